This design comes from an exercise in tuning for small area on the open sky130 flow, not from production work. In this exercise RTL edits were held to simulation tests only and were not proved equivalent to the original. Order is by start time. A run may have started before the one above it ended, and the first run may already hold edits. Not every run is shown, and edits may drop behaviour that the tests do not exercise. No activity file was given, so power comes from the tool's default toggle rates.

==> flow/design.v <==
`default_nettype none
package stk_mem_pkg;
  typedef logic [5-1:0] ptr_t;
  typedef logic [4-1:0] line_id_t;
  typedef logic [$clog2(2)-1:0] bankid_t;
  typedef logic [$clog2(4)-1:0] engid_t;
  typedef struct packed {
    line_id_t line;
    bankid_t  bank;
  } ptr_split_t;
  typedef union packed {
    ptr_t       flat;
    ptr_split_t split;
  } ptr_u;
endpackage : stk_mem_pkg
`default_nettype wire
`default_nettype none
package stk_uc_pkg;
  typedef enum logic {
    OPCODE_PUSH = 1'b0,
    OPCODE_POP  = 1'b1
  } opcode_t;
  typedef enum logic [1:0] {
    STATUS_OK    = 2'd0,
    STATUS_FULL  = 2'd1,
    STATUS_EMPTY = 2'd2
  } status_t;
endpackage : stk_uc_pkg
`default_nettype wire
`default_nettype none
`timescale 1ns/1ps
module stk_sram #(
  parameter int W = 32
) (
  input wire logic                  i_clk
, input wire logic                  i_ce
, input wire logic                  i_we
, input wire stk_mem_pkg::line_id_t i_addr
, input wire logic [W-1:0]          i_din
, output logic [W-1:0]              o_dout
);
  localparam int ROWS_N = 2 ** 4;
  logic [W-1:0] mem [ROWS_N];
  always_ff @(posedge i_clk) begin
    if (i_ce && i_we) begin
      mem[i_addr] <= i_din;
    end else if (i_ce) begin
      o_dout <= mem[i_addr];
    end
  end
endmodule
`default_nettype wire
`default_nettype none
`timescale 1ns/1ps
module stk_free_list (
  input wire logic              i_clk
, input wire logic              i_rst
, input wire logic              i_alloc
, output stk_mem_pkg::ptr_u     o_alloc_ptr
, output logic                  o_empty
, input wire logic              i_rel
, input wire stk_mem_pkg::ptr_u i_rel_ptr
);
  localparam int LINES_N = 2 ** 5;
  typedef logic [5:0] cnt_t;
  stk_mem_pkg::ptr_t fl_mem [LINES_N];
  cnt_t cnt_r;
  stk_mem_pkg::ptr_t top_idx;
  assign top_idx = cnt_r[5-1:0] - 1'b1;
  assign o_alloc_ptr.flat = fl_mem[top_idx];
  assign o_empty = (cnt_r == '0);
  always_ff @(posedge i_clk) begin
    if (i_rst) begin
      cnt_r <= cnt_t'(LINES_N);
      for (int i = 0; i < LINES_N; i++) begin
        fl_mem[i] <= stk_mem_pkg::ptr_t'(i);
      end
    end else begin
      case ({i_alloc, i_rel})
        2'b11: fl_mem[top_idx] <= i_rel_ptr.flat;
        2'b10: cnt_r <= cnt_r - 1'b1;
        2'b01: begin
          fl_mem[cnt_r[5-1:0]] <= i_rel_ptr.flat;
          cnt_r <= cnt_r + 1'b1;
        end
        default: begin
        end
      endcase
    end
  end
endmodule
`default_nettype wire
`default_nettype none
`timescale 1ns/1ps
module stk_pipe_admit (
  input wire logic                                     i_clk
, input wire logic                                     i_rst
, input wire logic                                     i_cmd_vld
, input wire stk_mem_pkg::engid_t                      i_cmd_engid
, input wire stk_uc_pkg::opcode_t                      i_cmd_opcode
, input wire logic [32-1:0]                    i_cmd_dat
, input wire logic [4-1:0]                   i_head_vld
, input wire stk_mem_pkg::ptr_t [4-1:0]      i_head_ptr
, output logic                                         o_alloc
, input wire stk_mem_pkg::ptr_u                        i_alloc_ptr
, input wire logic                                     i_fl_empty
, output logic [2-1:0]                      o_prev_ce
, output logic [2-1:0]                      o_prev_we
, output stk_mem_pkg::line_id_t                        o_prev_addr
, output stk_mem_pkg::ptr_t                            o_prev_din
, output logic [2-1:0]                      o_dat_ce
, output logic [2-1:0]                      o_dat_we
, output stk_mem_pkg::line_id_t                        o_dat_addr
, output logic [32-1:0]                        o_dat_din
, output logic                                         o_uc_vld
, output stk_mem_pkg::engid_t                          o_uc_engid
, output stk_mem_pkg::bankid_t                         o_uc_bankid
, output stk_uc_pkg::opcode_t                          o_uc_opcode
, output stk_uc_pkg::status_t                          o_uc_status
, output logic                                         o_uc_head_vld
, output logic                                         o_uc_head_dord
, output stk_mem_pkg::ptr_t                            o_uc_head_ptr
);
  typedef logic [2-1:0] bank_vec_t;
  logic                  cmd_vld_r;
  stk_mem_pkg::engid_t                cmd_engid_r;
  stk_uc_pkg::opcode_t               cmd_opcode_r;
  logic [32-1:0] cmd_dat_r;
  logic      is_push;
  logic      cur_head_vld;
  stk_mem_pkg::ptr_u      head_u;
  stk_mem_pkg::ptr_u      line_u;
  stk_uc_pkg::status_t   status;
  logic      cmd_ok;
  bank_vec_t bank_sel;
  always_ff @(posedge i_clk) begin
    if (i_rst) begin
      cmd_vld_r <= 1'b0;
    end else begin
      cmd_vld_r <= i_cmd_vld;
    end
  end
  always_ff @(posedge i_clk) begin
    if (i_cmd_vld) begin
      cmd_engid_r  <= i_cmd_engid;
      cmd_opcode_r <= i_cmd_opcode;
      cmd_dat_r    <= i_cmd_dat;
    end
  end
  assign is_push      = (cmd_opcode_r == stk_uc_pkg::OPCODE_PUSH);
  assign cur_head_vld = i_head_vld[cmd_engid_r];
  assign head_u.flat  = i_head_ptr[cmd_engid_r];
  always_comb begin
    if (is_push) begin
      status = i_fl_empty ? stk_uc_pkg::STATUS_FULL : stk_uc_pkg::STATUS_OK;
    end else begin
      status = cur_head_vld ? stk_uc_pkg::STATUS_OK : stk_uc_pkg::STATUS_EMPTY;
    end
  end
  assign cmd_ok  = cmd_vld_r && (status == stk_uc_pkg::STATUS_OK);
  assign o_alloc = cmd_ok && is_push;
  assign line_u   = is_push ? i_alloc_ptr : head_u;
  assign bank_sel = cmd_ok ? (bank_vec_t'(1) << line_u.split.bank) : '0;
  always_ff @(posedge i_clk) begin
    if (i_rst) begin
      o_prev_ce <= '0;
      o_prev_we <= '0;
      o_dat_ce  <= '0;
      o_dat_we  <= '0;
      o_uc_vld  <= 1'b0;
    end else begin
      o_prev_ce <= bank_sel;
      o_prev_we <= is_push ? bank_sel : '0;
      o_dat_ce  <= bank_sel;
      o_dat_we  <= is_push ? bank_sel : '0;
      o_uc_vld  <= cmd_vld_r;
    end
  end
  always_ff @(posedge i_clk) begin
    if (cmd_vld_r) begin
      o_prev_addr    <= line_u.split.line;
      o_prev_din     <= cur_head_vld ? head_u.flat : i_alloc_ptr.flat;
      o_dat_addr     <= line_u.split.line;
      o_dat_din      <= cmd_dat_r;
      o_uc_engid     <= cmd_engid_r;
      o_uc_bankid    <= line_u.split.bank;
      o_uc_opcode    <= cmd_opcode_r;
      o_uc_status    <= status;
      o_uc_head_vld  <= cmd_ok;
      o_uc_head_dord <= !is_push;
      o_uc_head_ptr  <= line_u.flat;
    end
  end
endmodule
`default_nettype wire
`default_nettype none
`timescale 1ns/1ps
module stk_pipe_mem (
  input wire logic                                     i_clk
, input wire logic                                     i_rst
, input wire logic [2-1:0]                  i_prev_ce
, input wire logic [2-1:0]                  i_prev_we
, input wire stk_mem_pkg::line_id_t                    i_prev_addr
, input wire stk_mem_pkg::ptr_t                        i_prev_din
, input wire logic [2-1:0]                  i_dat_ce
, input wire logic [2-1:0]                  i_dat_we
, input wire stk_mem_pkg::line_id_t                    i_dat_addr
, input wire logic [32-1:0]                    i_dat_din
, input wire logic                                     i_uc_vld
, input wire stk_mem_pkg::engid_t                      i_uc_engid
, input wire stk_mem_pkg::bankid_t                     i_uc_bankid
, input wire stk_uc_pkg::opcode_t                      i_uc_opcode
, input wire stk_uc_pkg::status_t                      i_uc_status
, input wire logic                                     i_uc_head_vld
, input wire logic                                     i_uc_head_dord
, input wire stk_mem_pkg::ptr_t                        i_uc_head_ptr
, output logic                                         o_wrbk_uc_vld
, output stk_mem_pkg::engid_t                          o_wrbk_uc_engid
, output stk_uc_pkg::status_t                          o_wrbk_uc_status
, output logic                                         o_wrbk_uc_head_vld
, output stk_mem_pkg::ptr_t                            o_wrbk_uc_head_ptr
, output stk_mem_pkg::ptr_t                            o_wrbk_uc_rel_ptr
, output logic                                         o_wrbk_uc_dat_vld
, output logic [32-1:0]                        o_wrbk_uc_dat
);
  stk_mem_pkg::ptr_t                  prev_dout [2];
  logic [32-1:0] dat_dout [2];
  stk_mem_pkg::ptr_t                  prev_ptr;
  logic    mdat_uc_vld_r;
  stk_mem_pkg::engid_t  mdat_uc_engid_r;
  stk_mem_pkg::bankid_t mdat_uc_bankid_r;
  stk_uc_pkg::opcode_t mdat_uc_opcode_r;
  stk_uc_pkg::status_t mdat_uc_status_r;
  logic    mdat_uc_head_vld_r;
  logic    mdat_uc_head_dord_r;
  stk_mem_pkg::ptr_t    mdat_uc_head_ptr_r;
  for (genvar bnk = 0; bnk < 2; bnk++) begin : g_bank
    stk_sram #(.W(5)) u_prev_sram (
      .i_clk  (i_clk)
    , .i_ce   (i_prev_ce[bnk])
    , .i_we   (i_prev_we[bnk])
    , .i_addr (i_prev_addr)
    , .i_din  (i_prev_din)
    , .o_dout (prev_dout[bnk])
    );
    stk_sram #(.W(32)) u_dat_sram (
      .i_clk  (i_clk)
    , .i_ce   (i_dat_ce[bnk])
    , .i_we   (i_dat_we[bnk])
    , .i_addr (i_dat_addr)
    , .i_din  (i_dat_din)
    , .o_dout (dat_dout[bnk])
    );
  end : g_bank
  always_ff @(posedge i_clk) begin
    if (i_rst) begin
      mdat_uc_vld_r <= 1'b0;
    end else begin
      mdat_uc_vld_r <= i_uc_vld;
    end
  end
  always_ff @(posedge i_clk) begin
    if (i_uc_vld) begin
      mdat_uc_engid_r     <= i_uc_engid;
      mdat_uc_bankid_r    <= i_uc_bankid;
      mdat_uc_opcode_r    <= i_uc_opcode;
      mdat_uc_status_r    <= i_uc_status;
      mdat_uc_head_vld_r  <= i_uc_head_vld;
      mdat_uc_head_dord_r <= i_uc_head_dord;
      mdat_uc_head_ptr_r  <= i_uc_head_ptr;
    end
  end
  assign prev_ptr = prev_dout[mdat_uc_bankid_r];
  assign o_wrbk_uc_vld      = mdat_uc_vld_r;
  assign o_wrbk_uc_engid    = mdat_uc_engid_r;
  assign o_wrbk_uc_status   = mdat_uc_status_r;
  assign o_wrbk_uc_head_vld = mdat_uc_head_vld_r;
  assign o_wrbk_uc_head_ptr = mdat_uc_head_dord_r ? prev_ptr : mdat_uc_head_ptr_r;
  assign o_wrbk_uc_rel_ptr = mdat_uc_head_ptr_r;
  assign o_wrbk_uc_dat_vld = mdat_uc_vld_r
                          && (mdat_uc_opcode_r == stk_uc_pkg::OPCODE_POP)
                          && (mdat_uc_status_r == stk_uc_pkg::STATUS_OK);
  assign o_wrbk_uc_dat     = dat_dout[mdat_uc_bankid_r];
endmodule
`default_nettype wire
`default_nettype none
`timescale 1ns/1ps
module stk_pipe_wrbk (
  input wire logic                                     i_clk
, input wire logic                                     i_rst
, input wire logic                                     i_wrbk_uc_vld
, input wire stk_mem_pkg::engid_t                      i_wrbk_uc_engid
, input wire stk_uc_pkg::status_t                      i_wrbk_uc_status
, input wire logic                                     i_wrbk_uc_head_vld
, input wire stk_mem_pkg::ptr_t                        i_wrbk_uc_head_ptr
, input wire stk_mem_pkg::ptr_t                        i_wrbk_uc_rel_ptr
, input wire logic                                     i_wrbk_uc_dat_vld
, input wire logic [32-1:0]                    i_wrbk_uc_dat
, output logic [4-1:0]                       o_head_vld
, output stk_mem_pkg::ptr_t [4-1:0]          o_head_ptr
, output logic                                         o_rel
, output stk_mem_pkg::ptr_u                            o_rel_ptr
, output logic                                         o_rsp_vld
, output stk_mem_pkg::engid_t                          o_rsp_engid
, output stk_uc_pkg::status_t                          o_rsp_status
, output logic                                         o_rsp_dat_vld
, output logic [32-1:0]                        o_rsp_dat
);
  logic upd;
  logic bottom;
  assign upd = i_wrbk_uc_vld && (i_wrbk_uc_status == stk_uc_pkg::STATUS_OK);
  assign bottom = i_wrbk_uc_dat_vld && (i_wrbk_uc_head_ptr == i_wrbk_uc_rel_ptr);
  always_ff @(posedge i_clk) begin
    if (i_rst) begin
      o_head_vld <= '0;
    end else if (upd) begin
      o_head_vld[i_wrbk_uc_engid] <= i_wrbk_uc_head_vld && !bottom;
    end
  end
  always_ff @(posedge i_clk) begin
    if (upd) begin
      o_head_ptr[i_wrbk_uc_engid] <= i_wrbk_uc_head_ptr;
    end
  end
  assign o_rel          = i_wrbk_uc_vld && i_wrbk_uc_dat_vld;
  assign o_rel_ptr.flat = i_wrbk_uc_rel_ptr;
  always_ff @(posedge i_clk) begin
    if (i_rst) begin
      o_rsp_vld <= 1'b0;
    end else begin
      o_rsp_vld <= i_wrbk_uc_vld;
    end
  end
  always_ff @(posedge i_clk) begin
    if (i_wrbk_uc_vld) begin
      o_rsp_engid   <= i_wrbk_uc_engid;
      o_rsp_status  <= i_wrbk_uc_status;
      o_rsp_dat_vld <= i_wrbk_uc_dat_vld;
      o_rsp_dat     <= i_wrbk_uc_dat;
    end
  end
endmodule
`default_nettype wire
`default_nettype none
`timescale 1ns/1ps
module stk_top (
  input wire logic                   i_clk
, input wire logic                   i_rst
, input wire logic                   i_cmd_vld
, input wire stk_mem_pkg::engid_t    i_cmd_engid
, input wire stk_uc_pkg::opcode_t    i_cmd_opcode
, input wire logic [32-1:0]  i_cmd_dat
, output logic                       o_rsp_vld
, output stk_mem_pkg::engid_t        o_rsp_engid
, output stk_uc_pkg::status_t        o_rsp_status
, output logic                       o_rsp_dat_vld
, output logic [32-1:0]      o_rsp_dat
);
  logic [4-1:0]    head_vld;
  stk_mem_pkg::ptr_t [4-1:0]    head_ptr;
  logic                      alloc;
  stk_mem_pkg::ptr_u                      alloc_ptr;
  logic                      fl_empty;
  logic                      rel;
  stk_mem_pkg::ptr_u                      rel_ptr;
  logic [2-1:0]   prev_ce;
  logic [2-1:0]   prev_we;
  stk_mem_pkg::line_id_t                  prev_addr;
  stk_mem_pkg::ptr_t                      prev_din;
  logic [2-1:0]   dat_ce;
  logic [2-1:0]   dat_we;
  stk_mem_pkg::line_id_t                  dat_addr;
  logic [32-1:0]     dat_din;
  logic                      uc_vld;
  stk_mem_pkg::engid_t                    uc_engid;
  stk_mem_pkg::bankid_t                   uc_bankid;
  stk_uc_pkg::opcode_t                   uc_opcode;
  stk_uc_pkg::status_t                   uc_status;
  logic                      uc_head_vld;
  logic                      uc_head_dord;
  stk_mem_pkg::ptr_t                      uc_head_ptr;
  logic                      wrbk_uc_vld;
  stk_mem_pkg::engid_t                    wrbk_uc_engid;
  stk_uc_pkg::status_t                   wrbk_uc_status;
  logic                      wrbk_uc_head_vld;
  stk_mem_pkg::ptr_t                      wrbk_uc_head_ptr;
  stk_mem_pkg::ptr_t                      wrbk_uc_rel_ptr;
  logic                      wrbk_uc_dat_vld;
  logic [32-1:0]     wrbk_uc_dat;
  stk_pipe_admit u_admit (
    .i_clk          (i_clk)
  , .i_rst          (i_rst)
  , .i_cmd_vld      (i_cmd_vld)
  , .i_cmd_engid    (i_cmd_engid)
  , .i_cmd_opcode   (i_cmd_opcode)
  , .i_cmd_dat      (i_cmd_dat)
  , .i_head_vld     (head_vld)
  , .i_head_ptr     (head_ptr)
  , .o_alloc        (alloc)
  , .i_alloc_ptr    (alloc_ptr)
  , .i_fl_empty     (fl_empty)
  , .o_prev_ce      (prev_ce)
  , .o_prev_we      (prev_we)
  , .o_prev_addr    (prev_addr)
  , .o_prev_din     (prev_din)
  , .o_dat_ce       (dat_ce)
  , .o_dat_we       (dat_we)
  , .o_dat_addr     (dat_addr)
  , .o_dat_din      (dat_din)
  , .o_uc_vld       (uc_vld)
  , .o_uc_engid     (uc_engid)
  , .o_uc_bankid    (uc_bankid)
  , .o_uc_opcode    (uc_opcode)
  , .o_uc_status    (uc_status)
  , .o_uc_head_vld  (uc_head_vld)
  , .o_uc_head_dord (uc_head_dord)
  , .o_uc_head_ptr  (uc_head_ptr)
  );
  stk_free_list u_free_list (
    .i_clk       (i_clk)
  , .i_rst       (i_rst)
  , .i_alloc     (alloc)
  , .o_alloc_ptr (alloc_ptr)
  , .o_empty     (fl_empty)
  , .i_rel       (rel)
  , .i_rel_ptr   (rel_ptr)
  );
  stk_pipe_mem u_mem (
    .i_clk              (i_clk)
  , .i_rst              (i_rst)
  , .i_prev_ce          (prev_ce)
  , .i_prev_we          (prev_we)
  , .i_prev_addr        (prev_addr)
  , .i_prev_din         (prev_din)
  , .i_dat_ce           (dat_ce)
  , .i_dat_we           (dat_we)
  , .i_dat_addr         (dat_addr)
  , .i_dat_din          (dat_din)
  , .i_uc_vld           (uc_vld)
  , .i_uc_engid         (uc_engid)
  , .i_uc_bankid        (uc_bankid)
  , .i_uc_opcode        (uc_opcode)
  , .i_uc_status        (uc_status)
  , .i_uc_head_vld      (uc_head_vld)
  , .i_uc_head_dord     (uc_head_dord)
  , .i_uc_head_ptr      (uc_head_ptr)
  , .o_wrbk_uc_vld      (wrbk_uc_vld)
  , .o_wrbk_uc_engid    (wrbk_uc_engid)
  , .o_wrbk_uc_status   (wrbk_uc_status)
  , .o_wrbk_uc_head_vld (wrbk_uc_head_vld)
  , .o_wrbk_uc_head_ptr (wrbk_uc_head_ptr)
  , .o_wrbk_uc_rel_ptr  (wrbk_uc_rel_ptr)
  , .o_wrbk_uc_dat_vld  (wrbk_uc_dat_vld)
  , .o_wrbk_uc_dat      (wrbk_uc_dat)
  );
  stk_pipe_wrbk u_wrbk (
    .i_clk              (i_clk)
  , .i_rst              (i_rst)
  , .i_wrbk_uc_vld      (wrbk_uc_vld)
  , .i_wrbk_uc_engid    (wrbk_uc_engid)
  , .i_wrbk_uc_status   (wrbk_uc_status)
  , .i_wrbk_uc_head_vld (wrbk_uc_head_vld)
  , .i_wrbk_uc_head_ptr (wrbk_uc_head_ptr)
  , .i_wrbk_uc_rel_ptr  (wrbk_uc_rel_ptr)
  , .i_wrbk_uc_dat_vld  (wrbk_uc_dat_vld)
  , .i_wrbk_uc_dat      (wrbk_uc_dat)
  , .o_head_vld         (head_vld)
  , .o_head_ptr         (head_ptr)
  , .o_rel              (rel)
  , .o_rel_ptr          (rel_ptr)
  , .o_rsp_vld          (o_rsp_vld)
  , .o_rsp_engid        (o_rsp_engid)
  , .o_rsp_status       (o_rsp_status)
  , .o_rsp_dat_vld      (o_rsp_dat_vld)
  , .o_rsp_dat          (o_rsp_dat)
  );
endmodule
`default_nettype wire
==> flow/run.sh <==
#!/bin/bash
# synth_recipe.tcl (not shown) runs the flow's synth.tcl, then flattens the netlist and writes it again
# the make line also repeats each setting of config.mk as NAME=value (left out here)
make -C /OpenROAD-flow-scripts/flow DESIGN_CONFIG=/design/flow/config.mk WORK_HOME=/design/flow/orfs CLKGATE_MAP_FILE= SYNTH_SCRIPT=/design/flow/synth_recipe.tcl finish
==> flow/config.mk <==
export PLATFORM = sky130hd
export DESIGN_NAME = stk_top
export DESIGN_NICKNAME = stk_top
export VERILOG_FILES = /design/flow/design.v
export SDC_FILE = /design/flow/constraint.sdc
export NUM_CORES = 4
export LEC_CHECK = 0
export CAP_MARGIN = 20
export CORE_MARGIN = 2
export CORE_UTILIZATION = 40
export SLEW_MARGIN = 20
==> flow/constraint.sdc <==
create_clock -name core_clock -period 6.0 [get_ports {i_clk}]
set_input_delay 1.2000 -clock core_clock [delete_from_list [all_inputs] [get_ports {i_clk}]]
set_output_delay 1.2000 -clock core_clock [all_outputs]
set_load 0.01 [all_outputs]
==> reports/summary.txt, run 1 <==
total CTS buffers - 165
DPL Wire Length - 75,860 um
antenna-violating nets left - 0
ys async rst share - 0%
gr ovfl total - 0
compound-cell area share of the yosys netlist - 0.8770%
Synth top cells by count - 1,569 x edfxtp_1, 417 x mux4_2, 88 x nand2_1
CORE AREA - 151,900 um2
cells after synthesis - 2,746
drc violations - 0
post-cts resize count - 0
Setup Total Neg Slack - 0 ns
register clock-pin slew on the reported worst setup and hold paths - 0.06 ns
Via density - 5.579
critical path arrival - 5.10 ns
clk root buf - clkbuf_16
top post-synthesis cells by area - edfxtp_1 77%, mux4_2 15%, mux2_2 0.61%
Mapped Avg Cell Area - 22.29 um2
FMAX - 216.5 MHz
Slew @ Worst Pin - 1.124 ns
Layout area overhead - 14.34%
Fill cells - 12.28k
simple-gate share of the synthesized area - 3.690%
CTS tree - built
worst hold margin - 0.4172 ns
largest family of logic cells by synthesized area - multiplexers
register area - 47,480 um2
number of diodes - 0
status - no timing/DRC/antenna violations
Post-synth EDFFs - 1,569
Synth Register Bits - 1,587
die area - 156,200 um2
Die Span Y - 395.2 um
Final #Nets - 2,962
Clock Tree Buf Depth - 3
sequential share of the synthesized area - 77.57%
Pre-antenna DRT Iters - 5
final worst-path cycle share - 76.97%
Placer Congestion - 0.7941
RSZ-0062 raised after global routing - no
library cells used by synthesis - 62
Yosys top cell area share - 76.98%
setup violators final - 0
clk latency of the worst-skew pair - 0.79 ns
share of layout cells above drive strength 1 - 28.30%
Syn. warnings - 8
ys flop type - edfxtp_1
post-synth top area cell - edfxtp_1
Wirelength per Cell - 27.78 um
initial antenna violation count - 0
Setup Skew - 0.02426 ns
Hold Violations, Final - 0
Max Slew Vio Count - 0
post-synth net total - 2,795
Adder-Cell Fraction of Synth Area - 0.2371%
top-count cell post-synth - edfxtp_1
CP startpoint kind - flop
WL final - 141,100 um
max-cap viol count - 0
Crit Path Max Fanout - 20
global-route wire length before repair - 203,900 um
Rows - 143
Rel. slew slack - 24.61%
post-layout minimum cycle time - 4.618 ns
maximum VDD drop - 0.2969 mV
Starting Density - 40.29%
area of the multi-input gates - 13,190 um2
DRT iter0 DRCs - 2,865
vias in the first global route - 29.16k
gr usage total - 18.06%
# IOs - 76
Setup Fix Bufs, Post-CTS - 0
PwrDens - 338.0 nW/um2
# hold bufs at CTS - 0
DR vias - 28.34k
Die X - 395.2 um
Hold Path Class - reg -> reg
Critical Path RT - 6.48 ns
depth of the CTS H-tree - 4
largest net degree at the start of global routing - 135
kind of critical path - reg -> reg
mux share of post-synthesis cell area - 16.08%
CP endpoint kind - flop
synthesized area - 61,200 um2
clock sink total - 1,587
Leakage Power - 21.40 nW
XOR/XNOR Fraction of Synth Area - 0.2392%
IO Port Bufs - 75
==> cells in the final DEF, fill, tap and decap left out, types with 6 or more instances in the layout <==
cell             Yosys  layout
nor2_1              66      42
a21oi_1              7       7
and2_1              52      52
nor2_4               0      24
bufinv_16            0      10
or2_2               32      32
nand3_1             14      14
o22ai_1             30      30
o21ai_0             16      16
nor3_2               8      16
nor4_1              30      30
nor4_2               6       6
clkinv_1             2      47
ha_1                10       9
clkdlybuf4s50_1      0      73
nand4_1              6       6
dfxtp_1             18      15
xnor2_1              7       7
nor2b_1             12      10
clkbuf_16            0     169
nand2_1             88      88
mux2i_1              8       8
mux2_2              33      33
clkinv_2             0      33
or3_1                7       7
inv_1               29      28
mux4_2             417     417
nand2b_1            40      40
or2_1                6       6
buf_4                6      71
nor3_1              28      20
clkbuf_1            77      27
edfxtp_1          1569    1569
==> logic make-up (layout without fill, tap and decap cells) <==
| logic type | count (synthesis) | count (layout) |
|---|---|---|
| flip-flops | 1587 | 1587 |
| buffers and inverters | 184 | 488 |
| multiplexers | 458 | 458 |
| XOR/XNOR | 15 | 15 |
| AO/OA/AOI/OAI | 79 | 79 |
| adder cells (fa/ha/maj) | 11 | 11 |
| AND/OR/NAND/NOR | 412 | 412 |
==> path summary, 6_finish.rpt <==
path	start	to	slack, ns	cells after the start
setup reg to reg	u_free_list.cnt_r[1]$_SDFFE_PP0P_	u_free_list.fl_mem[24][3]$_SDFFCE_PN1P_	1.38	11
setup / recovery	u_free_list.cnt_r[1]$_SDFFE_PP0P_	u_free_list.fl_mem[24][3]$_SDFFCE_PN1P_	1.38	11
hold / removal	u_admit.cmd_dat_r[21]$_DFFE_PP_	u_admit.o_dat_din[21]$_DFFE_PP_	0.42	0
hold reg to reg	u_admit.cmd_dat_r[21]$_DFFE_PP_	u_admit.o_dat_din[21]$_DFFE_PP_	0.42	0
==> per-layer routing <==
| metal | track usage (%) | part of all wire (%) |
|---|---|---|
| met5 | 0 | 0 |
| met4 | 4.641 | 1.9 |
| met3 | 3.151 | 6.0 |
| met2 | 30.49 | 51 |
| met1 | 24.35 | 41 |
==> critical path: stages (launching register included) <==
cell	delay (ns)
dfxtp_1	0.43
inv_1	0.14
ha_2	0.31
or3b_2	0.53
o41ai_1	0.51
or2_2	0.21
ha_1	0.30
nor2b_1	0.24
or3_1	0.15
nand3_1	0.57
nor3_1	0.64
or2_2	0.27
==> state kept, by name (all words and copies together), names as in the netlist, 6 cells and up <==
| register | cells |
|---|---|
| u_mem.g_bank.u_dat_sram.o_dout | 64 |
| u_free_list.fl_mem | 160 |
| u_admit.cmd_dat_r | 32 |
| u_admit.o_dat_din | 32 |
| u_mem.g_bank.u_prev_sram.mem | 160 |
| u_free_list.cnt_r | 6 |
| u_mem.g_bank.u_dat_sram.mem | 1024 |
| u_wrbk.o_rsp_dat | 32 |
| u_mem.g_bank.u_prev_sram.o_dout | 10 |
| u_wrbk.o_head_ptr | 20 |
==> cell type report <==
cell class	count	area share, %
timing repair buffer	152	1.990
clock inverter	108	1.323
multi-input combinational	975	18.84
sequential	1587	67.85
inverter	32	0.1716
clock buffer	196	6.188
tap	2030	3.630
==> report_power, final <==
| group | total [mW] | switching (mW) | leakage (nW) | internal [mW] |
|---|---|---|---|---|
| clock | 9.85 | 4.23 | 2.57 | 5.62 |
| combinational | 1.22 | 0.642 | 4.61 | 0.578 |
| sequential | 12.6 | 0.213 | 14.2 | 12.4 |
==> per-stage QoR <==
stage | area (um2) | setup WS (ns) | utilization (%) | std cells | power [mW]
after global placement | 64690 | 1.288 | 42.58 | 4775 | 14.01
after floorplan | 61200 | 0.8043 | - | 2746 | 13.63
after global routing | 69980 | 0.8942 | 46.07 | 5080 | 24.39
after CTS | 69980 | 1.271 | 46.07 | 5080 | 23.89
final | 69980 | 1.382 | 46.07 | 5080 | 23.65
after detailed placement | 64720 | 1.232 | 42.61 | 4776 | 14.06
==> run 2: changes to the inputs <==
==> flow/design.v (replaced) <==
`default_nettype none
package stk_mem_pkg;
  typedef logic [5-1:0] ptr_t;
  typedef logic [4-1:0] line_id_t;
  typedef logic [$clog2(2)-1:0] bankid_t;
  typedef logic [$clog2(4)-1:0] engid_t;
  typedef struct packed {
    line_id_t line;
    bankid_t  bank;
  } ptr_split_t;
  typedef union packed {
    ptr_t       flat;
    ptr_split_t split;
  } ptr_u;
endpackage : stk_mem_pkg
`default_nettype wire
`default_nettype none
package stk_uc_pkg;
  typedef enum logic {
    OPCODE_PUSH = 1'b0,
    OPCODE_POP  = 1'b1
  } opcode_t;
  typedef enum logic [1:0] {
    STATUS_OK    = 2'd0,
    STATUS_FULL  = 2'd1,
    STATUS_EMPTY = 2'd2
  } status_t;
endpackage : stk_uc_pkg
`default_nettype wire
`default_nettype none
`timescale 1ns/1ps
module stk_top (
  input wire logic                   i_clk
, input wire logic                   i_rst
, input wire logic                   i_cmd_vld
, input wire logic [1:0]             i_cmd_engid
, input wire logic                   i_cmd_opcode
, input wire logic [32-1:0]  i_cmd_dat
, output logic                       o_rsp_vld
, output logic [1:0]                 o_rsp_engid
, output logic [1:0]                 o_rsp_status
, output logic                       o_rsp_dat_vld
, output logic [32-1:0]      o_rsp_dat
);
  localparam int LINES_N = 32;
  localparam int ENGS_N  = 4;
  localparam int PW      = 5;
  localparam int DW      = 32;
  logic [DW-1:0] dat_mem [LINES_N];
  logic [PW-1:0] prv_mem [LINES_N];
  logic [LINES_N-1:0] used_r;
  logic [PW-1:0] head_r [ENGS_N];
  logic [ENGS_N-1:0] hvld_r;
  logic       a_vld, b_vld, c_vld, d_vld;
  logic [1:0] a_eng, b_eng, c_eng, d_eng;
  logic       a_pop, b_pop, c_pop, d_pop;
  logic       a_fail, b_fail, c_fail, d_fail;
  logic [PW-1:0] c_ptr;
  logic [DW-1:0] d_dat;
  logic [LINES_N-1:0] free_oh;
  logic [PW-1:0]      free_idx;
  logic               full;
  logic               push_ok;
  logic [LINES_N-1:0] wr_oh;
  logic [PW-1:0]      push_prv;
  logic seen;
  always_comb begin
    seen     = 1'b0;
    free_oh  = '0;
    for (int i = 0; i < LINES_N; i++) begin
      free_oh[i] = !used_r[i] && !seen;
      seen       = seen || !used_r[i];
    end
    free_idx = '0;
    for (int i = 0; i < LINES_N; i++) begin
      free_idx = free_idx | (free_oh[i] ? PW'(i) : PW'(0));
    end
  end
  assign full     = &used_r;
  assign push_ok  = i_cmd_vld && !i_cmd_opcode && !full;
  assign wr_oh    = push_ok ? free_oh : '0;
  assign push_prv = hvld_r[i_cmd_engid] ? head_r[i_cmd_engid] : free_idx;
  always_ff @(posedge i_clk) begin
    for (int i = 0; i < LINES_N; i++) begin
      if (wr_oh[i]) begin
        dat_mem[i] <= i_cmd_dat;
        prv_mem[i] <= push_prv;
      end
    end
  end
  logic [PW-1:0]      pop_head;
  logic [PW-1:0]      pop_prv;
  logic               pop_go;
  logic [LINES_N-1:0] pop_oh;
  assign pop_head = head_r[b_eng];
  assign pop_go   = b_vld && b_pop && hvld_r[b_eng];
  always_comb begin
    pop_prv = '0;
    for (int i = 0; i < LINES_N; i++) begin
      pop_oh[i] = (pop_head == PW'(i));
      pop_prv   = pop_prv | (pop_oh[i] ? prv_mem[i] : PW'(0));
    end
  end
  always_ff @(posedge i_clk) begin
    for (int e = 0; e < ENGS_N; e++) begin
      if (i_rst) begin
        hvld_r[e] <= 1'b0;
      end else if (push_ok && (i_cmd_engid == 2'(e))) begin
        hvld_r[e] <= 1'b1;
      end else if (pop_go && (b_eng == 2'(e))) begin
        hvld_r[e] <= (pop_prv != pop_head);
      end
      if (push_ok && (i_cmd_engid == 2'(e))) begin
        head_r[e] <= free_idx;
      end else if (pop_go && (b_eng == 2'(e))) begin
        head_r[e] <= pop_prv;
      end
    end
  end
  always_ff @(posedge i_clk) begin
    if (i_rst) begin
      used_r <= '0;
    end else begin
      used_r <= (used_r | wr_oh) & ~(pop_go ? pop_oh : '0);
    end
  end
  always_ff @(posedge i_clk) begin
    if (i_rst) begin
      a_vld <= 1'b0;
      b_vld <= 1'b0;
      c_vld <= 1'b0;
      d_vld <= 1'b0;
    end else begin
      a_vld <= i_cmd_vld;
      b_vld <= a_vld;
      c_vld <= b_vld;
      d_vld <= c_vld;
    end
  end
  always_ff @(posedge i_clk) begin
    a_eng  <= i_cmd_engid;
    a_pop  <= i_cmd_opcode;
    a_fail <= full;
    b_eng  <= a_eng;
    b_pop  <= a_pop;
    b_fail <= a_fail;
    c_eng  <= b_eng;
    c_pop  <= b_pop;
    c_fail <= b_pop ? !hvld_r[b_eng] : b_fail;
    c_ptr  <= pop_head;
    d_eng  <= c_eng;
    d_pop  <= c_pop;
    d_fail <= c_fail;
  end
  logic [DW-1:0] d_dat_nxt;
  logic [DW-1:0] rd;
  always_comb begin
    rd = '0;
    for (int i = 0; i < LINES_N; i++) begin
      rd = rd | ((c_ptr == PW'(i)) ? dat_mem[i] : '0);
    end
    d_dat_nxt = rd;
  end
  always_ff @(posedge i_clk) begin
    d_dat <= d_dat_nxt;
  end
  assign o_rsp_vld     = d_vld;
  assign o_rsp_engid   = d_eng;
  assign o_rsp_status  = {d_pop && d_fail, !d_pop && d_fail};
  assign o_rsp_dat_vld = d_pop && !d_fail;
  assign o_rsp_dat     = d_dat;
endmodule
`default_nettype wire
==> reports/summary.txt, run 2 <==
Mapped Avg Cell Area - 17.83 um2 (-20%)
FMAX - 213.5 MHz (-1.4%)
r2r startpoint - b_eng[0]$_DFF_P_
clk root buf - clkbuf_16
Starting Density - 40.26% (about the same)
global-route wire length before repair - 215,800 um (+5.8%)
antenna-violating nets left - 0 (unchanged)
worst hold path depth - 0 (unchanged)
# hold bufs at CTS - 0 (unchanged)
die area - 121,500 um2 (-22%)
biggest registers after layout - dat_mem (1024), prv_mem (160)
clock sink total - 1,297 (-18%)
Final #Nets - 2,858 (-3.5%)
Yosys top cell area share - 76.16% (-0.82 points)
Crit path largest cell delay - 0.71 ns (+0.07 ns)
Die X - 348.5 um (-12%)
max-cap viol count - 0 (unchanged)
Overall Power - 19.05 mW (-19%)
IO Port Bufs - 75 (unchanged)
Fill cells - 9,778 (-20%)
gr ovfl total - 0 (unchanged)
Leakage Power - 17.11 nW (-20%)
Die Span Y - 348.5 um (-12%)
depth of the CTS H-tree - 4 (unchanged)
Slew @ Worst Pin - 1.143 ns (+0.01868 ns)
Crit path top cell by count - buf_4
Reg-to-Reg End - hvld_r[0]$_SDFFE_PP0P_
WL final - 155,100 um (+9.9%)
Pre-antenna DRT Iters - 6 (+1)
Via density - 6.446 (+16%)
Int Power - 14.86 mW (-20%)
CP startpoint kind - flop
Hold Violations, Final - 0 (unchanged)
Crit Path Max Fanout - 25 (+25%)
hold worst-path end - b_fail$_DFF_P_
Top reg by flops - dat_mem
worst setup path start - b_eng[0]$_DFF_P_
drc violations - 0 (unchanged)
net switching power - 4.181 mW (-18%)
synthesized area - 47,470 um2 (-22%)
RSZ-0062 raised after global routing - no
largest net degree at the start of global routing - 41 (-70%)
clk latency of the worst-skew pair - 0.77 ns (-0.02 ns)
# IOs - 76 (unchanged)
setup violators final - 0 (unchanged)
maximum VDD drop - 0.2676 mV (-9.9%)
Wirelength per Cell - 34.70 um (+25%)
post-cts resize count - 0 (unchanged)
Reg2Reg Depth - 13 (+2)
post-synth top area cell - edfxtp_1
Layout area overhead - 15.78%
cells after synthesis - 2,663 (-3.0%)
post-synth net total - 2,701 (-3.4%)
gr usage total - 25.34% (+7.3 points)
PwrDens - 346.5 nW/um2 (+2.5%)
commonest non-fill, non-tap cells in the layout - 1,204 x edfxtp_1, 289 x a22oi_1, 139 x clkbuf_16
post-layout minimum cycle time - 4.684 ns (+0.06590 ns)
Max Slew Vio Count - 0 (unchanged)
Clock power frac - 42.4% (+0.8 points)
ys async rst share - 0% (unchanged)
DRT iter0 DRCs - 4,483 (+56%)
top post-synthesis cells by area - edfxtp_1 76%, a22oi_1 4.6%, dfxtp_1 3.9%
CORE AREA - 117,900 um2 (-22%)
Post-synth EDFFs - 1,204 (-23%)
Synth top cells by count - 1,204 x edfxtp_1, 289 x a22oi_1, 122 x a221oi_1
DPL Wire Length - 80,020 um (+5.5%)
Critical-path top delay cell - inv_1
Rel. slew slack - 23.83% (-0.78 points)
vias in the first global route - 27.85k (-4.5%)
worst min-delay path startpoint - a_fail$_DFF_P_
DR vias - 28.81k (+1.7%)
Setup Skew - 0.03496 ns (+0.01070 ns)
worst hold margin - 0.3235 ns (-0.09368 ns)
CTS tree - built
CP endpoint kind - flop
Placer Congestion - 0.8862 (+12%)
Rows - 126 (-12%)
final worst-path cycle share - 78.07% (+1.1 points)
ys flop type - edfxtp_1
Clock Tree Buf Depth - 3 (unchanged)
top-count cell post-synth - edfxtp_1
register share of total power - 52.5% (-0.7 points)
Syn. warnings - 4 (-4)
total CTS buffers - 134 (-19%)
Synth Register Bits - 1,297 (-18%)
status - no timing/DRC/antenna violations
kind of critical path - reg -> reg
Critical Path RT - 6.63 ns (+0.15 ns)
CP Cell Sequence - buf_4 -> mux2i_1 -> mux2_2 -> inv_1 -> buf_4 -> or3_1 -> nor3_1 -> a311oi_1 -> nand4_1 -> a2111oi_2 -> xnor2_1 -> nand3_2 -> o31a_1
Setup Fix Bufs, Post-CTS - 0 (unchanged)
sw frac - 21.95% (+0.45 points)
commonest non-fill, non-tap cell in the layout - edfxtp_1
initial antenna violation count - 6 (+6)
R2R setup slack - 1.32 ns (-0.07 ns)
share of layout cells above drive strength 1 - 13.87% (-14 points)
Setup Total Neg Slack - 0 ns (unchanged)
pre-CTS setup slack - 1.356 ns (+0.1239 ns)
register clock-pin slew on the reported worst setup and hold paths - 0.05 ns (about the same)
Hold Path Class - reg -> reg
critical path arrival - 5.32 ns (+0.22 ns)
sequential share of the synthesized area - 80.08% (+2.5 points)
logic gate share of total power - 5.1% (about the same)
setup ws final - 1.316 ns (-0.06590 ns)
library cells used by synthesis - 79 (+27%)
number of flip-flops in the largest register - 1,024 (unchanged)
==> run 2: critical path, delay by kind of cell, from the launching register on <==
kind / cells / cell delay [ns]
multiplexers: 2 / 0.55
XOR/XNOR: 1 / 0.22
buffers and inverters: 3 / 1.38
AO/OA/AOI/OAI: 3 / 1.27
flip-flops: 1 / 0.53
AND/OR/NAND/NOR: 4 / 0.59
==> run 2: power groups by stage <==
| stage | logic (mW) | clock network (mW) | registers, mW |
|---|---|---|---|
| final | 0.964 | 8.08 | 10.0 |
| after CTS | 0.967 | 8.16 | 10.0 |
| after detailed placement | 0.963 | 0 | 10.2 |
| after global routing | 1.01 | 8.52 | 10.0 |
| after global placement | 0.950 | 0 | 10.2 |
| after floorplan | 0.410 | 0 | 10.2 |
==> run 2: logic make-up after synthesis <==
logic type,after synthesis,synth area share [%]
DFF,1297,80.08
xor gates and xnor gates,5,0.09224
AOI/OAI and AO/OA,667,11.15
and+or+nand+nor,453,5.363
muxes,70,1.792
buffers and inverters,171,1.526
==> run 2: routing by layer <==
metal / wire length [um] / GRT usage (%) / up-vias
li1: - / - / 11500
met1: 59280 / 34.24 / 15000
met2: 73740 / 40.88 / 1990
met3: 16370 / 4.621 / 319
met4: 5655 / 9.747 / 2
met5: 20 / 0 / -
==> run 2: worst max path at each step <==
stage,end,slack [ns],cells after the start
5_1_grt,hvld_r[1]$_SDFFE_PP0P_,1.00,13
2_1_floorplan,dat_mem[28][0]$_DFFE_PP_,0.003,5
4_1_cts,hvld_r[0]$_SDFFE_PP0P_,1.35,13
3_5_place_dp,hvld_r[0]$_SDFFE_PP0P_,1.36,13
6_report,hvld_r[0]$_SDFFE_PP0P_,1.32,13
3_3_place_gp,hvld_r[0]$_SDFFE_PP0P_,1.47,13
==> run 2: stage by stage <==
stage / utilization, % / cells / instance area, um2
2_1_floorplan: - / 2663 / 47470
6_report: 46.61 / 4469 / 54970
4_1_cts: 46.63 / 4463 / 54990
3_5_place_dp: 43.00 / 4220 / 50700
5_1_grt: 46.61 / 4467 / 54960
3_3_place_gp: 42.97 / 4219 / 50670
==> run 2: layout make-up <==
cell class | count | area (um2) | area share (%)
flip-flops and latches | 1297 | 38020 | 69.16
clock inverters | 66 | 613.1 | 1.115
diodes | 6 | 15.01 | 0.02731
multi-input cells | 1195 | 9190 | 16.72
repair buffers | 167 | 1446 | 2.631
well taps | 1536 | 1922 | 3.496
inverters | 25 | 93.84 | 0.1707
clock buffers | 177 | 3671 | 6.679
==> run 3: changes to the inputs <==
--- a/flow/design.v
+++ b/flow/design.v
@@ -28,2 +28,46 @@
 endpackage : stk_uc_pkg
+`default_nettype wire
+`default_nettype none
+`timescale 1ns/1ps
+module stk_aoi3 (
+  input wire logic [2:0] i_s
+, input wire logic [2:0] i_d
+, output logic           o_y
+);
+  assign o_y = !((i_s[0] && i_d[0]) || (i_s[1] && i_d[1]) || (i_s[2] && i_d[2]));
+endmodule
+module stk_aoi2 (
+  input wire logic [1:0] i_s
+, input wire logic [1:0] i_d
+, output logic           o_y
+);
+  assign o_y = !((i_s[0] && i_d[0]) || (i_s[1] && i_d[1]));
+endmodule
+module stk_rd_bit (
+  input wire logic [31:0] i_sel
+, input wire logic [31:0] i_d
+, output logic            o_q
+);
+  logic [10:0] g;
+  for (genvar k = 0; k < 10; k++) begin : g_aoi3
+    stk_aoi3 u_aoi (.i_s(i_sel[k*3 +: 3]), .i_d(i_d[k*3 +: 3]), .o_y(g[k]));
+  end
+  stk_aoi2 u_aoi2 (.i_s(i_sel[31:30]), .i_d(i_d[31:30]), .o_y(g[10]));
+  assign o_q = !(&g);
+endmodule
+module stk_sram #(
+  parameter int W = 32
+) (
+  input wire logic [31:0]     i_sel
+, input wire logic [32*W-1:0] i_d
+, output logic [W-1:0]        o_q
+);
+  for (genvar b = 0; b < W; b++) begin : g_bit
+    logic [31:0] col;
+    for (genvar i = 0; i < 32; i++) begin : g_col
+      assign col[i] = i_d[i*W + b];
+    end
+    stk_rd_bit u_bit (.i_sel(i_sel), .i_d(col), .o_q(o_q[b]));
+  end
+endmodule
 `default_nettype wire
@@ -96,9 +140,10 @@
   assign pop_go   = b_vld && b_pop && hvld_r[b_eng];
+  logic [LINES_N*PW-1:0] prv_flat;
   always_comb begin
-    pop_prv = '0;
     for (int i = 0; i < LINES_N; i++) begin
       pop_oh[i] = (pop_head == PW'(i));
-      pop_prv   = pop_prv | (pop_oh[i] ? prv_mem[i] : PW'(0));
-    end
-  end
+      prv_flat[i*PW +: PW] = prv_mem[i];
+    end
+  end
+  stk_sram #(.W(PW)) u_prv_rd (.i_sel(pop_oh), .i_d(prv_flat), .o_q(pop_prv));
   always_ff @(posedge i_clk) begin
@@ -155,10 +200,11 @@
   logic [DW-1:0] d_dat_nxt;
-  logic [DW-1:0] rd;
+  logic [LINES_N-1:0] rd_oh;
+  logic [LINES_N*DW-1:0] dat_flat;
   always_comb begin
-    rd = '0;
-    for (int i = 0; i < LINES_N; i++) begin
-      rd = rd | ((c_ptr == PW'(i)) ? dat_mem[i] : '0);
-    end
-    d_dat_nxt = rd;
-  end
+    for (int i = 0; i < LINES_N; i++) begin
+      rd_oh[i] = (c_ptr == PW'(i));
+      dat_flat[i*DW +: DW] = dat_mem[i];
+    end
+  end
+  stk_sram #(.W(DW)) u_dat_rd (.i_sel(rd_oh), .i_d(dat_flat), .o_q(d_dat_nxt));
   always_ff @(posedge i_clk) begin
--- a/flow/config.mk
+++ b/flow/config.mk
@@ -11 +11,3 @@
 export SLEW_MARGIN = 20
+export SYNTH_HIERARCHICAL = 1
+export SYNTH_MINIMUM_KEEP_SIZE = 0
==> reports/summary.txt, run 3 <==
FMAX - 232.5 MHz (+8.9%)
initial antenna violation count - 6 (unchanged)
post-cts resize count - 0 (unchanged)
Setup Total Neg Slack - 0 ns (unchanged)
largest net degree at the start of global routing - 41 (unchanged)
drc violations - 0 (unchanged)
Critical Path RT - 6.57 ns (-0.06 ns)
ys flop type - edfxtp_1
ys async rst share - 0% (unchanged)
final instance area - 53,390 um2 (-2.9%)
Setup Fix Bufs, Post-CTS - 0 (unchanged)
Yosys top cell area share - 79.08% (+2.9 points)
final worst-path cycle share - 71.68% (-6.4 points)
die area - 117,000 um2 (-3.7%)
Placer Congestion - 0.8719 (-1.6%)
Die Span Y - 342.1 um (-1.8%)
Crit Path Max Fanout - 12 (-52%)
CORE AREA - 113,900 um2 (-3.4%)
# IOs - 76 (unchanged)
max-cap viol count - 0 (unchanged)
Hold Violations, Final - 0 (unchanged)
clk root buf - clkbuf_16
depth of the CTS H-tree - 3 (-1)
CP Depth - 12 (-1)
Post-synth EDFFs - 1,204 (unchanged)
critical path arrival - 4.87 ns (-0.45 ns)
Pre-antenna DRT Iters - 8 (+2)
Critical-path top delay cell - mux4_2
CP endpoint kind - flop
status - no timing/DRC/antenna violations
CP Cell Sequence - mux4_2 -> and2_1 -> nand2_1 -> nor2_1 -> a222oi_1 -> nand4_1 -> or3_1 -> xor2_1 -> nor3_1 -> nand3_1 -> o21ai_0 -> a21oi_1
Wirelength per Cell - 30.48 um (-12%)
Clock Tree Buf Depth - 3 (unchanged)
Fill cells - 9,512 (-2.7%)
# hold bufs at CTS - 0 (unchanged)
Layout area overhead - 16.78%
Rows - 124 (-1.6%)
Via density - 6.259 (-2.9%)
CP startpoint kind - flop
maximum VDD drop - 0.2764 mV (+3.3%)
clk latency of the worst-skew pair - 0.73 ns (-0.04 ns)
number of flip-flops in the largest register - 1,024 (unchanged)
commonest non-fill, non-tap cells in the layout - 1,204 x edfxtp_1, 370 x a222oi_1, 121 x clkbuf_16
Slew @ Worst Pin - 1.208 ns (+0.06516 ns)
Reg2Reg Depth - 12 (-1)
Syn. warnings - 10 (+6)
WL final - 127,500 um (-18%)
Leakage Power - 16.37 nW (-4.3%)
antenna-violating nets left - 0 (unchanged)
setup violators final - 0 (unchanged)
DPL Wire Length - 73,970 um (-7.6%)
CP delay by family, top - simple AND/OR/NAND/NOR gates
biggest registers after layout - dat_mem (1024), prv_mem (160)
gr usage total - 21.28% (-4.1 points)
synthesized area - 45,720 um2 (-3.7%)
register clock-pin slew on the reported worst setup and hold paths - 0.06 ns (about the same)
Mapped Avg Cell Area - 19.64 um2 (+10%)
DRT iter0 DRCs - 4,911 (+9.5%)
Starting Density - 40.15% (-0.11 points)
CP bufs+invs - 0 (-3)
Top reg by flops - dat_mem
top post-synthesis cells by area - edfxtp_1 79%, a222oi_1 8.1%, dfxtp_1 4.1%
post-synth net total - 2,366 (-12%)
Synth Register Bits - 1,297 (unchanged)
commonest non-fill, non-tap cell in the layout - edfxtp_1
worst hold path depth - 0 (unchanged)
share of layout cells above drive strength 1 - 15.08% (+1.2 points)
Die X - 342.1 um (-1.8%)
Post-DP Area - 49,260 um2 (-2.8%)
global-route wire length before repair - 180,200 um (-16%)
cells after synthesis - 2,328 (-13%)
Rel. slew slack - 19.30% (-4.5 points)
total CTS buffers - 121 (-9.7%)
sequential share of the synthesized area - 83.15% (+3.1 points)
Crit path largest cell delay - 0.73 ns (+0.02 ns)
post-layout minimum cycle time - 4.301 ns (-0.3835 ns)
PwrDens - 350.6 nW/um2 (+1.2%)
library cells used by synthesis - 53 (-33%)
clock sink total - 1,297 (unchanged)
vias in the first global route - 25.48k (-8.5%)
Final Util - 46.89% (+0.27 points)
Max Slew Vio Count - 0 (unchanged)
kind of critical path - reg -> reg
Hold Path Class - reg -> reg
RSZ-0062 raised after global routing - no
gr ovfl total - 0 (unchanged)
Final #Nets - 2,603 (-8.9%)
top-count cell post-synth - edfxtp_1
Setup Skew - 0.03812 ns (+0.003163 ns)
DR vias - 26.19k (-9.1%)
IO Port Bufs - 75 (unchanged)
post-synth top area cell - edfxtp_1
CTS tree - built
Synth top cells by count - 1,204 x edfxtp_1, 370 x a222oi_1, 144 x nor2_1
-- run 3: per-stage QoR --
stage	hold slack, ns	std cells	power, mW	setup WS (ns)
4_1_cts	0.3285	4181	18.86	1.735
6_report	0.3254	4185	18.72	1.699
3_5_place_dp	0.3143	3951	11.07	1.506
5_1_grt	0.3351	4184	19.23	1.468
2_1_floorplan	0.3096	2328	10.54	0.1016
3_3_place_gp	0.3124	3947	11.05	1.536
-- run 3: logic make-up (layout without fill, tap and decap cells) --
family / count (synthesis) / count (layout) / synth area share, %
flops: 1297 / 1297 / 83.15
simple gates: 467 / 467 / 5.252
buf+inv: 39 / 383 / 0.3503
compound gates: 501 / 501 / 10.42
mux: 19 / 19 / 0.7334
xor+xnor: 5 / 5 / 0.09580
other cells: 0 / 1 / 0
-- run 3: modules after synthesis (local to each module, per instance), a selection --
module,flip-flops and latches,cells inside,times used,area [um2]
stk_aoi3,0,1,370,10.01
stk_rd_bit,0,4,37,23.77
stk_aoi2,0,1,37,12.51
stk_top,1297,1773,1,40670
-- run 3: power breakdown --
part           leakage [nW]  total, mW  internal (mW)  switching [mW]
clock network          2.01       7.85           4.54            3.31
logic                  2.73      0.866          0.296           0.571
registers              11.6       10.0           9.96          0.0392
-- run 3: worst paths after layout --
path,start,end,slack (ns)
hold reg to reg,a_eng[1]$_DFF_P_,b_eng[1]$_DFF_P_,0.33
setup / recovery,b_eng[1]$_DFF_P_,hvld_r[2]$_SDFFE_PP0P_,1.70
setup reg to reg,b_eng[1]$_DFF_P_,hvld_r[2]$_SDFFE_PP0P_,1.70
hold / removal,a_eng[1]$_DFF_P_,b_eng[1]$_DFF_P_,0.33
-- run 3: layer usage --
metal / global-route usage [%] / up-vias / part of all wire [%]
li1: - / 10900 / -
met1: 29.52 / 13550 / 40
met2: 34.25 / 1534 / 47
met3: 4.045 / 195 / 10
met4: 6.314 / 6 / 2.6
met5: 0 / - / 0.032
-- run 3: area by class of cell --
cell class / instances / area [um2] / share of cell area, %
Sequential cell: 1297 / 38020 / 71.20
Multi-Input combinational cell: 992 / 8014 / 15.01
Clock buffer: 155 / 3266 / 6.116
Tap cell: 1512 / 1892 / 3.543
Timing Repair Buffer: 142 / 1294 / 2.423
Clock inverter: 75 / 868.3 / 1.626
Inverter: 11 / 41.29 / 0.07733
Antenna cell: 1 / 2.502 / 0.004687
==> run 4: changes to the inputs <==
--- a/flow/config.mk
+++ b/flow/config.mk
@@ -9,3 +9,6 @@
 export CORE_MARGIN = 2
-export CORE_UTILIZATION = 40
+export CORE_UTILIZATION = 65
+export CTS_BUF_LIST = sky130_fd_sc_hd__clkbuf_4 sky130_fd_sc_hd__clkbuf_8
+export CTS_CLUSTER_SIZE = 30
+export PLACE_DENSITY = 0.75
 export SLEW_MARGIN = 20
==> reports/summary.txt, run 4 <==
status - no timing/DRC/antenna violations
post-synth net total - 2,366 (unchanged)
mux share of post-synthesis cell area - 0.7334% (unchanged)
pre-CTS setup slack - 1.612 ns (+0.1056 ns)
vias in the first global route - 26.49k (+4.0%)
Max Slew Vio Count - 0 (unchanged)
global-route wire length before repair - 176,000 um (-2.3%)
FMAX - 233.2 MHz (+0.27%)
Starting Density - 65.52% (+25 points)
Mapped Avg Cell Area - 19.64 um2 (unchanged)
max-cap viol count - 0 (unchanged)
worst hold margin - 0.3149 ns (-0.01045 ns)
initial antenna violation count - 7 (+1)
IO Port Bufs - 75 (unchanged)
depth of the CTS H-tree - 4 (+1)
commonest non-fill, non-tap cell in the layout - edfxtp_1
ys async rst share - 0% (unchanged)
r2r startpoint - b_eng[1]$_DFF_P_
register share of total power - 56.6% (+3.2 points)
largest net degree at the start of global routing - 41 (unchanged)
Pre-antenna DRT Iters - 10 (+2)
Layout area overhead - 14.16%
ys flop type - edfxtp_1
synthesized area - 45,720 um2 (unchanged)
Top reg by flops - dat_mem
sw frac - 21.41% (+0.49 points)
Crit Path Max Fanout - 11 (-1)
gr usage total - 33.72% (+12 points)
share of layout cells above drive strength 1 - 19.03% (+3.9 points)
DR vias - 27.19k (+3.8%)
PwrDens - 338.9 nW/um2 (-3.3%)
Int Power - 13.90 mW (-6.1%)
number of flip-flops in the largest register - 1,024 (unchanged)
# hold bufs at CTS - 0 (unchanged)
Post-DP Area - 48,500 um2 (-1.5%)
# IOs - 76 (unchanged)
final worst-path cycle share - 71.48% (-0.19 points)
sequential share of the synthesized area - 83.15% (unchanged)
kind of critical path - reg -> reg
post-layout minimum cycle time - 4.289 ns (-0.01154 ns)
net switching power - 3.788 mW (-3.3%)
clk root buf - clkbuf_8
Leakage Power - 16.34 nW (-0.21%)
simple-gate share of the synthesized area - 5.252% (unchanged)
Yosys top cell area share - 79.08% (unchanged)
largest family of logic cells by synthesized area - compound AO/OA/AOI/OAI gates
biggest registers after layout - dat_mem (1024), prv_mem (160)
Setup Fix Bufs, Post-CTS - 0 (unchanged)
Synth Register Bits - 1,297 (unchanged)
Die Span Y - 269.2 um (-21%)
CP startpoint kind - flop
Fill cells - 3,910 (-59%)
logic gate share of total power - 4.8% (+0.2 points)
CP endpoint kind - flop
Hold Path Class - reg -> reg
register clock-pin slew on the reported worst setup and hold paths - 0.06 ns (about the same)
Slew @ Worst Pin - 1.285 ns (+0.07714 ns)
Die X - 269.2 um (-21%)
post-synth top area cell - edfxtp_1
Rows - 97 (-22%)
Synth top cells by count - 1,204 x edfxtp_1, 370 x a222oi_1, 144 x nor2_1
gr ovfl total - 0 (unchanged)
CORE AREA - 69,790 um2 (-39%)
cells after synthesis - 2,328 (unchanged)
drc violations - 0 (unchanged)
setup ws final - 1.711 ns (+0.01154 ns)
final instance area - 52,200 um2 (-2.2%)
commonest non-fill, non-tap cells in the layout - 1,204 x edfxtp_1, 370 x a222oi_1, 202 x clkbuf_8
Final #Nets - 2,674 (+2.7%)
die area - 72,480 um2 (-38%)
XOR/XNOR Fraction of Synth Area - 0.09578% (unchanged)
WL final - 122,300 um (-4.1%)
clk latency of the worst-skew pair - 0.85 ns (+0.12 ns)
antenna-violating nets left - 0 (unchanged)
Clock Tree Buf Depth - 3 (unchanged)
Placer Congestion - 0.9478 (+8.7%)
Critical Path RT - 6.71 ns (+0.14 ns)
post-cts resize count - 0 (unchanged)
critical path arrival - 5.00 ns (+0.13 ns)
Post-synth EDFFs - 1,204 (unchanged)
top-count cell post-synth - edfxtp_1
worst min-delay path startpoint - a_pop$_DFF_P_
total CTS buffers - 190 (+57%)
setup violators final - 0 (unchanged)
Syn. warnings - 10 (unchanged)
Hold Violations, Final - 0 (unchanged)
DPL Wire Length - 70,460 um (-4.8%)
DRT iter0 DRCs - 5,213 (+6.1%)
Wirelength per Cell - 32.76 um (+7.5%)
top post-synthesis cells by area - edfxtp_1 79%, a222oi_1 8.1%, dfxtp_1 4.1%
maximum VDD drop - 0.2584 mV (-6.5%)
clock sink total - 1,297 (unchanged)
CTS tree - built
RSZ-0062 raised after global routing - no
compound-cell area share of the yosys netlist - 10.42% (unchanged)
Via density - 7.283 (+16%)
library cells used by synthesis - 53 (unchanged)
Setup Skew - 0.05250 ns (+0.01438 ns)
Adder-Cell Fraction of Synth Area - 0% (unchanged)
worst setup path start - b_eng[1]$_DFF_P_
Rel. slew slack - 14.14% (-5.2 points)
Clock power frac - 38.6% (-3.3 points)
Setup Total Neg Slack - 0 ns (unchanged)
-- run 4: critical path: stages (launching register included) --
cell,delay (ns)
dfxtp_1,0.68
mux4_2,0.68
nand2b_1,0.50
nor2_1,0.24
a222oi_1,0.44
nand4_1,0.21
or3_1,0.52
xor2_1,0.20
nor3_1,0.16
nand3_1,0.18
o21ai_0,0.23
a21oi_1,0.10
-- run 4: path summary, 6_finish.rpt --
| check | endpoint | slack (ns) | cells after the start |
|---|---|---|---|
| setup reg to reg | hvld_r[1]$_SDFFE_PP0P_ | 1.71 | 11 |
| setup / recovery | hvld_r[1]$_SDFFE_PP0P_ | 1.71 | 11 |
| hold reg to reg | b_pop$_DFF_P_ | 0.31 | 0 |
| hold / removal | b_pop$_DFF_P_ | 0.31 | 0 |
-- run 4: area by class of cell --
type	instances	area [um2]	share of cell area, %
diodes	2	5.005	0.009589
clock buffers	274	3321	6.362
clock inverters	73	409.1	0.7839
inverters	11	41.29	0.07911
multi-input cells	992	8018	15.36
flip-flops and latches	1297	38020	72.84
well taps	940	1176	2.253
repair buffers	144	1209	2.316
-- run 4: per-stage QoR --
| stage | utilization, % | instances | power [mW] |
|---|---|---|---|
| floorplan | - | 2328 | 10.54 |
| global placement | 69.50 | 3382 | 11.01 |
| detailed placement | 69.50 | 3382 | 11.04 |
| CTS | 74.85 | 3729 | 17.75 |
| global route | 74.79 | 3732 | 18.19 |
| finish | 74.79 | 3733 | 17.69 |
-- run 4: cells by family after synthesis --
kind of cell / after synthesis
multiplexers: 19
XOR/XNOR: 5
AND/OR/NAND/NOR: 467
AO/OA/AOI/OAI: 501
buffers and inverters: 39
flip-flops: 1297
-- run 4: power by group through the flow --
stage	Clock [mW]	Combinational (mW)	Sequential, mW
3_3_place_gp	0	0.817	10.2
2_1_floorplan	0	0.326	10.2
5_1_grt	7.29	0.887	10.0
4_1_cts	6.90	0.840	10.0
3_5_place_dp	0	0.835	10.2
6_report	6.84	0.846	10.0
-- run 4: per-module statistics from Yosys, one instance, submodules excluded, a selection --
module,cells,cell area [um2],flip-flops and latches
stk_aoi3,1,10.01,0
stk_rd_bit,4,23.77,0
stk_top,1773,40670,1297
stk_aoi2,1,12.51,0
-- run 4: layer usage --
| layer | share of wire (%) | vias to the layer above | track usage (%) |
|---|---|---|---|
| met5 | 0.0057 | - | 0 |
| met4 | 4.2 | 2 | 14.53 |
| met3 | 13 | 317 | 8.211 |
| met2 | 47 | 2203 | 52.79 |
| met1 | 35 | 13600 | 46.02 |
| li1 | - | 11070 | - |
==> run 5: changes to the inputs <==
--- a/flow/config.mk
+++ b/flow/config.mk
@@ -9,6 +9,5 @@
 export CORE_MARGIN = 2
-export CORE_UTILIZATION = 65
-export CTS_BUF_LIST = sky130_fd_sc_hd__clkbuf_4 sky130_fd_sc_hd__clkbuf_8
-export CTS_CLUSTER_SIZE = 30
-export PLACE_DENSITY = 0.75
+export CORE_UTILIZATION = 55
+export CTS_BUF_LIST = sky130_fd_sc_hd__clkbuf_2 sky130_fd_sc_hd__clkbuf_4 sky130_fd_sc_hd__clkbuf_8
+export PLACE_DENSITY = 0.7
 export SLEW_MARGIN = 20
==> reports/summary.txt, run 5 <==
status - no timing/DRC/antenna violations
WL final - 124,000 um (+1.4%)
cells after synthesis - 2,328 (unchanged)
Wirelength per Cell - 32.00 um (-2.3%)
synthesized area - 45,720 um2 (unchanged)
max-cap viol count - 0 (unchanged)
final instance area - 52,980 um2 (+1.5%)
Synth Register Bits - 1,297 (unchanged)
Clock Tree Buf Depth - 3 (unchanged)
top post-synthesis cells by area - edfxtp_1 79%, a222oi_1 8.1%, dfxtp_1 4.1%
number of flip-flops in the largest register - 1,024 (unchanged)
Crit path largest cell delay - 0.71 ns (+0.03 ns)
Hold Violations, Final - 0 (unchanged)
post-synth net total - 2,366 (unchanged)
setup ws final - 1.758 ns (+0.04747 ns)
Post-synth EDFFs - 1,204 (unchanged)
Placer Congestion - 0.8984 (-5.2%)
Mapped Avg Cell Area - 19.64 um2 (unchanged)
Max Slew Vio Count - 0 (unchanged)
global-route wire length before repair - 177,200 um (+0.65%)
Yosys top cell area share - 79.08% (unchanged)
Critical Path RT - 6.70 ns (about the same)
Setup Total Neg Slack - 0 ns (unchanged)
Via density - 6.989 (-4.0%)
# hold bufs at CTS - 0 (unchanged)
Rows - 105 (+8.2%)
depth of the CTS H-tree - 4 (unchanged)
ys async rst share - 0% (unchanged)
total CTS buffers - 193 (+1.6%)
RSZ-0062 raised after global routing - no
post-synth top area cell - edfxtp_1
top-count cell post-synth - edfxtp_1
drc violations - 0 (unchanged)
sequential share of the synthesized area - 83.15% (unchanged)
CP endpoint kind - flop
CP Cell Sequence - mux4_2 -> nand2b_1 -> nor2_1 -> a222oi_1 -> nand4_1 -> or3_1 -> xor2_1 -> nor3_1 -> nand3_1 -> o21ai_0 -> a21oi_1
commonest non-fill, non-tap cells in the layout - 1,204 x edfxtp_1, 370 x a222oi_1, 217 x clkbuf_8
die area - 85,450 um2 (+18%)
DR vias - 27.08k (-0.42%)
FMAX - 235.8 MHz (+1.1%)
gr ovfl total - 0 (unchanged)
Syn. warnings - 10 (unchanged)
largest net degree at the start of global routing - 41 (unchanged)
share of layout cells above drive strength 1 - 19.91% (+0.89 points)
Setup Skew - 0.04240 ns (-0.01010 ns)
Layout area overhead - 15.87%
Synth top cells by count - 1,204 x edfxtp_1, 370 x a222oi_1, 144 x nor2_1
Rel. slew slack - 20.77% (+6.6 points)
CP startpoint kind - flop
Die X - 292.3 um (+8.6%)
final worst-path cycle share - 70.69% (-0.79 points)
clk root buf - clkbuf_8
gr usage total - 28.69% (-5.0 points)
IO Port Bufs - 75 (unchanged)
CORE AREA - 82,240 um2 (+18%)
post-cts resize count - 0 (unchanged)
pre-CTS setup slack - 1.295 ns (-0.3164 ns)
Setup Fix Bufs, Post-CTS - 0 (unchanged)
CTS tree - built
register clock-pin slew on the reported worst setup and hold paths - 0.06 ns (about the same)
maximum VDD drop - 0.2189 mV (-15%)
critical path arrival - 4.94 ns (-0.06 ns)
Fill cells - 5,422 (+39%)
Pre-antenna DRT Iters - 7 (-3)
Crit Path Max Fanout - 11 (unchanged)
Starting Density - 55.59% (-9.9 points)
ys flop type - edfxtp_1
# IOs - 76 (unchanged)
DRT iter0 DRCs - 5,636 (+8.1%)
Overall Power - 18.40 mW (+4.0%)
CP bufs+invs - 0 (unchanged)
Final #Nets - 2,674 (unchanged)
antenna-violating nets left - 0 (unchanged)
commonest non-fill, non-tap cell in the layout - edfxtp_1
biggest registers after layout - dat_mem (1024), prv_mem (160)
kind of critical path - reg -> reg
vias in the first global route - 26.53k (+0.15%)
Slew @ Worst Pin - 1.186 ns (-0.09916 ns)
worst hold margin - 0.3178 ns (+0.002880 ns)
DPL Wire Length - 70,440 um (about the same)
clock sink total - 1,297 (unchanged)
Leakage Power - 16.62 nW (+1.7%)
post-layout minimum cycle time - 4.242 ns (-0.04747 ns)
Critical-path top delay cell - mux4_2
Die Span Y - 292.3 um (+8.6%)
R2R setup slack - 1.76 ns (+0.05 ns)
Post-DP Area - 48,780 um2 (+0.57%)
PwrDens - 347.4 nW/um2 (+2.5%)
initial antenna violation count - 7 (unchanged)
CP delay by family, top - simple AND/OR/NAND/NOR gates
library cells used by synthesis - 53 (unchanged)
clk latency of the worst-skew pair - 0.86 ns (about the same)
setup violators final - 0 (unchanged)
Top reg by flops - dat_mem
Hold Path Class - reg -> reg
-- run 5: cell counts after synthesis --
Identical to the previous run, type by type.
-- run 5: layer usage --
metal,routed length (um),part of all wire (%),vias up,GRT usage (%)
met5,54,0.044,-,0
met4,4051,3.3,8,10.76
met3,15620,13,287,7.117
met2,58050,47,1997,45.08
met1,46210,37,13680,39.33
li1,-,-,11100,-
-- run 5: cell families (layout without fill, tap and decap cells) --
logic type,Yosys count,count (layout),synth area share (%)
and+or+nand+nor,467,467,5.252
buffers and inverters,39,513,0.3503
xor gates and xnor gates,5,5,0.09580
other,0,2,0
AOI/OAI and AO/OA,501,501,10.42
DFF,1297,1297,83.15
muxes,19,19,0.7334
-- run 5: where the power goes --
part	internal [mW]	total [mW]	switching (mW)	leakage (nW)
Clock	4.15	7.52	3.36	2.23
Combinational	0.298	0.869	0.571	2.76
Sequential	9.97	10.0	0.0477	11.6
Total	14.4	18.4	3.98	16.6
-- run 5: final cells by class --
class                   instances  area (um2)  area share (%)
well taps                    1070        1339           2.527
multi-input cells             992        8018           15.13
clock buffers                 289        3527           6.658
flip-flops and latches       1297       38020           71.76
diodes                          2       5.005        0.009447
repair buffers                141        1384           2.612
clock inverters                72       645.6           1.219
inverters                      11       41.29         0.07794
-- run 5: path summary, 6_finish.rpt --
| path | start | endpoint | depth (start not counted) |
|---|---|---|---|
| setup / recovery | b_eng[1]$_DFF_P_ | hvld_r[3]$_SDFFE_PP0P_ | 11 |
| hold / removal | c_pop$_DFF_P_ | d_pop$_DFF_P_ | 0 |
| setup reg to reg | b_eng[1]$_DFF_P_ | hvld_r[3]$_SDFFE_PP0P_ | 11 |
| hold reg to reg | c_pop$_DFF_P_ | d_pop$_DFF_P_ | 0 |
-- run 5: Yosys stat by module, one instance, submodules excluded, excerpt --
module      times used  cells
stk_aoi2            37      1
stk_top              1   1773
stk_rd_bit          37      4
stk_aoi3           370      1
-- run 5: per-stage QoR --
stage                     instances  util, %
after floorplan                2328        -
after global placement         3498    59.02
after detailed placement       3507    59.32
after CTS                      3868    64.39
after global routing           3873    64.41
final                          3874    64.42
==> run 6: changes to the inputs <==
--- a/flow/config.mk
+++ b/flow/config.mk
@@ -7,8 +7,10 @@
 export LEC_CHECK = 0
-export CAP_MARGIN = 20
+export CAP_MARGIN = 5
 export CORE_MARGIN = 2
 export CORE_UTILIZATION = 55
-export CTS_BUF_LIST = sky130_fd_sc_hd__clkbuf_2 sky130_fd_sc_hd__clkbuf_4 sky130_fd_sc_hd__clkbuf_8
+export CTS_BUF_LIST = sky130_fd_sc_hd__clkbuf_8
+export CTS_CLUSTER_DIAMETER = 60
+export CTS_CLUSTER_SIZE = 16
 export PLACE_DENSITY = 0.7
-export SLEW_MARGIN = 20
+export SLEW_MARGIN = 5
 export SYNTH_HIERARCHICAL = 1
==> reports/summary.txt, run 6 <==
Fill cells - 5,673 (+4.6%)
commonest non-fill, non-tap cell in the layout - edfxtp_1
ys flop type - edfxtp_1
Int Power - 11.82 mW (-18%)
sw frac - 22.18% (+0.55 points)
die area - 85,450 um2 (unchanged)
kind of critical path - reg -> reg
IO Port Bufs - 75 (unchanged)
CP bufs+invs - 0 (unchanged)
total CTS buffers - 95 (-51%)
# IOs - 76 (unchanged)
Leakage Power - 15.37 nW (-7.6%)
largest net degree at the start of global routing - 41 (unchanged)
gr usage total - 28.04% (-0.65 points)
pre-CTS setup slack - 1.277 ns (-0.01818 ns)
CTS tree - built
Synth Register Bits - 1,297 (unchanged)
setup ws final - 1.740 ns (-0.01817 ns)
status - no timing/DRC/antenna violations
drc violations - 0 (unchanged)
top-count cell post-synth - edfxtp_1
PwrDens - 302.0 nW/um2 (-13%)
setup violators final - 0 (unchanged)
share of layout cells above drive strength 1 - 11.55% (-8.4 points)
Pre-antenna DRT Iters - 10 (+3)
Reg2Reg Depth - 11 (unchanged)
register share of total power - 65.8% (+11 points)
Post-DP Area - 48,540 um2 (-0.50%)
final instance area - 50,320 um2 (-5.0%)
Setup Skew - 0.04566 ns (+0.003258 ns)
FMAX - 234.8 MHz (-0.43%)
WL final - 121,200 um (-2.2%)
Setup Fix Bufs, Post-CTS - 0 (unchanged)
antenna-violating nets left - 0 (unchanged)
clk root buf - clkbuf_8
initial antenna violation count - 6 (-1)
Die Span Y - 292.3 um (unchanged)
hold worst-path end - b_eng[1]$_DFF_P_
Setup Total Neg Slack - 0 ns (unchanged)
Wirelength per Cell - 32.96 um (+3.0%)
placed cells - 3,498 (-0.26%)
logic gate share of total power - 5.7% (+1.0 points)
R2R setup slack - 1.74 ns (-0.02 ns)
Post-synth EDFFs - 1,204 (unchanged)
commonest non-fill, non-tap cells in the layout - 1,204 x edfxtp_1, 370 x a222oi_1, 99 x nor2_1, 99 x clkbuf_8, 93 x dfxtp_1
vias in the first global route - 25.18k (-5.1%)
Clock Tree Buf Depth - 3 (unchanged)
CP delay by family, top - simple AND/OR/NAND/NOR gates
Overall Power - 15.20 mW (-17%)
# hold bufs at CTS - 0 (unchanged)
clock sink total - 1,297 (unchanged)
cells after synthesis - 2,328 (unchanged)
register clock-pin slew on the reported worst setup and hold paths - 0.10 ns (+0.04 ns)
DPL Wire Length - 69,170 um (-1.8%)
Starting Density - 55.59% (unchanged)
maximum VDD drop - 0.1681 mV (-23%)
RSZ-0062 raised after global routing - no
library cells used by synthesis - 53 (unchanged)
r2r startpoint - b_eng[1]$_DFF_P_
post-synth net total - 2,366 (unchanged)
synthesized area - 45,720 um2 (unchanged)
Max Slew Vio Count - 0 (unchanged)
DR vias - 26.17k (-3.3%)
Crit path largest cell delay - 0.74 ns (+0.03 ns)
Crit Path Max Fanout - 12 (+1)
DRT iter0 DRCs - 5,573 (-1.1%)
sequential share of the synthesized area - 83.15% (unchanged)
CP startpoint kind - flop
post-layout minimum cycle time - 4.260 ns (+0.01817 ns)
Final #Nets - 2,564 (-4.1%)
Rel. slew slack - 2.963% (-18 points)
post-synth top area cell - edfxtp_1
global-route wire length before repair - 173,200 um (-2.3%)
Critical-path top delay cell - mux4_2
CP Cell Sequence - mux4_2 -> nand2_1 -> nor2_1 -> a222oi_1 -> nand4_1 -> or3_1 -> xor2_1 -> nor3_1 -> nand3_1 -> o21ai_0 -> a21oi_1
CORE AREA - 82,240 um2 (unchanged)
Hold Violations, Final - 0 (unchanged)
depth of the CTS H-tree - 3 (-1)
Die X - 292.3 um (unchanged)
Top reg by flops - dat_mem
gr ovfl total - 0 (unchanged)
Hold Path Class - reg -> reg
CP endpoint kind - flop
Critical Path RT - 6.62 ns (-0.08 ns)
Rows - 105 (unchanged)
Syn. warnings - 10 (unchanged)
Synth top cells by count - 1,204 x edfxtp_1, 370 x a222oi_1, 144 x nor2_1
number of flip-flops in the largest register - 1,024 (unchanged)
critical path arrival - 4.88 ns (-0.06 ns)
Reg-to-Reg End - hvld_r[0]$_SDFFE_PP0P_
worst min-delay path startpoint - a_eng[1]$_DFF_P_
ys async rst share - 0% (unchanged)
Mapped Avg Cell Area - 19.64 um2 (unchanged)
clk latency of the worst-skew pair - 0.76 ns (-0.10 ns)
Placer Congestion - 0.8984 (unchanged)
post-cts resize count - 0 (unchanged)
biggest registers after layout - dat_mem (1024), prv_mem (160)
final worst-path cycle share - 71.00% (+0.30 points)
Yosys top cell area share - 79.08% (unchanged)
net switching power - 3.371 mW (-15%)
max-cap viol count - 0 (unchanged)
Clock power frac - 28.5% (-12 points)
worst hold path depth - 0 (unchanged)
Slew @ Worst Pin - 1.452 ns (+0.2664 ns)
non-filler cells, final - 3,679 (-5.0%)
Layout area overhead - 10.05%
Via density - 7.114 (+1.8%)
top post-synthesis cells by area - edfxtp_1 79%, a222oi_1 8.1%, dfxtp_1 4.1%
[run 6: cell counts after synthesis]
Identical to the previous run, type by type.
[run 6: cells by family after synthesis]
group	synth area share [%]
AO/OA/AOI/OAI	10.42
XOR/XNOR	0.09580
buffers and inverters	0.3503
flip-flops	83.15
multiplexers	0.7334
AND/OR/NAND/NOR	5.252
[run 6: modules after synthesis, one instance, submodules excluded, excerpt]
module	cells inside	flip-flops and latches
stk_top	1773	1297
stk_rd_bit	4	0
stk_aoi2	1	0
stk_aoi3	1	0
[run 6: layout make-up]
type | instances | area [um2] | share of cell area, %
Antenna cell | 3 | 7.507 | 0.01492
Clock buffer | 99 | 1363 | 2.708
Clock inverter | 78 | 381.6 | 0.7584
Inverter | 11 | 41.29 | 0.08206
Multi-Input combinational cell | 992 | 7991 | 15.88
Sequential cell | 1297 | 38020 | 75.56
Tap cell | 1070 | 1339 | 2.661
Timing Repair Buffer | 129 | 1176 | 2.337
[run 6: metrics by stage]
step | util (%) | hold WS (ns)
after floorplan | - | 0.3096
after global placement | 59.02 | 0.3097
after detailed placement | 59.02 | 0.3121
after CTS | 61.14 | 0.3357
after global routing | 61.17 | 0.3396
final | 61.18 | 0.3348
[run 6: worst max-delay path by stage]
stage / start / end / cells past startpoint
detailed placement: i_cmd_vld / dat_mem[18][14]$_DFFE_PP_ / 6
finish: b_eng[1]$_DFF_P_ / hvld_r[0]$_SDFFE_PP0P_ / 11
CTS: b_eng[1]$_DFF_P_ / hvld_r[3]$_SDFFE_PP0P_ / 11
global placement: i_cmd_vld / dat_mem[18][29]$_DFFE_PP_ / 6
global route: b_eng[1]$_DFF_P_ / hvld_r[1]$_SDFFE_PP0P_ / 11
floorplan: i_cmd_vld / dat_mem[22][0]$_DFFE_PP_ / 3
[run 6: per-layer routing]
| metal | vias up | part of all wire (%) | GRT usage [%] |
|---|---|---|---|
| met1 | 13350 | 37 | 39.48 |
| met5 | - | 0.040 | 0 |
| li1 | 10760 | - | - |
| met2 | 1816 | 47 | 44.38 |
| met3 | 239 | 12 | 5.569 |
| met4 | 6 | 3.1 | 9.706 |
[run 6: worst reg2reg max path: cells and delay by family, from the launching register on]
| kind | cells | cell delay [ns] |
|---|---|---|
| compound gates | 3 | 0.68 |
| xor+xnor | 1 | 0.21 |
| flops | 1 | 0.67 |
| mux | 1 | 0.74 |
| simple gates | 6 | 1.87 |
[run 6: power by group through the flow]
| stage | clock network (mW) | logic, mW | registers [mW] |
|---|---|---|---|
| 6_report | 4.33 | 0.859 | 10.0 |
| 2_1_floorplan | 0 | 0.326 | 10.2 |
| 3_5_place_dp | 0 | 0.847 | 10.2 |
| 5_1_grt | 4.72 | 0.902 | 10.0 |
| 4_1_cts | 4.39 | 0.851 | 10.0 |
| 3_3_place_gp | 0 | 0.832 | 10.2 |
==> run 7: changes to the inputs <==
--- a/flow/config.mk
+++ b/flow/config.mk
@@ -10,5 +10,5 @@
 export CORE_UTILIZATION = 55
-export CTS_BUF_LIST = sky130_fd_sc_hd__clkbuf_8
+export CTS_BUF_LIST = sky130_fd_sc_hd__clkbuf_16
 export CTS_CLUSTER_DIAMETER = 60
-export CTS_CLUSTER_SIZE = 16
+export CTS_CLUSTER_SIZE = 25
 export PLACE_DENSITY = 0.7
==> reports/summary.txt, run 7 <==
Rel. slew slack - 3.965% (+1.0 points)
cells after synthesis - 2,328 (unchanged)
Die X - 292.3 um (unchanged)
Rows - 105 (unchanged)
number of flip-flops in the largest register - 1,024 (unchanged)
status - no timing/DRC/antenna violations
Hold Violations, Final - 0 (unchanged)
Placer Congestion - 0.8984 (unchanged)
Hold Path Class - reg -> reg
top post-synthesis cells by area - edfxtp_1 79%, a222oi_1 8.1%, dfxtp_1 4.1%
IO Port Bufs - 75 (unchanged)
# IOs - 76 (unchanged)
Syn. warnings - 10 (unchanged)
Pre-antenna DRT Iters - 8 (-2)
DRT iter0 DRCs - 5,648 (+1.3%)
final worst-path cycle share - 72.84% (+1.8 points)
post-cts resize count - 0 (unchanged)
CP startpoint kind - flop
Mapped Avg Cell Area - 19.64 um2 (unchanged)
Die Span Y - 292.3 um (unchanged)
share of layout cells above drive strength 1 - 12.22% (+0.67 points)
ys flop type - edfxtp_1
largest net degree at the start of global routing - 41 (unchanged)
Setup Skew - 0.03768 ns (-0.007973 ns)
global-route wire length before repair - 173,300 um (+0.11%)
sequential share of the synthesized area - 83.15% (unchanged)
vias in the first global route - 25.08k (-0.41%)
Clock Tree Buf Depth - 3 (unchanged)
Synth Register Bits - 1,297 (unchanged)
final instance area - 51,160 um2 (+1.7%)
Final #Nets - 2,546 (-0.70%)
CORE AREA - 82,240 um2 (unchanged)
DPL Wire Length - 69,170 um (unchanged)
Slew @ Worst Pin - 1.437 ns (-0.01499 ns)
Synth top cells by count - 1,204 x edfxtp_1, 370 x a222oi_1, 144 x nor2_1
commonest non-fill, non-tap cell in the layout - edfxtp_1
DR vias - 26.24k (+0.27%)
Setup Total Neg Slack - 0 ns (unchanged)
total CTS buffers - 77 (-19%)
commonest non-fill, non-tap cells in the layout - 1,204 x edfxtp_1, 370 x a222oi_1, 99 x nor2_1
# hold bufs at CTS - 0 (unchanged)
clk root buf - clkbuf_16
Wirelength per Cell - 33.29 um (+1.0%)
gr ovfl total - 0 (unchanged)
post-synth top area cell - edfxtp_1
top-count cell post-synth - edfxtp_1
CTS tree - built
Post-synth EDFFs - 1,204 (unchanged)
depth of the CTS H-tree - 3 (unchanged)
Leakage Power - 15.56 nW (+1.3%)
Setup Fix Bufs, Post-CTS - 0 (unchanged)
post-synth net total - 2,366 (unchanged)
maximum VDD drop - 0.2134 mV (+27%)
Top reg by flops - dat_mem
clk latency of the worst-skew pair - 0.67 ns (-0.09 ns)
setup violators final - 0 (unchanged)
Max Slew Vio Count - 0 (unchanged)
clock sink total - 1,297 (unchanged)
Via density - 7.208 (+1.3%)
Starting Density - 55.59% (unchanged)
Critical Path RT - 6.52 ns (-0.10 ns)
max-cap viol count - 0 (unchanged)
WL final - 121,200 um (about the same)
FMAX - 228.8 MHz (-2.5%)
Post-DP Area - 48,540 um2 (unchanged)
die area - 85,450 um2 (unchanged)
register clock-pin slew on the reported worst setup and hold paths - 0.09 ns (about the same)
drc violations - 0 (unchanged)
initial antenna violation count - 7 (+1)
critical path arrival - 4.89 ns (about the same)
gr usage total - 28.07% (+0.028 points)
library cells used by synthesis - 53 (unchanged)
antenna-violating nets left - 0 (unchanged)
biggest registers after layout - dat_mem (1024), prv_mem (160)
RSZ-0062 raised after global routing - no
Yosys top cell area share - 79.08% (unchanged)
Crit Path Max Fanout - 11 (-1)
ys async rst share - 0% (unchanged)
kind of critical path - reg -> reg
post-layout minimum cycle time - 4.370 ns (+0.1107 ns)
synthesized area - 45,720 um2 (unchanged)
Layout area overhead - 11.90%
CP endpoint kind - flop
PwrDens - 323.9 nW/um2 (+7.3%)
run 7: changes by cell type in the layout (fill, tap and decap cells not counted), moves of 2 or more:
cell        previous run  this run
bufinv_16              0         2
inv_1                 73        24
clkinv_2               3         7
inv_8                  1         7
inv_6                  2         9
clkbuf_8              99         0
diode_2                3         1
clkbuf_16              0        79
clkinv_8               3        11
clkinvlp_4             2         4
run 7: final cells by class:
class / count / area, um2
diodes: 1 / 2.502
flip-flops and latches: 1297 / 38020
multi-input cells: 992 / 7991
clock inverters: 62 / 621.8
well taps: 1070 / 1339
clock buffers: 79 / 1977
repair buffers: 129 / 1171
inverters: 11 / 41.29
fillers: 5545 / 31080
run 7: routing by layer:
layer	share of wire (%)	routed length [um]	vias up	global-route usage (%)
li1	-	-	10740	-
met1	37	45010	13370	39.79
met2	47	57410	1919	44.76
met3	13	15310	207	5.372
met4	2.8	3424	6	8.705
met5	0.035	43	-	0
run 7: final timing paths:
| path | startpoint | endpoint | slack [ns] | cells after the start |
|---|---|---|---|---|
| worst max-delay path | b_eng[1]$_DFF_P_ | hvld_r[0]$_SDFFE_PP0P_ | 1.63 | 12 |
| worst max register to register | b_eng[1]$_DFF_P_ | hvld_r[0]$_SDFFE_PP0P_ | 1.63 | 12 |
| worst min-delay path | c_pop$_DFF_P_ | d_pop$_DFF_P_ | 0.33 | 0 |
| worst min register to register | c_pop$_DFF_P_ | d_pop$_DFF_P_ | 0.33 | 0 |
run 7: critical path: stages, from the launching register on:
cell      delay (ns)
dfxtp_1         0.67
mux4_2          0.71
and2_1          0.27
nand2_1         0.21
nor2_1          0.15
a222oi_1        0.37
nand4_1         0.27
or3_1           0.57
xor2_1          0.21
nor3_1          0.24
nand3_1         0.21
o21ai_0         0.25
a21oi_1         0.10
run 7: Yosys stat by module (local to each module, per instance), excerpt:
module | flops+latches | cells inside | area (um2)
stk_rd_bit | 0 | 4 | 23.77
stk_aoi3 | 0 | 1 | 10.01
stk_top | 1297 | 1773 | 40670
stk_aoi2 | 0 | 1 | 12.51
run 7: power breakdown:
group / switching (mW) / internal [mW]
registers: 0.0476 / 9.96
logic: 0.565 / 0.294
clock network: 3.07 / 2.64
total: 3.69 / 12.9
run 7: cell families after synthesis:
group           Yosys count  share of synthesized area (%)
mux                      19                         0.7334
flops                  1297                          83.15
xor+xnor                  5                        0.09580
compound gates          501                          10.42
simple gates            467                          5.252
buf+inv                  39                         0.3503
run 7: stage by stage:
| stage | instances | setup WS [ns] | power, mW | util (%) | hold slack [ns] |
|---|---|---|---|---|---|
| finish | 3641 | 1.630 | 16.57 | 62.21 | 0.3259 |
| global route | 3640 | 1.381 | 17.01 | 62.20 | 0.3202 |
| CTS | 3639 | 1.718 | 16.63 | 62.18 | 0.3214 |
| detailed placement | 3498 | 1.277 | 11.05 | 59.02 | 0.3121 |
| global placement | 3498 | 1.359 | 11.04 | 59.02 | 0.3097 |
| floorplan | 2328 | 0.1016 | 10.54 | - | 0.3096 |
==> run 8: changes to the inputs <==
==> flow/flow/run.sh (new file) <==
#!/bin/bash
set -o pipefail
export CTS_ARGS="-sink_clustering_enable -repair_clock_nets -sink_clustering_size 25 -sink_clustering_max_diameter 60 -buf_list sky130_fd_sc_hd__clkbuf_16 -dont_use_dummy_load"
bash standard.sh finish > standard_flow.log 2>&1
==> flow/standard.sh (new file) <==
#!/bin/bash
# synth_recipe.tcl (not shown) runs the flow's synth.tcl, then flattens the netlist and writes it again
# the make line also repeats each setting of config.mk as NAME=value (left out here)
make -C /OpenROAD-flow-scripts/flow DESIGN_CONFIG=/design/flow/config.mk WORK_HOME=/design/flow/orfs CLKGATE_MAP_FILE= SYNTH_SCRIPT=/design/flow/synth_recipe.tcl "${@:-finish}"
--- a/flow/config.mk
+++ b/flow/config.mk
@@ -7,5 +7,5 @@
 export LEC_CHECK = 0
-export CAP_MARGIN = 5
+export CAP_MARGIN = 15
 export CORE_MARGIN = 2
-export CORE_UTILIZATION = 55
+export CORE_UTILIZATION = 65
 export CTS_BUF_LIST = sky130_fd_sc_hd__clkbuf_16
@@ -13,4 +13,4 @@
 export CTS_CLUSTER_SIZE = 25
-export PLACE_DENSITY = 0.7
-export SLEW_MARGIN = 5
+export PLACE_DENSITY = 0.78
+export SLEW_MARGIN = 15
 export SYNTH_HIERARCHICAL = 1
removed: flow/run.sh
==> reports/summary.txt, run 8 <==
status - no timing/DRC/antenna violations
initial antenna violation count - 6 (-1)
hold worst-path end - b_eng[1]$_DFF_P_
depth of the CTS H-tree - 3 (unchanged)
Rows - 97 (-7.6%)
die area - 72,480 um2 (-15%)
met3 global-route usage - 7.329% (+2.0 points)
Setup Fix Bufs, Post-CTS - 0 (unchanged)
DPL Wire Length - 70,170 um (+1.4%)
busiest layer in global routing - met2
Final #Nets - 2,552 (+0.24%)
DR vias - 26.24k (-0.027%)
Hold Violations, Final - 0 (unchanged)
WL final - 120,600 um (-0.53%)
post-synth top area cell - edfxtp_1
cells after synthesis - 2,328 (unchanged)
Layout area overhead - 9.794%
clock sink total - 1,297 (unchanged)
Die Span Y - 269.2 um (-7.9%)
library cells used by synthesis - 53 (unchanged)
# IOs - 76 (unchanged)
CORE AREA - 69,790 um2 (-15%)
number of flip-flops in the largest register - 1,024 (unchanged)
Synth top cells by count - 1,204 x edfxtp_1, 370 x a222oi_1, 144 x nor2_1
largest net degree at the start of global routing - 41 (unchanged)
Setup Total Neg Slack - 0 ns (unchanged)
kind of critical path - reg -> reg
drc violations - 0 (unchanged)
ys async rst share - 0% (unchanged)
global-route wire length before repair - 173,700 um (+0.20%)
GRT met2 Usage - 51.15% (+6.4 points)
M1 GR Usage - 47.98% (+8.2 points)
share of layout cells above drive strength 1 - 11.46% (-0.75 points)
critical path arrival - 4.86 ns (-0.03 ns)
synthesized area - 45,720 um2 (unchanged)
ys flop type - edfxtp_1
Yosys top cell area share - 79.08% (unchanged)
Placer Congestion - 0.9201 (+2.4%)
RSZ-0062 raised after global routing - no
post-cts resize count - 0 (unchanged)
total CTS buffers - 69 (-10%)
final worst-path cycle share - 73.08% (+0.24 points)
post-layout minimum cycle time - 4.385 ns (+0.01470 ns)
commonest non-fill, non-tap cells in the layout - 1,204 x edfxtp_1, 370 x a222oi_1, 99 x nor2_1
Fill cells - 4,039 (-27%)
Leakage Power - 15.19 nW (-2.4%)
Syn. warnings - 10 (unchanged)
clk root buf - clkbuf_16
Starting Density - 65.52% (+9.9 points)
PwrDens - 308.3 nW/um2 (-4.8%)
Clock Tree Buf Depth - 3 (unchanged)
Top reg by flops - dat_mem
max-cap viol count - 0 (unchanged)
DRT iter0 DRCs - 5,710 (+1.1%)
Via density - 7.596 (+5.4%)
Die X - 269.2 um (-7.9%)
worst min-delay path startpoint - a_eng[1]$_DFF_P_
Pre-antenna DRT Iters - 12 (+4)
sequential share of the synthesized area - 83.15% (unchanged)
# hold bufs at CTS - 0 (unchanged)
setup violators final - 0 (unchanged)
Critical Path RT - 6.47 ns (-0.05 ns)
worst hold path depth - 0 (unchanged)
r2r startpoint - b_eng[1]$_DFF_P_
CP startpoint kind - flop
commonest non-fill, non-tap cell in the layout - edfxtp_1
Crit Path Max Fanout - 11 (unchanged)
Reg-to-Reg End - hvld_r[2]$_SDFFE_PP0P_
CP endpoint kind - flop
post-synth net total - 2,366 (unchanged)
Setup Skew - 0.08491 ns (+0.04723 ns)
top post-synthesis cells by area - edfxtp_1 79%, a222oi_1 8.1%, dfxtp_1 4.1%
Overall Power - 15.47 mW (-6.6%)
Mapped Avg Cell Area - 19.64 um2 (unchanged)
register clock-pin slew on the reported worst setup and hold paths - 0.08 ns (about the same)
CTS tree - built
top-count cell post-synth - edfxtp_1
gr ovfl total - 0 (unchanged)
clk latency of the worst-skew pair - 0.63 ns (-0.04 ns)
Hold Path Class - reg -> reg
FMAX - 228.0 MHz (-0.34%)
vias in the first global route - 25.40k (+1.3%)
IO Port Bufs - 75 (unchanged)
antenna-violating nets left - 0 (unchanged)
gr usage total - 33.23% (+5.2 points)
Synth Register Bits - 1,297 (unchanged)
Slew @ Worst Pin - 1.366 ns (-0.07148 ns)
Post-synth EDFFs - 1,204 (unchanged)
Wirelength per Cell - 34.90 um (+4.9%)
Max Slew Vio Count - 0 (unchanged)
maximum VDD drop - 0.3204 mV (+50%)
Reg2Reg Depth - 11 (-1)
biggest registers after layout - dat_mem (1024), prv_mem (160)
Rel. slew slack - 8.742% (+4.8 points)
R2R setup slack - 1.61 ns (about the same)
==> run 8: cell counts after synthesis <==
No cell type changed its count.
==> run 8: cell families (layout without fill, tap and decap cells) <==
group           after synthesis  in the layout  synth area share [%]
compound gates              501            501                 10.42
mux                          19             19                0.7334
buf+inv                      39            223                0.3503
other cells                   0              2                     0
flops                      1297           1297                 83.15
simple gates                467            467                 5.252
xor+xnor                      5              5               0.09580
==> run 8: worst max-delay path, cell delays in order, from the launching register on <==
cell and delay, ns:
dfxtp_1 0.71, mux4_2 0.70, nand2b_1 0.48, nor2_1 0.22, a222oi_1 0.41, nand4_1 0.22, or3_1 0.53, xor2_1 0.21
nor3_1 0.20, nand3_1 0.22, o21ai_0 0.25, a21oi_1 0.09
==> run 8: metrics by stage <==
stage	util [%]	area [um2]	setup slack (ns)	hold WS (ns)	cells
final	71.93	50200	1.615	0.3334	3454
after global placement	69.48	48480	1.469	0.3104	3381
after global routing	71.92	50190	1.420	0.3423	3452
after detailed placement	69.49	48490	1.464	0.3143	3381
after CTS	71.96	50220	1.709	0.3274	3450
after floorplan	-	45720	0.1016	0.3096	2328
==> run 8: how the worst max path moves through the flow <==
stage | start | endpoint
after floorplan | i_cmd_vld | dat_mem[22][0]$_DFFE_PP_
after global placement | i_cmd_vld | dat_mem[21][14]$_DFFE_PP_
after detailed placement | i_cmd_vld | dat_mem[21][30]$_DFFE_PP_
after CTS | b_eng[1]$_DFF_P_ | hvld_r[3]$_SDFFE_PP0P_
after global routing | b_eng[1]$_DFF_P_ | hvld_r[0]$_SDFFE_PP0P_
final | b_eng[1]$_DFF_P_ | hvld_r[2]$_SDFFE_PP0P_
==> run 8: power breakdown <==
| part | internal [mW] | switching (mW) |
|---|---|---|
| sequential | 9.95 | 0.0498 |
| combinational | 0.291 | 0.577 |
| clock | 2.05 | 2.55 |
| total | 12.3 | 3.18 |
==> run 8: per-module statistics from Yosys (local to each module, per instance), a selection <==
module      cell area (um2)  flops+latches  times used  cells
stk_aoi2              12.51              0          37      1
stk_aoi3              10.01              0         370      1
stk_rd_bit            23.77              0          37      4
stk_top               40670           1297           1   1773
==> run 8: final cells by class <==
class	instances	area, um2	area share [%]
sequential	1297	38020	75.73
inverter	11	41.29	0.08225
tap	940	1176	2.343
clock buffer	69	1727	3.440
multi-input combinational	992	8019	15.97
timing repair buffer	143	1214	2.418
antenna	2	5.005	0.009970
==> run 8: routing by layer <==
layer	up-vias	part of all wire (%)
li1	10660	-
met1	13110	35
met2	2209	47
met3	255	15
met4	8	3.6
met5	-	0.041
==> run 9: changes to the inputs <==
--- a/flow/config.mk
+++ b/flow/config.mk
@@ -9,3 +9,3 @@
 export CORE_MARGIN = 2
-export CORE_UTILIZATION = 65
+export CORE_UTILIZATION = 55
 export CTS_BUF_LIST = sky130_fd_sc_hd__clkbuf_16
@@ -13,3 +13,3 @@
 export CTS_CLUSTER_SIZE = 25
-export PLACE_DENSITY = 0.78
+export PLACE_DENSITY = 0.7
 export SLEW_MARGIN = 15
==> reports/summary.txt, run 9 <==
status - no timing/DRC/antenna violations
Critical Path RT - 6.31 ns (-0.16 ns)
Setup Fix Bufs, Post-CTS - 0 (unchanged)
post-synth net total - 2,366 (unchanged)
IO Port Bufs - 75 (unchanged)
max-cap viol count - 0 (unchanged)
Slew @ Worst Pin - 1.280 ns (-0.08606 ns)
Pre-antenna DRT Iters - 12 (unchanged)
Wirelength per Cell - 33.76 um (-3.3%)
Fill cells - 5,618 (+39%)
biggest registers after layout - dat_mem (1024), prv_mem (160)
Placer Congestion - 0.8984 (-2.4%)
Layout area overhead - 10.76%
RSZ-0062 raised after global routing - no
total CTS buffers - 77 (+12%)
drc violations - 0 (unchanged)
DR vias - 26.12k (-0.46%)
Synth Register Bits - 1,297 (unchanged)
clk root buf - clkbuf_16
final worst-path cycle share - 69.98% (-3.1 points)
worst hold margin - 0.3253 ns (-0.008093 ns)
Setup Skew - 0.1033 ns (+0.01843 ns)
library cells used by synthesis - 53 (unchanged)
register clock-pin slew on the reported worst setup and hold paths - 0.07 ns (about the same)
ys flop type - edfxtp_1
Post-synth EDFFs - 1,204 (unchanged)
vias in the first global route - 25.15k (-0.98%)
Mapped Avg Cell Area - 19.64 um2 (unchanged)
PwrDens - 311.7 nW/um2 (+1.1%)
Crit Path Max Fanout - 22 (+11)
Synth top cells by count - 1,204 x edfxtp_1, 370 x a222oi_1, 144 x nor2_1
gr ovfl total - 0 (unchanged)
setup violators final - 0 (unchanged)
synthesized area - 45,720 um2 (unchanged)
clk latency of the worst-skew pair - 0.68 ns (+0.05 ns)
Via density - 7.280 (-4.2%)
Max Slew Vio Count - 0 (unchanged)
commonest non-fill, non-tap cell in the layout - edfxtp_1
CP startpoint kind - flop
gr usage total - 27.97% (-5.3 points)
Syn. warnings - 10 (unchanged)
Setup Total Neg Slack - 0 ns (unchanged)
sequential share of the synthesized area - 83.15% (unchanged)
CP endpoint kind - flop
# IOs - 76 (unchanged)
DRT iter0 DRCs - 5,311 (-7.0%)
Final #Nets - 2,553 (+0.039%)
kind of critical path - reg -> reg
largest net degree at the start of global routing - 41 (unchanged)
post-synth top area cell - edfxtp_1
initial antenna violation count - 8 (+2)
share of layout cells above drive strength 1 - 11.42% (-0.044 points)
Hold Path Class - reg -> reg
FMAX - 238.2 MHz (+4.4%)
Rows - 105 (+8.2%)
Yosys top cell area share - 79.08% (unchanged)
CTS tree - built
Die X - 292.3 um (+8.6%)
post-cts resize count - 0 (unchanged)
ys async rst share - 0% (unchanged)
Starting Density - 55.59% (-9.9 points)
critical path arrival - 4.51 ns (-0.35 ns)
# hold bufs at CTS - 0 (unchanged)
Leakage Power - 15.29 nW (+0.67%)
depth of the CTS H-tree - 3 (unchanged)
WL final - 121,100 um (+0.45%)
post-layout minimum cycle time - 4.199 ns (-0.1862 ns)
Die Span Y - 292.3 um (+8.6%)
Top reg by flops - dat_mem
antenna-violating nets left - 0 (unchanged)
top post-synthesis cells by area - edfxtp_1 79%, a222oi_1 8.1%, dfxtp_1 4.1%
number of flip-flops in the largest register - 1,024 (unchanged)
die area - 85,450 um2 (+18%)
Hold Violations, Final - 0 (unchanged)
Rel. slew slack - 14.49% (+5.8 points)
top-count cell post-synth - edfxtp_1
commonest non-fill, non-tap cells in the layout - 1,204 x edfxtp_1, 370 x a222oi_1, 99 x nor2_1
clock sink total - 1,297 (unchanged)
Clock Tree Buf Depth - 3 (unchanged)
global-route wire length before repair - 172,800 um (-0.53%)
DPL Wire Length - 70,150 um (about the same)
maximum VDD drop - 0.2257 mV (-30%)
cells after synthesis - 2,328 (unchanged)
CORE AREA - 82,240 um2 (+18%)
run 9: cell counts after synthesis:
No cell type changed its count.
run 9: metrics by stage:
stage          util [%]  instances  setup slack (ns)  area (um2)  power (mW)
3_5_place_dp      59.25       3505             1.281       48730       11.06
6_report          61.57       3587             1.801       50640       15.78
2_1_floorplan         -       2328            0.1016       45720       10.54
3_3_place_gp      59.02       3498             1.359       48540       11.04
5_1_grt           61.56       3583             1.547       50630       16.20
4_1_cts           61.59       3582             1.859       50660       15.83
run 9: logic make-up (layout without fill, tap and decap cells):
group,Yosys count,in the layout,share of synthesized area [%]
simple gates,467,467,5.252
compound gates,501,501,10.42
flops,1297,1297,83.15
buf+inv,39,224,0.3503
xor+xnor,5,5,0.09580
mux,19,19,0.7334
other cells,0,4,0
run 9: critical path: stages, from the launching register on:
cell	delay (ns)
dfxtp_1	0.56
nand4_4	0.23
or4_1	0.77
or2_1	0.45
nor3_4	0.32
nand4_1	0.22
nor2_4	0.84
buf_4	0.44
run 9: layer usage:
layer | wire length (um) | part of all wire [%] | global-route usage (%)
met1 | 44870 | 37 | 39.43
met2 | 57130 | 47 | 44.54
met3 | 15360 | 13 | 5.509
met4 | 3683 | 3.0 | 9.068
met5 | 55 | 0.045 | 0
run 9: final timing paths:
path	startpoint	slack (ns)	cells past startpoint	endpoint
max	used_r[0]$_SDFF_PP0_	1.80	7	dat_mem[28][24]$_DFFE_PP_
min	a_eng[1]$_DFF_P_	0.33	0	b_eng[1]$_DFF_P_
max reg2reg	used_r[0]$_SDFF_PP0_	1.80	7	dat_mem[28][24]$_DFFE_PP_
min reg2reg	a_eng[1]$_DFF_P_	0.33	0	b_eng[1]$_DFF_P_
run 9: modules after synthesis (local to each module, per instance), a selection:
module | flops+latches | cells | area, um2 | times used
stk_aoi3 | 0 | 1 | 10.01 | 370
stk_top | 1297 | 1773 | 40670 | 1
stk_aoi2 | 0 | 1 | 12.51 | 37
stk_rd_bit | 0 | 4 | 23.77 | 37
run 9: layout make-up:
class	instances	area [um2]	area share [%]
Timing Repair Buffer	136	1294	2.555
Tap cell	1070	1339	2.644
Inverter	11	41.29	0.08154
Clock buffer	77	1927	3.805
Multi-Input combinational cell	992	8010	15.82
Sequential cell	1297	38020	75.08
Antenna cell	4	10.01	0.01977
run 9: where the power goes:
| part | switching, mW | internal [mW] |
|---|---|---|
| registers | 0.0474 | 9.96 |
| logic | 0.565 | 0.296 |
| clock network | 2.64 | 2.28 |
==> run 10: changes to the inputs <==
==> flow/flow/run.sh (replaced) <==
#!/bin/bash
set -o pipefail
export CTS_ARGS="-sink_clustering_enable -repair_clock_nets -sink_clustering_size 25 -sink_clustering_max_diameter 60 -buf_list sky130_fd_sc_hd__clkbuf_16 -dont_use_dummy_load"
export BUFFER_PORTS_ARGS="-buffer_cell sky130_fd_sc_hd__buf_1"
bash standard.sh finish > standard_flow.log 2>&1
--- a/flow/config.mk
+++ b/flow/config.mk
@@ -9,3 +9,3 @@
 export CORE_MARGIN = 2
-export CORE_UTILIZATION = 55
+export CORE_UTILIZATION = 65
 export CTS_BUF_LIST = sky130_fd_sc_hd__clkbuf_16
@@ -13,3 +13,3 @@
 export CTS_CLUSTER_SIZE = 25
-export PLACE_DENSITY = 0.7
+export PLACE_DENSITY = 0.78
 export SLEW_MARGIN = 15
==> reports/summary.txt, run 10 <==
post-layout minimum cycle time - 4.186 ns (-0.01324 ns)
clock sink total - 1,297 (unchanged)
clk latency of the worst-skew pair - 0.63 ns (-0.05 ns)
# hold bufs at CTS - 0 (unchanged)
synthesized area - 45,720 um2 (unchanged)
Setup Skew - 0.07981 ns (-0.02353 ns)
Die Span Y - 269.2 um (-7.9%)
cells after synthesis - 2,328 (unchanged)
kind of critical path - reg -> reg
Layout area overhead - 9.173%
Slew @ Worst Pin - 1.250 ns (-0.02950 ns)
gr usage total - 33.17% (+5.2 points)
maximum VDD drop - 0.2011 mV (-11%)
Adder-Cell Fraction of Synth Area - 0% (unchanged)
largest family of logic cells by synthesized area - compound AO/OA/AOI/OAI gates
Pre-antenna DRT Iters - 11 (-1)
top post-synthesis cells by area - edfxtp_1 79%, a222oi_1 8.1%, dfxtp_1 4.1%
final instance area - 49,910 um2 (-1.4%)
biggest registers after layout - dat_mem (1024), prv_mem (160)
ys flop type - edfxtp_1
hold worst-path end - b_fail$_DFF_P_
DPL Wire Length - 70,790 um (+0.91%)
die area - 72,480 um2 (-15%)
drc violations - 0 (unchanged)
Placer Congestion - 1.003 (+12%)
library cells used by synthesis - 53 (unchanged)
gr ovfl total - 0 (unchanged)
simple-gate share of the synthesized area - 5.252% (unchanged)
initial antenna violation count - 6 (-2)
sequential share of the synthesized area - 83.15% (unchanged)
logic gate share of total power - 5.2% (-0.3 points)
Post-DP Area - 48,160 um2 (-1.2%)
# IOs - 76 (unchanged)
Hold Path Class - reg -> reg
Syn. warnings - 10 (unchanged)
clk root buf - clkbuf_16
CP endpoint kind - flop
Wirelength per Cell - 34.79 um (+3.1%)
Post-synth EDFFs - 1,204 (unchanged)
FMAX - 238.9 MHz (+0.32%)
Reg-to-Reg End - hvld_r[2]$_SDFFE_PP0P_
Top reg by flops - dat_mem
max-cap viol count - 0 (unchanged)
ys async rst share - 0% (unchanged)
Rows - 97 (-7.6%)
total CTS buffers - 67 (-13%)
Mapped Avg Cell Area - 19.64 um2 (unchanged)
post-cts resize count - 0 (unchanged)
Starting Density - 65.52% (+9.9 points)
WL final - 120,700 um (-0.36%)
Critical Path RT - 6.44 ns (+0.13 ns)
commonest non-fill, non-tap cell in the layout - edfxtp_1
final worst-path cycle share - 69.76% (-0.22 points)
register clock-pin slew on the reported worst setup and hold paths - 0.09 ns (+0.02 ns)
global-route wire length before repair - 173,900 um (+0.63%)
vias in the first global route - 25.58k (+1.7%)
DR vias - 26.55k (+1.7%)
Yosys top cell area share - 79.08% (unchanged)
Setup Fix Bufs, Post-CTS - 0 (unchanged)
R2R setup slack - 1.81 ns (about the same)
register share of total power - 65.2% (+1.8 points)
setup violators final - 0 (unchanged)
compound-cell area share of the yosys netlist - 10.42% (unchanged)
DRT iter0 DRCs - 5,576 (+5.0%)
CTS tree - built
RSZ-0062 raised after global routing - no
Via density - 7.656 (+5.2%)
net switching power - 3.163 mW (-2.8%)
depth of the CTS H-tree - 3 (unchanged)
Leakage Power - 15.07 nW (-1.4%)
post-synth top area cell - edfxtp_1
top-count cell post-synth - edfxtp_1
Reg2Reg Depth - 11 (+4)
mux share of post-synthesis cell area - 0.7334% (unchanged)
Rel. slew slack - 16.46% (+2.0 points)
critical path arrival - 4.63 ns (+0.12 ns)
Clock power frac - 29.6% (-1.6 points)
status - no timing/DRC/antenna violations
CORE AREA - 69,790 um2 (-15%)
Setup Total Neg Slack - 0 ns (unchanged)
commonest non-fill, non-tap cells in the layout - 1,204 x edfxtp_1, 370 x a222oi_1, 99 x nor2_1
Synth top cells by count - 1,204 x edfxtp_1, 370 x a222oi_1, 144 x nor2_1
number of flip-flops in the largest register - 1,024 (unchanged)
post-synth net total - 2,366 (unchanged)
PwrDens - 307.2 nW/um2 (-1.4%)
Hold Violations, Final - 0 (unchanged)
Synth Register Bits - 1,297 (unchanged)
Final #Nets - 2,567 (+0.55%)
worst hold path depth - 0 (unchanged)
antenna-violating nets left - 0 (unchanged)
share of layout cells above drive strength 1 - 11.67% (+0.25 points)
Die X - 269.2 um (-7.9%)
Clock Tree Buf Depth - 3 (unchanged)
sw frac - 20.63% (about the same)
r2r startpoint - b_eng[1]$_DFF_P_
largest net degree at the start of global routing - 41 (unchanged)
XOR/XNOR Fraction of Synth Area - 0.09578% (unchanged)
worst hold margin - 0.3337 ns (+0.008427 ns)
CP startpoint kind - flop
Int Power - 12.17 mW (-2.9%)
Max Slew Vio Count - 0 (unchanged)
worst min-delay path startpoint - a_fail$_DFF_P_
Crit Path Max Fanout - 12 (-45%)
IO Port Bufs - 75 (unchanged)
-- run 10: cell counts after synthesis --
No cell type changed its count.
-- run 10: critical path, stage by stage (launching register included) --
cell	delay [ns]
dfxtp_1	0.67
mux4_2	0.72
nand2_1	0.38
nor2_1	0.24
a222oi_1	0.46
nand4_1	0.19
or3_1	0.51
xor2_1	0.20
nor3_1	0.20
nand3_1	0.16
o21ai_0	0.18
a21oi_1	0.09
-- run 10: worst max-delay path by stage --
stage                                 from                  endpoint
after CTS                 b_eng[1]$_DFF_P_    hvld_r[2]$_SDFFE_PP0P_
after global routing      b_eng[1]$_DFF_P_    hvld_r[1]$_SDFFE_PP0P_
final                     b_eng[1]$_DFF_P_    hvld_r[2]$_SDFFE_PP0P_
after global placement           i_cmd_vld  prv_mem[19][2]$_DFFE_PP_
after floorplan                  i_cmd_vld  dat_mem[22][0]$_DFFE_PP_
after detailed placement         i_cmd_vld  dat_mem[19][8]$_DFFE_PP_
-- run 10: power groups by stage --
| stage | Sequential, mW | Combinational [mW] | Clock [mW] |
|---|---|---|---|
| after CTS | 9.99 | 0.782 | 4.55 |
| after detailed placement | 10.2 | 0.780 | 0 |
| after global placement | 10.2 | 0.757 | 0 |
| final | 9.99 | 0.804 | 4.54 |
| after floorplan | 10.2 | 0.326 | 0 |
| after global routing | 10.0 | 0.844 | 4.85 |
-- run 10: metal layers --
| metal | share of wire [%] | GRT usage, % | routed length [um] | vias to the layer above |
|---|---|---|---|---|
| met5 | 0.045 | 0 | 54 | - |
| met4 | 3.5 | 12.03 | 4214 | 8 |
| met3 | 15 | 8.781 | 18180 | 254 |
| met2 | 46 | 50.64 | 55970 | 2379 |
| met1 | 35 | 46.99 | 42230 | 13210 |
| li1 | - | - | - | 10700 |
-- run 10: logic make-up after synthesis --
kind of cell           after synthesis
AND/OR/NAND/NOR                    467
AO/OA/AOI/OAI                      501
XOR/XNOR                             5
buffers and inverters               39
multiplexers                        19
flip-flops                        1297
-- run 10: metrics by stage --
| stage | utilization (%) | setup slack (ns) | cells | total power [mW] |
|---|---|---|---|---|
| after CTS | 71.42 | 1.878 | 3465 | 15.32 |
| after global routing | 71.52 | 1.547 | 3467 | 15.69 |
| after detailed placement | 69.02 | 1.898 | 3398 | 10.98 |
| after global placement | 68.95 | 1.896 | 3396 | 10.95 |
| after floorplan | - | 0.1016 | 2328 | 10.54 |
| final | 71.52 | 1.814 | 3468 | 15.33 |
-- run 10: area by class of cell --
class / instances / area, um2
Inverter: 11 / 41.29
Fill cell: 4080 / 19870
Tap cell: 940 / 1176
Multi-Input combinational cell: 992 / 8026
Clock buffer: 67 / 1677
Sequential cell: 1297 / 38020
Timing Repair Buffer: 160 / 974.7
Antenna cell: 1 / 2.502
-- run 10: per-module statistics from Yosys, one instance, submodules excluded, excerpt --
module | copies in the design | area [um2] | cells inside
stk_rd_bit | 37 | 23.77 | 4
stk_aoi3 | 370 | 10.01 | 1
stk_aoi2 | 37 | 12.51 | 1
stk_top | 1 | 40670 | 1773
==> run 11: changes to the inputs <==
--- a/flow/config.mk
+++ b/flow/config.mk
@@ -9,3 +9,3 @@
 export CORE_MARGIN = 2
-export CORE_UTILIZATION = 65
+export CORE_UTILIZATION = 55
 export CTS_BUF_LIST = sky130_fd_sc_hd__clkbuf_16
@@ -13,3 +13,3 @@
 export CTS_CLUSTER_SIZE = 25
-export PLACE_DENSITY = 0.78
+export PLACE_DENSITY = 0.7
 export SLEW_MARGIN = 15
==> reports/summary.txt, run 11 <==
status - no timing/DRC/antenna violations
share of layout cells above drive strength 1 - 11.93% (+0.25 points)
CP endpoint kind - flop
Yosys top cell area share - 79.08% (unchanged)
drc violations - 0 (unchanged)
synthesized area - 45,720 um2 (unchanged)
gr usage total - 28.26% (-4.9 points)
kind of critical path - reg -> reg
clk latency of the worst-skew pair - 0.68 ns (+0.05 ns)
Clock Tree Buf Depth - 3 (unchanged)
Mapped Avg Cell Area - 19.64 um2 (unchanged)
Final #Nets - 2,564 (-0.12%)
Setup Skew - 0.09919 ns (+0.01939 ns)
ys async rst share - 0% (unchanged)
library cells used by synthesis - 53 (unchanged)
RSZ-0062 raised after global routing - no
vias in the first global route - 25.36k (-0.84%)
max-cap viol count - 0 (unchanged)
top-count cell post-synth - edfxtp_1
depth of the CTS H-tree - 3 (unchanged)
antenna-violating nets left - 0 (unchanged)
Pre-antenna DRT Iters - 10 (-1)
ys flop type - edfxtp_1
pre-CTS setup slack - 1.789 ns (-0.1086 ns)
total CTS buffers - 80 (+19%)
setup ws final - 1.695 ns (-0.1197 ns)
Int Power - 12.53 mW (+3.0%)
Critical Path RT - 6.49 ns (+0.05 ns)
Top reg by flops - dat_mem
final worst-path cycle share - 71.75% (+2.0 points)
Crit Path Max Fanout - 12 (unchanged)
post-synth net total - 2,366 (unchanged)
Syn. warnings - 10 (unchanged)
Leakage Power - 15.17 nW (+0.67%)
CORE AREA - 82,240 um2 (+18%)
Synth top cells by count - 1,204 x edfxtp_1, 370 x a222oi_1, 144 x nor2_1
commonest non-fill, non-tap cell in the layout - edfxtp_1
gr ovfl total - 0 (unchanged)
CTS tree - built
Setup Fix Bufs, Post-CTS - 0 (unchanged)
Layout area overhead - 9.915%
largest net degree at the start of global routing - 41 (unchanged)
logic gate share of total power - 5.0% (-0.2 points)
Clock power frac - 31.7% (+2.1 points)
# hold bufs at CTS - 0 (unchanged)
Placer Congestion - 0.9643 (-3.8%)
Post-synth EDFFs - 1,204 (unchanged)
maximum VDD drop - 0.2431 mV (+21%)
global-route wire length before repair - 173,800 um (about the same)
PwrDens - 314.1 nW/um2 (+2.2%)
top post-synthesis cells by area - edfxtp_1 79%, a222oi_1 8.1%, dfxtp_1 4.1%
Starting Density - 55.59% (-9.9 points)
commonest non-fill, non-tap cells in the layout - 1,204 x edfxtp_1, 370 x a222oi_1, 99 x nor2_1
sequential share of the synthesized area - 83.15% (unchanged)
sw frac - 20.60% (-0.024 points)
Final Util - 61.10% (-10 points)
Slew @ Worst Pin - 1.278 ns (+0.02788 ns)
Rows - 105 (+8.2%)
number of diodes - 0 (-1)
post-layout minimum cycle time - 4.305 ns (+0.1197 ns)
critical path arrival - 4.79 ns (+0.16 ns)
WL final - 121,800 um (+0.94%)
Rel. slew slack - 14.60% (-1.9 points)
DR vias - 26.24k (-1.2%)
initial antenna violation count - 9 (+3)
Hold Violations, Final - 0 (unchanged)
Via density - 7.301 (-4.6%)
number of flip-flops in the largest register - 1,024 (unchanged)
Die X - 292.3 um (+8.6%)
clk root buf - clkbuf_16
IO Port Bufs - 75 (unchanged)
post-cts resize count - 0 (unchanged)
CP startpoint kind - flop
Wirelength per Cell - 33.89 um (-2.6%)
die area - 85,450 um2 (+18%)
Overall Power - 15.79 mW (+2.9%)
Hold Path Class - reg -> reg
setup violators final - 0 (unchanged)
Setup Total Neg Slack - 0 ns (unchanged)
DPL Wire Length - 70,790 um (about the same)
clock sink total - 1,297 (unchanged)
register share of total power - 63.4% (-1.8 points)
biggest registers after layout - dat_mem (1024), prv_mem (160)
cells after synthesis - 2,328 (unchanged)
Synth Register Bits - 1,297 (unchanged)
register clock-pin slew on the reported worst setup and hold paths - 0.07 ns (-0.02 ns)
# IOs - 76 (unchanged)
post-synth top area cell - edfxtp_1
DRT iter0 DRCs - 5,267 (-5.5%)
FMAX - 232.3 MHz (-2.8%)
Die Span Y - 292.3 um (+8.6%)
Max Slew Vio Count - 0 (unchanged)
net switching power - 3.252 mW (+2.8%)
## run 11: changes by cell type in the layout (fill, tap and decap cells not counted)
cell,previous run,this run
buf_6,0,1
o21ai_4,4,1
buf_12,3,2
buf_8,1,0
clkbuf_16,67,80
o21ai_2,0,3
diode_2,1,0
buf_4,81,66
a211oi_2,1,0
clkbuf_2,8,17
a211oi_1,13,14
nor4_2,5,6
buf_1,67,58
nor4_1,7,6
## run 11: power groups by stage
stage / clock (mW) / sequential [mW] / combinational (mW)
after floorplan: 0 / 10.2 / 0.326
after global placement: 0 / 10.2 / 0.752
after detailed placement: 0 / 10.2 / 0.768
after CTS: 5.05 / 10.0 / 0.771
after global routing: 5.36 / 10.0 / 0.830
final: 5.00 / 10.0 / 0.787
## run 11: path summary, 6_finish.rpt
kind                    start                     end  slack (ns)  cells after the start
min             c_pop$_DFF_P_           d_pop$_DFF_P_        0.33                      0
min reg2reg     c_pop$_DFF_P_           d_pop$_DFF_P_        0.33                      0
max          b_eng[1]$_DFF_P_  hvld_r[2]$_SDFFE_PP0P_        1.69                     11
max reg2reg  b_eng[1]$_DFF_P_  hvld_r[2]$_SDFFE_PP0P_        1.69                     11
## run 11: cells by family (layout without fill, tap and decap cells)
family / Yosys count / in the layout / synth area share [%]
buffers and inverters: 39 / 235 / 0.3503
XOR/XNOR: 5 / 5 / 0.09580
flip-flops: 1297 / 1297 / 83.15
AO/OA/AOI/OAI: 501 / 501 / 10.42
multiplexers: 19 / 19 / 0.7334
AND/OR/NAND/NOR: 467 / 467 / 5.252
## run 11: layout make-up
cell class | instances | area, um2
Tap cell | 1070 | 1339
Fill cell | 5714 | 31990
Timing Repair Buffer | 144 | 849.6
Sequential cell | 1297 | 38020
Inverter | 11 | 41.29
Multi-Input combinational cell | 992 | 8005
Clock buffer | 80 | 2002
## run 11: per-module statistics from Yosys, one instance, submodules excluded, a selection
module | cells inside | flip-flops and latches
stk_aoi2 | 1 | 0
stk_aoi3 | 1 | 0
stk_rd_bit | 4 | 0
stk_top | 1773 | 1297
## run 11: metal layers
layer / global-route usage, % / wire [um] / share of wire, % / vias up
li1: - / - / - / 10700
met1: 39.33 / 45530 / 37 / 13330
met2: 44.51 / 56710 / 47 / 1941
met3: 6.791 / 15690 / 13 / 258
met4: 9.293 / 3838 / 3.2 / 4
met5: 0 / 27 / 0.022 / -
## run 11: metrics by stage
stage / hold WS [ns] / cells / cell area [um2]
2_1_floorplan: 0.3096 / 2328 / 45720
6_report: 0.3274 / 3594 / 50250
3_3_place_gp: 0.3108 / 3511 / 48160
5_1_grt: 0.3351 / 3594 / 50250
3_5_place_dp: 0.3143 / 3514 / 48230
4_1_cts: 0.3289 / 3594 / 50230
## run 11: worst max-delay path, cell delays in order, from the launching register on
cell      delay [ns]
dfxtp_1         0.67
mux4_2          0.72
nand2_1         0.39
nor2_1          0.22
a222oi_1        0.44
nand3_1         0.25
or3_1           0.51
xor2_1          0.21
nor3_1          0.19
nand3_1         0.22
o21ai_0         0.25
a21oi_1         0.10
==> run 12: changes to the inputs <==
==> flow/flow/run.sh (replaced) <==
#!/bin/bash
set -o pipefail
export CTS_ARGS="-sink_clustering_enable -repair_clock_nets -sink_clustering_size 12 -sink_clustering_max_diameter 50 -buf_list sky130_fd_sc_hd__clkbuf_8 -dont_use_dummy_load"
export BUFFER_PORTS_ARGS="-buffer_cell sky130_fd_sc_hd__buf_1"
bash standard.sh finish > standard_flow.log 2>&1
--- a/flow/config.mk
+++ b/flow/config.mk
@@ -9,7 +9,7 @@
 export CORE_MARGIN = 2
-export CORE_UTILIZATION = 55
-export CTS_BUF_LIST = sky130_fd_sc_hd__clkbuf_16
-export CTS_CLUSTER_DIAMETER = 60
-export CTS_CLUSTER_SIZE = 25
-export PLACE_DENSITY = 0.7
+export CORE_UTILIZATION = 65
+export CTS_BUF_LIST = sky130_fd_sc_hd__clkbuf_8
+export CTS_CLUSTER_DIAMETER = 50
+export CTS_CLUSTER_SIZE = 12
+export PLACE_DENSITY = 0.78
 export SLEW_MARGIN = 15
==> reports/summary.txt, run 12 <==
DR vias - 26.60k (+1.4%)
CP endpoint kind - flop
post-layout minimum cycle time - 4.189 ns (-0.1165 ns)
Synth Register Bits - 1,297 (unchanged)
Rel. slew slack - 12.68% (-1.9 points)
Rows - 97 (-7.6%)
Critical Path RT - 6.57 ns (+0.08 ns)
final instance area - 49,890 um2 (-0.72%)
worst min-delay path startpoint - c_fail$_DFF_P_
Via density - 7.554 (+3.5%)
DRT iter0 DRCs - 5,659 (+7.4%)
vias in the first global route - 25.96k (+2.4%)
post-synth top area cell - edfxtp_1
CTS tree - built
Leakage Power - 15.11 nW (-0.43%)
Final #Nets - 2,620 (+2.2%)
Placer Congestion - 1.003 (+4.0%)
kind of critical path - reg -> reg
RSZ-0062 raised after global routing - no
post-synth net total - 2,366 (unchanged)
depth of the CTS H-tree - 3 (unchanged)
PwrDens - 304.0 nW/um2 (-3.2%)
Syn. warnings - 10 (unchanged)
Setup Fix Bufs, Post-CTS - 0 (unchanged)
largest family of logic cells by synthesized area - compound AO/OA/AOI/OAI gates
hold worst-path end - d_fail$_DFF_P_
Mapped Avg Cell Area - 19.64 um2 (unchanged)
Yosys top cell area share - 79.08% (unchanged)
global-route wire length before repair - 175,300 um (+0.89%)
Starting Density - 65.52% (+9.9 points)
synthesized area - 45,720 um2 (unchanged)
Post-DP Area - 48,160 um2 (-0.13%)
R2R setup slack - 1.81 ns (+0.12 ns)
IO Port Bufs - 75 (unchanged)
DPL Wire Length - 70,790 um (about the same)
Post-synth EDFFs - 1,204 (unchanged)
Reg2Reg Depth - 11 (unchanged)
Setup Total Neg Slack - 0 ns (unchanged)
clk latency of the worst-skew pair - 0.76 ns (+0.08 ns)
gr usage total - 33.46% (+5.2 points)
Clock Tree Buf Depth - 3 (unchanged)
commonest non-fill, non-tap cell in the layout - edfxtp_1
Adder-Cell Fraction of Synth Area - 0% (unchanged)
Top reg by flops - dat_mem
biggest registers after layout - dat_mem (1024), prv_mem (160)
sequential share of the synthesized area - 83.15% (unchanged)
share of layout cells above drive strength 1 - 13.49% (+1.6 points)
Crit Path Max Fanout - 12 (unchanged)
FMAX - 238.7 MHz (+2.8%)
top-count cell post-synth - edfxtp_1
ys async rst share - 0% (unchanged)
post-cts resize count - 0 (unchanged)
die area - 72,480 um2 (-15%)
WL final - 121,400 um (-0.34%)
worst hold margin - 0.3315 ns (+0.004103 ns)
Layout area overhead - 9.119%
top post-synthesis cells by area - edfxtp_1 79%, a222oi_1 8.1%, dfxtp_1 4.1%
Slew @ Worst Pin - 1.310 ns (+0.03190 ns)
mux share of post-synthesis cell area - 0.7334% (unchanged)
CORE AREA - 69,790 um2 (-15%)
Synth top cells by count - 1,204 x edfxtp_1, 370 x a222oi_1, 144 x nor2_1
drc violations - 0 (unchanged)
CP startpoint kind - flop
simple-gate share of the synthesized area - 5.252% (unchanged)
Reg-to-Reg End - hvld_r[2]$_SDFFE_PP0P_
clock sink total - 1,297 (unchanged)
XOR/XNOR Fraction of Synth Area - 0.09578% (unchanged)
worst hold path depth - 0 (unchanged)
Setup Skew - 0.1132 ns (+0.01396 ns)
ys flop type - edfxtp_1
Die X - 269.2 um (-7.9%)
commonest non-fill, non-tap cells in the layout - 1,204 x edfxtp_1, 370 x a222oi_1, 120 x clkbuf_8
# hold bufs at CTS - 0 (unchanged)
max-cap viol count - 0 (unchanged)
total CTS buffers - 120 (+50%)
gr ovfl total - 0 (unchanged)
library cells used by synthesis - 53 (unchanged)
antenna-violating nets left - 0 (unchanged)
status - no timing/DRC/antenna violations
r2r startpoint - b_eng[1]$_DFF_P_
setup violators final - 0 (unchanged)
Max Slew Vio Count - 0 (unchanged)
Die Span Y - 269.2 um (-7.9%)
Hold Path Class - reg -> reg
cells after synthesis - 2,328 (unchanged)
register clock-pin slew on the reported worst setup and hold paths - 0.08 ns (about the same)
initial antenna violation count - 11 (+2)
largest net degree at the start of global routing - 41 (unchanged)
# IOs - 76 (unchanged)
compound-cell area share of the yosys netlist - 10.42% (unchanged)
Wirelength per Cell - 34.47 um (+1.7%)
number of flip-flops in the largest register - 1,024 (unchanged)
final worst-path cycle share - 69.81% (-1.9 points)
clk root buf - clkbuf_8
critical path arrival - 4.76 ns (-0.03 ns)
maximum VDD drop - 0.1659 mV (-32%)
Hold Violations, Final - 0 (unchanged)
Pre-antenna DRT Iters - 10 (unchanged)
[run 12: cell count changes in the layout (fill, tap and decap cells not counted), moves of 3 or more]
| cell | change |
|---|---|
| clkbuf_8 | +120 |
| clkbuf_16 | -80 |
| buf_4 | +15 |
| buf_1 | +9 |
| clkbuf_2 | -9 |
| o21ai_2 | -3 |
| o21ai_4 | +3 |
[run 12: metrics by stage]
step           std cells  power (mW)  utilization, %  worst slack (ns)
2_1_floorplan       2328       10.54               -            0.1016
3_3_place_gp        3396       10.95           68.95             1.896
3_5_place_dp        3398       10.98           69.02             1.898
4_1_cts             3518       15.17           71.39             1.922
5_1_grt             3521       15.56           71.49             1.622
6_report            3521       15.16           71.49             1.811
[run 12: modules after synthesis (local to each module, per instance), a selection]
module	cells	area [um2]
stk_top	1773	40670
stk_rd_bit	4	23.77
stk_aoi2	1	12.51
stk_aoi3	1	10.01
[run 12: worst max path at each step]
stage	startpoint	to	slack [ns]	depth (start not counted)
3_3_place_gp	i_cmd_vld	prv_mem[19][2]$_DFFE_PP_	1.90	6
3_5_place_dp	i_cmd_vld	dat_mem[19][8]$_DFFE_PP_	1.90	6
2_1_floorplan	i_cmd_vld	dat_mem[22][0]$_DFFE_PP_	0.10	3
5_1_grt	b_eng[1]$_DFF_P_	hvld_r[1]$_SDFFE_PP0P_	1.62	11
6_report	b_eng[1]$_DFF_P_	hvld_r[2]$_SDFFE_PP0P_	1.81	11
4_1_cts	b_eng[1]$_DFF_P_	hvld_r[2]$_SDFFE_PP0P_	1.92	11
[run 12: cell families after synthesis]
group	count (synthesis)
buf+inv	39
simple gates	467
mux	19
xor+xnor	5
flops	1297
compound gates	501
[run 12: area by class of cell]
class / count / area, um2
Antenna cell: 1 / 2.502
Sequential cell: 1297 / 38020
Inverter: 11 / 41.29
Fill cell: 4063 / 19900
Timing Repair Buffer: 160 / 974.7
Clock buffer: 120 / 1652
Multi-Input combinational cell: 992 / 8026
Tap cell: 940 / 1176
[run 12: metal layers]
layer | share of wire (%) | global-route usage (%) | vias up
met4 | 3.7 | 12.35 | 8
met1 | 35 | 46.99 | 13170
met2 | 46 | 51.19 | 2334
met5 | 0.046 | 0 | -
met3 | 15 | 9.137 | 292
li1 | - | - | 10790
[run 12: power by group]
group	switching (mW)	internal, mW	total (mW)
clock	2.60	1.77	4.36
sequential	0.0426	9.95	10.0
combinational	0.585	0.221	0.806
[run 12: worst max-delay path: stages, from the launching register on]
cell      delay, ns
dfxtp_1        0.66
mux4_2         0.72
nand2_1        0.39
nor2_1         0.25
a222oi_1       0.43
nand4_1        0.24
or3_1          0.53
xor2_1         0.20
nor3_1         0.19
nand3_1        0.16
o21ai_0        0.18
a21oi_1        0.09

afterwards: timing with drivers on the ports:
The results above use ideal ports. As a check the final layouts listed here were re-extracted and re-timed, cells and wires unchanged.
Step 1 sets driving cells, clkbuf_16 on the clock port and buf_2 on the other inputs (assumed; they add their load-dependent delay and slew).
Step 2 adds t to the input delays and takes it off the output delays; t is the mean of the earliest and latest rising clock arrival at the registers after step 1. Input paths then give back, and output paths get back, about the clock's delay inside the block.
Three values: ideal, step 1, step 2; two values: the first two.
run | shift t [ns] | setup slack, ns | worst hold slack (ns) | clock arrival spread, ns
run 1 | 0.860 | 1.382 / 1.382 / 1.382 | 0.417 / 0.417 / 0.417 | 0.025 / 0.026
run 2 | 0.818 | 1.316 / 1.316 / 1.316 | 0.324 / 0.324 / 0.324 | 0.036 / 0.036
run 3 | 0.785 | 1.699 / 1.699 / 1.461 | 0.325 / 0.325 / 0.325 | 0.038 / 0.038
run 4 | 0.885 | 1.711 / 1.711 / 1.575 | 0.315 / 0.315 / 0.315 | 0.053 / 0.053
run 5 | 0.895 | 1.758 / 1.758 / 1.166 | 0.318 / 0.318 / 0.318 | 0.050 / 0.049
run 6 | 0.801 | 1.740 / 1.740 / 1.155 | 0.335 / 0.335 / 0.335 | 0.057 / 0.057
run 7 | 0.718 | 1.630 / 1.630 / 1.150 | 0.326 / 0.326 / 0.326 | 0.038 / 0.038
run 8 | 0.670 | 1.615 / 1.615 / 1.395 | 0.333 / 0.333 / 0.333 | 0.099 / 0.099
run 9 | 0.700 | 1.801 / 1.801 / 1.186 | 0.325 / 0.325 / 0.325 | 0.104 / 0.104
run 10 | 0.659 | 1.814 / 1.814 / 1.814 | 0.334 / 0.334 / 0.334 | 0.080 / 0.080
run 11 | 0.689 | 1.695 / 1.695 / 1.674 | 0.327 / 0.327 / 0.327 | 0.102 / 0.101
run 12 | 0.763 | 1.811 / 1.811 / 1.811 | 0.331 / 0.331 / 0.331 | 0.113 / 0.113
After both steps setup and hold are still met in every run listed. For run 9, which loses most, drivers alone change the setup slack by 0.000 ns; drivers and shift together by -0.615 ns.
